From an optimization exercise on the open Yosys and OpenROAD flow, aimed at small area, a short achievable clock period and few clock cycles per item; shortcuts taken in it are not production practice. At most, simulation tests tie the RTL to the original design; equivalence was not proved. Runs are listed by start time; runs that overlapped did not see each other's results, and the first one shown may already differ from the original design. Some runs may be left out. An edit can pass the tests and still lose a function that they never use. For runs 1, 3 and 5 to 8, only the layout was checked, not whether the RTL still works. Power and IR drop assume default switching activity.

### flow/design.v
package act_pkg;
	localparam int unsigned IP_W  = 32;
	localparam int unsigned MAC_W = 48;
	localparam int unsigned ENT_W = IP_W + MAC_W;
	localparam logic FUNC_LOOKUP = 1'b0;
	localparam logic FUNC_ADD    = 1'b1;
	typedef enum logic [2:0] {
		ST_IDLE = 3'b001,
		ST_SCAN = 3'b010,
		ST_DONE = 3'b100
	} act_state_t;
endpackage
module act_ram #(
	parameter int unsigned WIDTH = 80,
	parameter int unsigned DEPTH = 8
) (
	input  logic                     clk,
	input  logic                     we,
	input  logic [$clog2(DEPTH)-1:0] waddr,
	input  logic [WIDTH-1:0]         wdata,
	input  logic                     re,
	input  logic [$clog2(DEPTH)-1:0] raddr,
	output logic [WIDTH-1:0]         rdata
);
	logic [WIDTH-1:0] mem_q [DEPTH];
	logic [WIDTH-1:0] rdata_q;
	always_ff @(posedge clk) begin
		if (we) begin
			mem_q[waddr] <= wdata;
		end
		if (re) begin
			rdata_q <= mem_q[raddr];
		end
	end
	assign rdata = rdata_q;
endmodule
module arp_cache_table_unit #(
	parameter int unsigned ENTRIES = 8
) (
	input  logic             clk,
	input  logic             arst_n,
	input  logic             in_valid,
	output logic             in_stall,
	input  logic             func,
	input  logic [act_pkg::IP_W-1:0]  ip_address,
	input  logic [act_pkg::MAC_W-1:0] mac_address,
	output logic             out_valid,
	input  logic             out_stall,
	output logic             hit,
	output logic [act_pkg::MAC_W-1:0] mac_out
);
	localparam int unsigned IDX_W = $clog2(ENTRIES);
	act_pkg::act_state_t state_q;
	logic               func_q;
	logic [act_pkg::IP_W-1:0]    ip_q;
	logic [act_pkg::MAC_W-1:0]   mac_q;
	logic [IDX_W:0]     scan_q;
	logic [IDX_W-1:0]   ptr_q;
	logic [ENTRIES-1:0] valid_q;
	logic               cmp_vld_s1;
	logic [IDX_W-1:0]   cmp_idx_s1;
	logic               ent_vld_s1;
	logic               res_hit_q;
	logic [act_pkg::MAC_W-1:0]   res_mac_q;
	logic               out_vld_q;
	logic               out_hit_q;
	logic [act_pkg::MAC_W-1:0]   out_mac_q;
	logic               in_acc;
	logic               rd_en;
	logic [act_pkg::ENT_W-1:0]   rd_data;
	logic [act_pkg::IP_W-1:0]    ent_ip;
	logic [act_pkg::MAC_W-1:0]   ent_mac;
	logic               match;
	logic               last;
	logic               resolve;
	logic               mem_we;
	logic [IDX_W-1:0]   wr_addr;
	logic [IDX_W-1:0]   ptr_nxt;
	logic               out_free;
	assign in_acc   = in_valid && !in_stall;
	assign in_stall = (state_q != act_pkg::ST_IDLE);
	assign rd_en    = (state_q == act_pkg::ST_SCAN) && (scan_q < (IDX_W+1)'(ENTRIES));
	act_ram #(
		.WIDTH (act_pkg::ENT_W),
		.DEPTH (ENTRIES)
	) u_ram (
		.clk   (clk),
		.we    (mem_we),
		.waddr (wr_addr),
		.wdata ({ip_q, mac_q}),
		.re    (rd_en),
		.raddr (scan_q[IDX_W-1:0]),
		.rdata (rd_data)
	);
	assign ent_ip  = ent_vld_s1 ? rd_data[act_pkg::ENT_W-1 -: act_pkg::IP_W] : '0;
	assign ent_mac = ent_vld_s1 ? rd_data[act_pkg::MAC_W-1:0] : '0;
	assign match   = (ent_ip == ip_q);
	assign last    = (cmp_idx_s1 == IDX_W'(ENTRIES - 1));
	assign resolve = (state_q == act_pkg::ST_SCAN) && cmp_vld_s1 && (match || last);
	assign ptr_nxt = (ptr_q == IDX_W'(ENTRIES - 1)) ? '0 : ptr_q + 1'b1;
	assign mem_we  = resolve && (func_q == act_pkg::FUNC_ADD);
	assign wr_addr = match ? cmp_idx_s1 : ptr_nxt;
	assign out_free = !out_vld_q || !out_stall;
	always_ff @(posedge clk or negedge arst_n) begin
		if (!arst_n) begin
			state_q    <= act_pkg::ST_IDLE;
			ptr_q      <= '0;
			valid_q    <= '0;
			cmp_vld_s1 <= 1'b0;
			out_vld_q  <= 1'b0;
		end else begin
			cmp_vld_s1 <= rd_en;
			if (mem_we) begin
				valid_q[wr_addr] <= 1'b1;
				if (!match) begin
					ptr_q <= ptr_nxt;
				end
			end
			if (out_vld_q && !out_stall) begin
				out_vld_q <= 1'b0;
			end
			case (state_q)
				act_pkg::ST_IDLE: begin
					if (in_acc) begin
						state_q <= act_pkg::ST_SCAN;
					end
				end
				act_pkg::ST_SCAN: begin
					if (resolve) begin
						state_q <= act_pkg::ST_DONE;
					end
				end
				act_pkg::ST_DONE: begin
					if (out_free) begin
						out_vld_q <= 1'b1;
						state_q   <= act_pkg::ST_IDLE;
					end
				end
				default: begin
					state_q <= act_pkg::ST_IDLE;
				end
			endcase
		end
	end
	always_ff @(posedge clk) begin
		if (in_acc) begin
			func_q <= func;
			ip_q   <= ip_address;
			mac_q  <= mac_address;
			scan_q <= '0;
		end else if (rd_en) begin
			scan_q <= scan_q + 1'b1;
		end
		if (rd_en) begin
			cmp_idx_s1 <= scan_q[IDX_W-1:0];
			ent_vld_s1 <= valid_q[scan_q[IDX_W-1:0]];
		end
		if (resolve) begin
			res_hit_q <= match;
			res_mac_q <= (func_q == act_pkg::FUNC_LOOKUP && match) ? ent_mac : '0;
		end
		if (state_q == act_pkg::ST_DONE && out_free) begin
			out_hit_q <= res_hit_q;
			out_mac_q <= res_mac_q;
		end
	end
	assign out_valid = out_vld_q;
	assign hit       = out_hit_q;
	assign mac_out   = out_mac_q;
endmodule
### flow/run.sh
#!/bin/bash
# synth_recipe.tcl (not shown) runs the flow's synth.tcl, then flattens the netlist and writes it again
# the make line also repeats each setting of config.mk as NAME=value (left out here)
make -C /OpenROAD-flow-scripts/flow DESIGN_CONFIG=/design/flow/config.mk WORK_HOME=/design/flow/orfs CLKGATE_MAP_FILE= SYNTH_SCRIPT=/design/flow/synth_recipe.tcl finish
### flow/config.mk
export PLATFORM = sky130hd
export DESIGN_NAME = arp_cache_table_unit
export DESIGN_NICKNAME = arp_cache_table_unit
export VERILOG_FILES = /design/flow/design.v
export SDC_FILE = /design/flow/constraint.sdc
export NUM_CORES = 4
export LEC_CHECK = 0
export CAP_MARGIN = 20
export CORE_MARGIN = 2
export CORE_UTILIZATION = 40
export SLEW_MARGIN = 20
### flow/constraint.sdc
create_clock -name core_clock -period 4.5 [get_ports {clk}]
set_input_delay 0.9000 -clock core_clock [delete_from_list [all_inputs] [get_ports {clk}]]
set_output_delay 0.9000 -clock core_clock [all_outputs]
set_load 0.01 [all_outputs]
==> flow_summary.toml, run 1 <==
[cells_and_area]
area_delta_synth_final_pct = 18.2
antennaDiodeCount = 0
final.fill_count = 6708
seqCellArea_mm2 = 0.0276
multi_input_area_mm2 = 0.00628
layout-drive-gt1-share_pct = 24.9
instances_no_fill = 2902
fin_nets = 1783

[sta]
fin_hold_ws_ns = 0.418
worst_slew_pin_slew_ns = 0.997
period_needed_ns = 3.96
rsz0062_at_grt = "false"
final-setup-viol-count = 0
finalCritPeriodShare_pct = 88.1
slew_headroom_pct = 33.4
fin_skew_ns = 0.0233
max_freq_ghz = 0.252
setup_slack_ns = 0.538
hold_violations = 0
maxSlewViolCount = 0

[clock_network]
clock_path_buffers = 3
worst_skew_pair.late_latency_ns = 0.64
numCtsBuffers = 93
htreeDepth = 3
ctsRootBufferMaster = "clkbuf_16"
path_clk_slew_ns = 0.06
cts.sinks = 923
cts_tree = "done"
postCtsSetupBuffers = 0
cts_hold_buf = 0
ctsResizeCount = 0

[logic_synthesis]
yosysMostFrequentCell = "edfxtp_1"
synth_area_leaders = "edfxtp_1 (80%), mux4_2 (11%), mux2_2 (2.8%)"
ys_seq_area_share_pct = 81.1
synth_nets = 1573
synth_top_area_share_pct = 79.7
synthArstFlopShare_pct = 1.73
ys_ff_latch = 923
netlist_area_mm2 = 0.0340
synth_ff_type = "edfxtp_1"
synth_warnings = 2
synth_edf_count = 903
syn_inst = 1482
yosysTopAreaCell = "edfxtp_1"
synth_cell_types = 45
synth_common_cells = "edfxtp_1 (903), mux4_2 (162), mux2_2 (86)"
syn_avg_cell_area_um2 = 23.0

[critical_path]
crit_fanout = 80
cp-end-kind = "register"
cp_top_family = "simple AND/OR/NAND/NOR gates"
cp.required_ns = 4.77
timing.critical_path.buf_inv = 2
critPathKind = "register to register"
startpoint_type = "register"
cp.arrival_ns = 4.23
cp_slowest_cell = "nand4_2"
critPathMaxStageDelay_ns = 0.56
crit_chain = "buf_4 > nand4b_1 > o22ai_1 > a21oi_1 > nor4_1 > nand4_2 > nor2_1 > o21bai_1 > nor3_4 > buf_12"

[pwr]
p_leak_nw = 12.7
p_int_w = 0.0162
p_per_area_mw_per_mm2 = 525
switching_share_pct = 23.4
comb_power_share_pct = 12.1
power.share.clock_pct = 36.8
vdd_drop_max_v = 0.000447
p_seq_share_pct = 51.1
p_sw_w = 0.00495

[placement]
gp_congestion = 0.754
dp_cells = 2731
portBuffers = 135
dp_hpwl_um = 37900
dp_slack_ns = 0.577

[die]
dieHeight_um = 296
fp.dieW_um = 296
num_rows = 106
io_pins = 136
dieArea_mm2 = 0.0874
start_util_pct = 40.5
core_mm2 = 0.0840

[drt]
route.detailed.drc = 0
vias = 15300
viasPerCell = 5.26
dr.pass1.iters = 5
drt-total-wl_um = 69900
drt_iter0_markers = 1352
ant_nets = 0
routedWlPerCell_um = 24.1

[global_routing]
antenna_found_initial = 3
gr-usage-all-layers_pct = 16.3
grt_pass1_wl_um = 105000
overflow = 0
grt_max_degree = 91
grt_pass1_vias = 16000

[min_path]
hp-class = "register to register"

[status]
outcome = "no timing/DRC/antenna violations"

[job]
drv_cap = 0
-- layout make-up --
type,count,area share (%)
multi-input combinational,495,15.6
clock buffer,109,5.99
timing repair buffer,172,4.52
clock inverter,62,1.68
inverter,7,0.0653
sequential,923,68.6
tap,1134,3.53
-- power groups by stage --
| stage | Combinational [W] | Sequential [W] | Clock, W |
|---|---|---|---|
| after floorplan | 0.00189 | 0.0107 | 0 |
| after global placement | 0.00260 | 0.0109 | 0 |
| after detailed placement | 0.00263 | 0.0110 | 0 |
| after CTS | 0.00264 | 0.0108 | 0.00797 |
| after global routing | 0.00278 | 0.0109 | 0.00831 |
| final | 0.00256 | 0.0108 | 0.00778 |
-- cell usage in the layout, fill, tap and decap left out, types with 2 or more instances in the layout --
cell | Yosys | layout
or3_1 | 3 | 3
nor2_4 | 0 | 6
xnor2_1 | 2 | 2
nor2b_1 | 4 | 3
inv_1 | 6 | 6
a21oi_1 | 20 | 19
clkbuf_1 | 34 | 15
nor2_1 | 33 | 27
and2_4 | 0 | 2
o21bai_1 | 3 | 3
ha_1 | 6 | 6
dfxtp_4 | 0 | 3
a31o_1 | 5 | 5
clkinv_2 | 0 | 16
and2_1 | 50 | 48
buf_12 | 0 | 15
nor4_1 | 4 | 4
edfxtp_1 | 903 | 903
clkinvlp_4 | 0 | 3
nor3_4 | 0 | 2
nand3_1 | 22 | 22
xor2_1 | 18 | 18
clkdlybuf4s50_1 | 0 | 135
nand4b_1 | 16 | 16
bufinv_16 | 0 | 14
clkbuf_16 | 0 | 94
mux2_2 | 86 | 86
mux4_2 | 162 | 162
o22ai_1 | 17 | 17
o21ai_0 | 18 | 18
nand2_1 | 5 | 5
dfrtp_1 | 15 | 15
clkinv_1 | 0 | 22
inv_6 | 0 | 5
buf_4 | 1 | 22
nor3_1 | 5 | 3
-- flip-flops by register name (all words and copies together), names as in the netlist, 3 cells and up --
register / flops
scan_q: 4
state_q: 3
u_ram.mem_q: 640
valid_q: 8
ip_q: 32
cmp_idx_s1: 3
u_ram.rdata_q: 80
res_mac_q: 48
out_mac_q: 48
mac_q: 48
ptr_q: 3
-- cells by family (layout without fill, tap and decap cells) --
family / Yosys count / in the layout / synth area share, %
flops: 923 / 923 / 81.1
mux: 251 / 251 / 13.7
simple gates: 147 / 147 / 2.49
compound gates: 71 / 71 / 1.25
buf+inv: 64 / 350 / 0.739
xor+xnor: 20 / 20 / 0.515
fa+ha+maj: 6 / 6 / 0.221
-- final timing paths --
| path | from | endpoint | slack [ns] | depth (start not counted) |
|---|---|---|---|---|
| setup / recovery | ent_vld_s1 | u_ram.mem_q[7][27] | 0.54 | 10 |
| hold / removal | res_mac_q[2] | out_mac_q[2] | 0.42 | 0 |
| setup reg to reg | ent_vld_s1 | u_ram.mem_q[7][27] | 0.54 | 10 |
| hold reg to reg | res_mac_q[2] | out_mac_q[2] | 0.42 | 0 |
| max in group asynchronous | arst_n | out_vld_q | 3.30 | 1 |
| min in group asynchronous | arst_n | valid_q[5] | 0.71 | 1 |
-- metrics by stage --
step / total power [W] / setup TNS (ns) / area (µm²) / utilization [%]
4_1_cts: 0.0214 / 0 / 40200 / 47.9
3_3_place_gp: 0.0135 / 0 / 37200 / 44.3
5_1_grt: 0.0220 / 0 / 40200 / 47.9
6_report: 0.0211 / 0 / 40200 / 47.9
3_5_place_dp: 0.0136 / 0 / 37200 / 44.3
2_1_floorplan: 0.0126 / -177.38 / 34100 / -
-- layer usage --
metal | up-vias | global-route usage (%) | share of wire, %
met1 | 8144 | 23.4 | 45
met3 | 101 | 2.36 | 4.5
met2 | 418 | 26.0 | 48
met5 | - | 0 | 0
met4 | 0 | 5.32 | 2.3
li1 | 6590 | - | -
==> inputs of run 2 (changes only) <==
==> flow/design.v (replaced) <==
package act_pkg;
	localparam int unsigned IP_W  = 32;
	localparam int unsigned MAC_W = 48;
	localparam int unsigned ENT_W = IP_W + MAC_W;
	localparam logic FUNC_LOOKUP = 1'b0;
	localparam logic FUNC_ADD    = 1'b1;
endpackage
module act_ram #(
	parameter int unsigned WIDTH = 80
) (
	input  logic             clk,
	input  logic             we,
	input  logic [WIDTH-1:0] wdata,
	output logic [WIDTH-1:0] rdata
);
	logic [WIDTH-1:0] mem_q;
	always_ff @(posedge clk) begin
		if (we) begin
			mem_q <= wdata;
		end
	end
	assign rdata = mem_q;
endmodule
module arp_cache_table_unit #(
	parameter int unsigned ENTRIES = 8
) (
	input  logic             clk,
	input  logic             arst_n,
	input  logic             in_valid,
	output logic             in_stall,
	input  logic             func,
	input  logic [act_pkg::IP_W-1:0]  ip_address,
	input  logic [act_pkg::MAC_W-1:0] mac_address,
	output logic             out_valid,
	input  logic             out_stall,
	output logic             hit,
	output logic [act_pkg::MAC_W-1:0] mac_out
);
	localparam int unsigned IP_W  = act_pkg::IP_W;
	localparam int unsigned MAC_W = act_pkg::MAC_W;
	logic [ENTRIES-1:0][act_pkg::ENT_W-1:0] ent_q;
	logic [ENTRIES-1:0][IP_W-1:0]  ent_ip;
	logic [ENTRIES-1:0][MAC_W-1:0] ent_mac;
	logic [ENTRIES-1:0] valid_q;
	logic [ENTRIES-1:0] repl_q;      
	logic               out_vld_q;
	logic               out_hit_q;
	logic [MAC_W-1:0]   out_mac_q;
	logic               in_acc;
	logic               ip_zero;
	logic [ENTRIES-1:0] match;
	logic [ENTRIES-1:0] first;
	logic               any;
	logic [ENTRIES-1:0] wsel;
	logic [MAC_W-1:0]   rd_mac;
	assign in_stall = out_vld_q && out_stall;
	assign in_acc   = in_valid && !in_stall;
	for (genvar i = 0; i < ENTRIES; i++) begin : g_slot
		act_ram #(
			.WIDTH (IP_W + MAC_W)
		) u_slot (
			.clk   (clk),
			.we    (wsel[i]),
			.wdata ({ip_address, mac_address}),
			.rdata (ent_q[i])
		);
		assign ent_ip[i]  = ent_q[i][act_pkg::ENT_W-1 -: IP_W];
		assign ent_mac[i] = ent_q[i][MAC_W-1:0];
	end
	assign ip_zero = (ip_address == '0);
	always_comb begin
		for (int i = 0; i < ENTRIES; i++) begin
			match[i] = valid_q[i] ? (ent_ip[i] == ip_address) : ip_zero;
		end
	end
	always_comb begin
		first = '0;
		for (int i = ENTRIES - 1; i >= 0; i--) begin
			if (match[i]) begin
				first = '0;
				first[i] = 1'b1;
			end
		end
	end
	assign any = |match;
	assign wsel = (in_acc && func == act_pkg::FUNC_ADD) ? (any ? first : repl_q) : '0;
	always_comb begin
		rd_mac = '0;
		for (int i = 0; i < ENTRIES; i++) begin
			rd_mac |= (first[i] && valid_q[i]) ? ent_mac[i] : '0;
		end
	end
	always_ff @(posedge clk or negedge arst_n) begin
		if (!arst_n) begin
			valid_q   <= '0;
			repl_q    <= ENTRIES'(2);
			out_vld_q <= 1'b0;
		end else begin
			valid_q <= valid_q | wsel;
			if (in_acc && func == act_pkg::FUNC_ADD && !any) begin
				repl_q <= {repl_q[ENTRIES-2:0], repl_q[ENTRIES-1]};
			end
			if (in_acc) begin
				out_vld_q <= 1'b1;
			end else if (!out_stall) begin
				out_vld_q <= 1'b0;
			end
		end
	end
	always_ff @(posedge clk) begin
		if (in_acc) begin
			out_hit_q <= any;
			out_mac_q <= (func == act_pkg::FUNC_LOOKUP) ? rd_mac : '0;
		end
	end
	assign out_valid = out_vld_q;
	assign hit       = out_hit_q;
	assign mac_out   = out_mac_q;
endmodule
==> flow_summary.toml, run 2 <==
[status]
outcome = "no timing/DRC/antenna violations"

[logic_synthesis]
synth_edf_count = 689
synth_warnings = 2
synth_area_leaders = "edfxtp_1 (76%), xor2_1 (4.6%), xnor2_1 (3.5%)"
synth_cell_types = 56
yosysMostFrequentCell = "edfxtp_1"
synth_common_cells = "edfxtp_1 (689), xor2_1 (143), xnor2_1 (108)"
yosysTopAreaCell = "edfxtp_1"
synthArstFlopShare_pct = 2.41
synth_ff_type = "edfxtp_1"
ys_ff_latch = 706
synth_nets = 1666
syn_inst = 1581
ys_seq_area_share_pct = 77.3
netlist_area_mm2 = 0.0273
synth_top_area_share_pct = 75.7
syn_avg_cell_area_um2 = 17.3

[sta]
finalCritPeriodShare_pct = 88.2
rsz0062_at_grt = "false"
maxSlewViolCount = 0
max_freq_ghz = 0.252
fin_skew_ns = 0.0439
worst_slew_pin_slew_ns = 0.959
period_needed_ns = 3.97
hold_violations = 0
final-setup-viol-count = 0
slew_headroom_pct = 35.9

[clock_network]
postCtsSetupBuffers = 0
numCtsBuffers = 73
ctsResizeCount = 0
htreeDepth = 3
ctsRootBufferMaster = "clkbuf_16"
worst_skew_pair.late_latency_ns = 0.64
cts.sinks = 706
path_clk_slew_ns = 0.06
cts_tree = "done"
clock_path_buffers = 3
cts_hold_buf = 0

[critical_path]
cp-end-kind = "register"
critPathKind = "primary input to register"
cp.arrival_ns = 4.25
r2r_slack_ns = 1.03
startpoint_type = "primary input"
crit_fanout = 32
cp.required_ns = 4.78

[global_routing]
overflow = 0
grt_pass1_wl_um = 101000
antenna_found_initial = 1
gr-usage-all-layers_pct = 19.3
grt_pass1_vias = 15300
grt_max_degree = 51

[cells_and_area]
final.fill_count = 5447
final_common_cell = "edfxtp_1"
largest_reg_flops = 640
area_delta_synth_final_pct = 23.4
final_util_pct = 50.1
top_register = "g_slot.u_slot.mem_q"
top_regs = "g_slot.u_slot.mem_q: 640 flops, out_mac_q: 48 flops"
final_cell_mix = "edfxtp_1 (689), xor2_1 (143), clkdlybuf4s50_1 (134)"
fin_nets = 1937
seqCellArea_mm2 = 0.0211
multi_input_area_mm2 = 0.00595
layout-drive-gt1-share_pct = 15.6

[drt]
vias = 15300
viasPerCell = 5.51
routedWlPerCell_um = 24.4
drt_iter0_markers = 1641
route.detailed.drc = 0
ant_nets = 0
dr.pass1.iters = 6
drt-total-wl_um = 67800

[pwr]
p_per_area_mw_per_mm2 = 444
p_leak_nw = 10.8
vdd_drop_max_v = 0.000262
power_w = 0.0150

[placement]
gp_congestion = 0.802
portBuffers = 135
dp_hpwl_um = 40800

[die]
start_util_pct = 40.6
num_rows = 95
io_pins = 136
dieHeight_um = 265
dieArea_mm2 = 0.0704
fp.dieW_um = 265
core_mm2 = 0.0674

[min_path]
hp-class = "register to register"

[job]
drv_cap = 0
## run 2: changes by cell type in the layout (fill, tap and decap cells not counted), sizes merged, moves of 50 or more
cell    change
edfxtp    -214
mux4      -162
xor2      +125
buf       +119
xnor2     +106
mux2       -81
a31oi      +50
and2       -50
## run 2: power breakdown
part           internal, W  total [W]  switching [W]
combinational     0.000446    0.00115       0.000707
sequential         0.00776    0.00793       0.000162
clock              0.00339    0.00591        0.00251
## run 2: routing by layer
| layer | routed length, µm | global-route usage (%) |
|---|---|---|
| met3 | 4040 | 2.71 |
| met5 | 0 | 0 |
| met4 | 1390 | 5.83 |
| met2 | 32600 | 30.8 |
| met1 | 29800 | 27.5 |
## run 2: final cells by class
cell class	count	area share, %
well taps	873	3.24
repair buffers	290	9.46
clock buffers	89	5.66
diodes	1	0.00742
flip-flops and latches	706	62.6
clock inverters	42	1.29
multi-input cells	770	17.6
inverters	11	0.122
## run 2: final timing paths
path | cells after the start | start | end
worst min register to register | 1 | repl_q[4] | repl_q[5]
worst max register to register | 9 | g_slot[5].u_slot.mem_q[51] | g_slot[5].u_slot.mem_q[60]
max in group asynchronous | 1 | arst_n | valid_q[2]
min in group asynchronous | 1 | arst_n | out_vld_q
worst min-delay path | 1 | repl_q[4] | repl_q[5]
worst max-delay path | 10 | ip_address[5] | g_slot[5].u_slot.mem_q[60]
## run 2: logic make-up after synthesis
kind of cell           synth area share [%]
AND/OR/NAND/NOR                        4.88
XOR/XNOR                               8.04
flip-flops                             77.3
AO/OA/AOI/OAI                          7.70
multiplexers                          0.316
buffers and inverters                  1.80
## run 2: worst max-delay path, cell delays in order
cell	delay (ns)
clkdlybuf4s50_1	0.58
xor2_1	0.25
nor4_1	0.37
nand4_1	0.33
or4_4	0.53
buf_4	0.16
o21ai_2	0.08
a21oi_2	0.07
nor4b_4	0.65
buf_12	0.30
## run 2: metrics by stage
step	instances	TNS [ns]	hold WS (ns)	worst slack (ns)	instance area [µm²]
3_3_place_gp	2649	-10.59	0.490	-0.252	31400
6_report	2782	0	0.508	0.530	33700
3_5_place_dp	2650	-3.18	0.496	-0.0616	31400
4_1_cts	2781	0	0.507	0.578	33700
2_1_floorplan	1581	-252.90	0.461	-0.788	27800
5_1_grt	2782	0	0.512	0.424	33700
Testbench counts for the RTL of run 2, summed over its fixed seeds: cycles 16,008, items 16,000.
==> inputs of run 3 (changes only) <==
--- a/flow/design.v
+++ b/flow/design.v
@@ -39,4 +39,5 @@
 	localparam int unsigned IP_W  = act_pkg::IP_W;
 	localparam int unsigned MAC_W = act_pkg::MAC_W;
+	localparam int unsigned RES_W = 1 + MAC_W;
 	logic [ENTRIES-1:0][act_pkg::ENT_W-1:0] ent_q;
 	logic [ENTRIES-1:0][IP_W-1:0]  ent_ip;
@@ -44,23 +45,36 @@
 	logic [ENTRIES-1:0] valid_q;
 	logic [ENTRIES-1:0] repl_q;      
-	logic               out_vld_q;
-	logic               out_hit_q;
-	logic [MAC_W-1:0]   out_mac_q;
+	logic [ENTRIES-1:0] wnew_q;      
+	logic               r_vld_q;
+	logic               r_func_q;
+	logic [IP_W-1:0]    r_ip_q;
+	logic [MAC_W-1:0]   r_mac_q;
+	logic [ENTRIES-1:0] r_match_q;
+	logic               r_same_q;    
+	logic [2:0]         q_vld_q;
+	logic [RES_W-1:0]   q_res_q [3];
+	logic               stall_q;
 	logic               in_acc;
 	logic               ip_zero;
 	logic [ENTRIES-1:0] match;
+	logic [ENTRIES-1:0] r_match;
 	logic [ENTRIES-1:0] first;
 	logic               any;
+	logic               do_add;
 	logic [ENTRIES-1:0] wsel;
 	logic [MAC_W-1:0]   rd_mac;
-	assign in_stall = out_vld_q && out_stall;
-	assign in_acc   = in_valid && !in_stall;
+	logic [RES_W-1:0]   res;
+	logic               pop;
+	logic [2:0]         q_vld_pop;
+	logic [2:0]         q_vld_nxt;
+	assign in_stall = stall_q;
+	assign in_acc   = in_valid && !stall_q;
 	for (genvar i = 0; i < ENTRIES; i++) begin : g_slot
 		act_ram #(
-			.WIDTH (IP_W + MAC_W)
+			.WIDTH (act_pkg::ENT_W)
 		) u_slot (
 			.clk   (clk),
 			.we    (wsel[i]),
-			.wdata ({ip_address, mac_address}),
+			.wdata ({r_ip_q, r_mac_q}),
 			.rdata (ent_q[i])
 		);
@@ -74,8 +88,16 @@
 		end
 	end
+	always_ff @(posedge clk) begin
+		r_func_q  <= func;
+		r_ip_q    <= ip_address;
+		r_mac_q   <= mac_address;
+		r_match_q <= match;
+		r_same_q  <= (ip_address == r_ip_q);
+	end
+	assign r_match = (r_match_q & ~wnew_q) | (wnew_q & {ENTRIES{r_same_q}});
 	always_comb begin
 		first = '0;
 		for (int i = ENTRIES - 1; i >= 0; i--) begin
-			if (match[i]) begin
+			if (r_match[i]) begin
 				first = '0;
 				first[i] = 1'b1;
@@ -83,6 +105,7 @@
 		end
 	end
-	assign any = |match;
-	assign wsel = (in_acc && func == act_pkg::FUNC_ADD) ? (any ? first : repl_q) : '0;
+	assign any = |r_match;
+	assign do_add = r_vld_q && (r_func_q == act_pkg::FUNC_ADD);
+	assign wsel   = do_add ? (any ? first : repl_q) : '0;
 	always_comb begin
 		rd_mac = '0;
@@ -91,29 +114,38 @@
 		end
 	end
+	assign res = {any, (r_func_q == act_pkg::FUNC_LOOKUP) ? rd_mac : MAC_W'(0)};
+	assign pop       = q_vld_q[0] && !out_stall;
+	assign q_vld_pop = pop ? {1'b0, q_vld_q[2:1]} : q_vld_q;
+	assign q_vld_nxt = r_vld_q ? {q_vld_pop[1:0], 1'b1} : q_vld_pop;
 	always_ff @(posedge clk or negedge arst_n) begin
 		if (!arst_n) begin
-			valid_q   <= '0;
-			repl_q    <= ENTRIES'(2);
-			out_vld_q <= 1'b0;
+			valid_q <= '0;
+			repl_q  <= ENTRIES'(2);
+			wnew_q  <= '0;
+			r_vld_q <= 1'b0;
+			q_vld_q <= '0;
+			stall_q <= 1'b0;
 		end else begin
 			valid_q <= valid_q | wsel;
-			if (in_acc && func == act_pkg::FUNC_ADD && !any) begin
+			wnew_q  <= (do_add && !any) ? repl_q : '0;
+			if (do_add && !any) begin
 				repl_q <= {repl_q[ENTRIES-2:0], repl_q[ENTRIES-1]};
 			end
-			if (in_acc) begin
-				out_vld_q <= 1'b1;
-			end else if (!out_stall) begin
-				out_vld_q <= 1'b0;
+			r_vld_q <= in_acc;
+			q_vld_q <= q_vld_nxt;
+			stall_q <= q_vld_nxt[2] || (q_vld_nxt[1] && in_acc);
+		end
+	end
+	always_ff @(posedge clk) begin
+		for (int k = 0; k < 3; k++) begin
+			if (r_vld_q && !q_vld_pop[k] && (k == 0 || q_vld_pop[k-1])) begin
+				q_res_q[k] <= res;
+			end else if (pop && k < 2) begin
+				q_res_q[k] <= q_res_q[(k < 2) ? k + 1 : k];
 			end
 		end
 	end
-	always_ff @(posedge clk) begin
-		if (in_acc) begin
-			out_hit_q <= any;
-			out_mac_q <= (func == act_pkg::FUNC_LOOKUP) ? rd_mac : '0;
-		end
-	end
-	assign out_valid = out_vld_q;
-	assign hit       = out_hit_q;
-	assign mac_out   = out_mac_q;
+	assign out_valid = q_vld_q[0];
+	assign hit       = q_res_q[0][MAC_W];
+	assign mac_out   = q_res_q[0][MAC_W-1:0];
 endmodule
--- a/flow/config.mk
+++ b/flow/config.mk
@@ -6,6 +6,8 @@
 export NUM_CORES = 4
 export LEC_CHECK = 0
+export ABC_CLOCK_PERIOD_IN_PS = 2000
 export CAP_MARGIN = 20
 export CORE_MARGIN = 2
 export CORE_UTILIZATION = 40
+export SETUP_SLACK_MARGIN = 2.0
 export SLEW_MARGIN = 20
==> flow_summary.toml, run 3 <==
[status]
outcome = "no timing/DRC/antenna violations"

[sta]
slew_headroom_pct = 30.9
fin_skew_ns = 0.0360
finalCritPeriodShare_pct = 58.2
fin_tns_setup_ns = 0
period_needed_ns = 2.62
hold_violations = 0
max_freq_ghz = 0.382
rsz0062_at_grt = "true"
worst_slew_pin_slew_ns = 1.04
maxSlewViolCount = 0
final-setup-viol-count = 0
fin_hold_ws_ns = 0.467

[min_path]
hp-class = "register to register"

[pwr]
vdd_drop_max_v = 0.000376
p_leak_nw = 13.9
p_per_area_mw_per_mm2 = 450

[drt]
route.detailed.drc = 0
routedWlPerCell_um = 27.5
vias = 19300
drt_iter0_markers = 1954
drt-total-wl_um = 95100
ant_nets = 0
dr.pass1.iters = 6
viasPerCell = 5.59

[placement]
portBuffers = 135
gp_congestion = 0.840
dp_hpwl_um = 50000

[critical_path]
cp.arrival_ns = 2.98
cp-end-kind = "register"
cp.required_ns = 4.86
startpoint_type = "register"
critPathKind = "register to register"
crit_fanout = 8

[job]
drv_cap = 0

[logic_synthesis]
ys_ff_latch = 906
synth_ff_type = "edfxtp_1"
synth_edf_count = 787
synth_common_cells = "edfxtp_1 (787), xor2_1 (152), nand2_1 (145)"
synth_nets = 2100
yosysTopAreaCell = "edfxtp_1"
synth_area_leaders = "edfxtp_1 (70%), dfxtp_1 (5.4%), xor2_1 (4.0%)"
yosysMostFrequentCell = "edfxtp_1"
syn_inst = 2015
ys_seq_area_share_pct = 77.8
syn_avg_cell_area_um2 = 16.7
synth_warnings = 4
synthArstFlopShare_pct = 3.20
synth_top_area_share_pct = 70.3
netlist_area_mm2 = 0.0336
synth_cell_types = 51

[die]
io_pins = 136
start_util_pct = 40.3
core_mm2 = 0.0834
dieArea_mm2 = 0.0864
dieHeight_um = 294
num_rows = 106
fp.dieW_um = 294

[clock_network]
cts_tree = "done"
worst_skew_pair.late_latency_ns = 0.66
htreeDepth = 3
cts.sinks = 906
ctsRootBufferMaster = "clkbuf_16"
cts_hold_buf = 0
numCtsBuffers = 92
path_clk_slew_ns = 0.06
clock_path_buffers = 3

[cells_and_area]
fin_nets = 2381
final_common_cell = "edfxtp_1"
antennaDiodeCount = 0
layout-drive-gt1-share_pct = 18.0
top_regs = "g_slot.u_slot.mem_q: 640 flops, q_res_q: 147 flops, r_mac_q: 48 flops"
largest_reg_flops = 640
top_register = "g_slot.u_slot.mem_q"
final_cell_mix = "edfxtp_1 (787), xor2_1 (152), nand2_1 (143)"
area_delta_synth_final_pct = 23.8

[global_routing]
grt_max_degree = 52
antenna_found_initial = 4
gr-usage-all-layers_pct = 20.4
overflow = 0
grt_pass1_vias = 18700
grt_pass1_wl_um = 129000
-- run 3: cell types whose count changed after synthesis, sizes merged, moves of 33 or more --
| cell | change |
|---|---|
| a21o | -48 |
| a221oi | +47 |
| a22oi | -33 |
| a31oi | -49 |
| and3 | +40 |
| dfxtp | +90 |
| edfxtp | +98 |
| nand2 | +93 |
| nand3 | -49 |
| nor2 | +50 |
| o21ai | +91 |
-- run 3: per-stage QoR --
| step | setup slack, ns | cell area [µm²] | utilization, % | total power, W | std cells |
|---|---|---|---|---|---|
| 6_report | 1.88 | 41600 | 49.9 | 0.0187 | 3454 |
| 3_5_place_dp | 1.07 | 36600 | 43.9 | 0.0116 | 3186 |
| 4_1_cts | 1.89 | 40400 | 48.4 | 0.0188 | 3409 |
| 5_1_grt | 1.81 | 41600 | 49.9 | 0.0193 | 3454 |
| 2_1_floorplan | 1.36 | 33800 | - | 0.0107 | 2015 |
| 3_3_place_gp | 1.02 | 36600 | 43.9 | 0.0115 | 3186 |
-- run 3: area by class of cell --
class,instances,area [µm²]
Clock inverter,44,343
Clock buffer,128,2530
Tap cell,1080,1350
Multi-Input combinational cell,995,7510
Sequential cell,906,26200
Inverter,10,37.5
Timing Repair Buffer,291,3660
Fill cell,6817,41800
-- run 3: power by group --
part / switching (W) / leakage, nW / total (W) / internal (W)
sequential: 0.000251 / 8.34 / 0.00991 / 0.00966
clock: 0.00315 / 1.39 / 0.00732 / 0.00416
combinational: 0.000892 / 4.14 / 0.00148 / 0.000588
total: 0.00430 / 13.9 / 0.0187 / 0.0144
-- run 3: final timing paths --
path,cells past startpoint,slack (ns),start,endpoint
worst max-delay path,9,1.88,wnew_q[1],g_slot[7].u_slot.mem_q[29]
worst min-delay path,1,0.47,stall_q,r_vld_q
worst max register to register,9,1.88,wnew_q[1],g_slot[7].u_slot.mem_q[29]
worst min register to register,1,0.47,stall_q,r_vld_q
max in group asynchronous,2,3.51,arst_n,q_vld_q[0]
min in group asynchronous,2,0.65,arst_n,repl_q[2]
-- run 3: critical path, stage by stage, from the launching register on --
cell     delay, ns
dfrtp_1       0.40
o21a_1        0.19
or3_4         0.42
buf_4         0.16
nor3_4        0.25
a22oi_2       0.14
nor2_4        0.28
buf_12        0.22
buf_12        0.13
buf_6         0.12
-- run 3: metal layers --
metal  track usage (%)  up-vias  share of wire, %
met3              3.13      149               8.4
met5                 0        -             0.013
met2              34.0      952                49
li1                  -     8318                 -
met4              5.95        2               2.7
met1              27.8     9874                40
-- run 3: logic make-up after synthesis --
kind of cell    Yosys count  synth area share, %
flops                   906                 77.8
mux                      19                0.618
buf+inv                 115                 1.65
simple gates            407                 6.18
xor+xnor                288                 7.50
compound gates          280                 6.21
-- run 3: timing repair --
action,in CTS,in global routing
endpoints found under the setup margin,859,627
gates cloned,14,27
setup buffers,37,18
pin swaps,21,91
gates resized for setup,82,147
==> inputs of run 4 (changes only) <==
==> flow/design.v: back to that of run 2 <==
--- a/flow/config.mk
+++ b/flow/config.mk
@@ -6,8 +6,8 @@
 export NUM_CORES = 4
 export LEC_CHECK = 0
-export ABC_CLOCK_PERIOD_IN_PS = 2000
+export ABC_CLOCK_PERIOD_IN_PS = 2500
 export CAP_MARGIN = 20
 export CORE_MARGIN = 2
 export CORE_UTILIZATION = 40
-export SETUP_SLACK_MARGIN = 2.0
+export SETUP_SLACK_MARGIN = 1.5
 export SLEW_MARGIN = 20
==> flow_summary.toml, run 4 <==
[status]
outcome = "no timing/DRC/antenna violations"

[critical_path]
cp_slowest_cell = "or3_4"
worstReg2RegEnd = "g_slot[2].u_slot.mem_q[32]"
startpoint_type = "primary input"
critPathKind = "primary input to register"
cp.arrival_ns = 3.84
timing.critical_path.buf_inv = 10
cp_common_cell = "buf_12"
r2r_slack_ns = 1.23
crit_fanout = 6
r2r_start = "g_slot[6].u_slot.mem_q[70]"
critPathMaxStageDelay_ns = 0.44
r2r_cells = 16
cp.required_ns = 4.89
cp_top_family = "buffers and inverters"
crit_chain = "buf_6 > buf_12 > buf_12 > buf_4 > xor2_1 > nor4_1 > nand4_1 > or3_4 > nand4b_1 > buf_4 > nor2_4 > nand4_1 > buf_12 > o22ai_4 > buf_12 > buf_4 > buf_8 > buf_16"
cp-end-kind = "register"

[drt]
ant_nets = 0
wl_met1_um = 35100
viasPerCell = 5.74
dr_wl_met3_um = 8910
routedWlPerCell_um = 29.1
drt-total-wl_um = 90600
route.detailed.drc = 0
dr.pass1.iters = 6
top_layer = "met5"
dr_wl_met2_um = 42700
drt_iter0_markers = 2278
vias = 17900

[global_routing]
grt_pass1_wl_um = 124000
grt_pass1_vias = 17400
gr-usage-all-layers_pct = 24.8
overflow = 0
antenna_found_initial = 3
grt_max_degree = 50

[sta]
max_freq_ghz = 0.290
fin_skew_ns = 0.0343
final-setup-viol-count = 0
fin_hold_ws_ns = 0.516
period_needed_ns = 3.45
rsz0062_at_grt = "true"
setup_slack_ns = 1.05
maxSlewViolCount = 0
worst_slew_pin_slew_ns = 0.952
hold_violations = 0
slew_headroom_pct = 36.4
finalCritPeriodShare_pct = 76.6

[die]
core_mm2 = 0.0674
start_util_pct = 40.6
fp.dieW_um = 265
num_rows = 95
dieHeight_um = 265
dieArea_mm2 = 0.0704
io_pins = 136

[logic_synthesis]
ys_seq_area_share_pct = 77.3
synth_cell_types = 56
synth_ff_type = "edfxtp_1"
synth_common_cells = "edfxtp_1 (689), xor2_1 (143), xnor2_1 (108)"
syn_inst = 1581
synth_area_leaders = "edfxtp_1 (76%), xor2_1 (4.6%), xnor2_1 (3.5%)"
synth_warnings = 2
yosysMostFrequentCell = "edfxtp_1"
synthArstFlopShare_pct = 2.41
netlist_area_mm2 = 0.0273
ys_ff_latch = 706
synth_edf_count = 689
synth_nets = 1666
yosysTopAreaCell = "edfxtp_1"
synth_top_area_share_pct = 75.7
syn_avg_cell_area_um2 = 17.3

[placement]
gp_congestion = 0.779
portBuffers = 135
dp_slack_ns = -0.230
dp_hpwl_um = 39700

[min_path]
hp-class = "register to register"
min_to = "repl_q[7]"
min-delay-start = "repl_q[7]"
hold_depth = 1

[cells_and_area]
final_common_cell = "edfxtp_1"
top_register = "g_slot.u_slot.mem_q"
layout-drive-gt1-share_pct = 33.4
final_cell_mix = "edfxtp_1 (689), buf_4 (175), buf_12 (127)"
fin_nets = 2273
top_regs = "g_slot.u_slot.mem_q: 640 flops, out_mac_q: 48 flops"
area_delta_synth_final_pct = 47.5
final.fill_count = 4585
largest_reg_flops = 640

[clock_network]
clock_path_buffers = 3
worst_skew_pair.late_latency_ns = 0.63
numCtsBuffers = 72
cts_tree = "done"
cts_hold_buf = 0
cts.sinks = 706
ctsRootBufferMaster = "clkbuf_16"
path_clk_slew_ns = 0.07
htreeDepth = 3

[pwr]
p_leak_nw = 13.9
vdd_drop_max_v = 0.000284
p_per_area_mw_per_mm2 = 407

[job]
drv_cap = 0
## run 4: cell types whose count changed after synthesis, moves of 50 or more
cell / before / now
dfxtp_1: 90 / 0
edfxtp_1: 787 / 689
nand2_1: 145 / 52
nor2_1: 62 / 12
o21ai_1: 90 / 0
## run 4: layer usage
metal  global-route usage (%)  vias to the layer above
li1                         -                     7538
met1                     33.2                     9050
met2                     39.2                     1088
met3                     5.30                      217
met4                     10.4                        2
met5                        0                        -
## run 4: worst max path at each step
stage / from / to / slack (ns) / cells after the start
floorplan: ip_address[15] / g_slot[7].u_slot.mem_q[0] / -0.79 / 7
global placement: ip_address[0] / g_slot[2].u_slot.mem_q[20] / -0.31 / 14
detailed placement: ip_address[0] / g_slot[6].u_slot.mem_q[52] / -0.23 / 12
CTS: ip_address[7] / g_slot[2].u_slot.mem_q[27] / 1.17 / 20
global route: ip_address[31] / g_slot[0].u_slot.mem_q[4] / 1.01 / 18
finish: ip_address[31] / g_slot[0].u_slot.mem_q[38] / 1.05 / 18
## run 4: layout make-up
type / instances / area [µm²] / area share [%]
clock buffers: 90 / 1910 / 4.74
clock inverters: 39 / 482 / 1.19
well taps: 873 / 1090 / 2.71
inverters: 11 / 41.3 / 0.102
multi-input cells: 770 / 6630 / 16.4
flip-flops and latches: 706 / 21100 / 52.4
diodes: 3 / 7.51 / 0.0186
repair buffers: 627 / 9040 / 22.4
## run 4: through the flow
stage	cells	power [W]	area (µm²)	setup TNS [ns]	util, %
global route	3118	0.0168	40300	0	59.8
detailed placement	2621	0.00923	31400	-33.87	46.6
floorplan	1581	0.00862	27900	-180.26	-
global placement	2621	0.00918	31400	-52.92	46.6
finish	3119	0.0164	40300	0	59.8
CTS	3069	0.0162	39300	0	58.3
## run 4: cell families (layout without fill, tap and decap cells)
kind of cell	after synthesis	after routing	share of synthesized area, %
DFF	706	706	77.3
AOI/OAI and AO/OA	267	267	7.70
xor gates and xnor gates	251	251	8.04
and+or+nand+nor	244	244	4.88
buffers and inverters	105	767	1.80
muxes	8	8	0.316
other	0	3	0
## run 4: power breakdown
part | internal (W) | switching, W
registers | 0.00776 | 0.000187
logic | 0.00122 | 0.00109
clock network | 0.00356 | 0.00259
total | 0.0125 | 0.00387
## run 4: timing repair
| item | in CTS | in global routing |
|---|---|---|
| endpoints found under the setup margin | 706 | 703 |
| endpoints found under the hold margin | 0 | 0 |
| pin swaps | 73 | 45 |
| gates cloned | 81 | 16 |
| setup buffers | 238 | 31 |
| resized for setup | 375 | 94 |
Testbench counts for the RTL of run 4, summed over its fixed seeds: cycles 16,008, items 16,000.
==> inputs of run 5 (changes only) <==
--- a/flow/design.v
+++ b/flow/design.v
@@ -39,4 +39,5 @@
 	localparam int unsigned IP_W  = act_pkg::IP_W;
 	localparam int unsigned MAC_W = act_pkg::MAC_W;
+	localparam int unsigned RES_W = 1 + MAC_W;
 	logic [ENTRIES-1:0][act_pkg::ENT_W-1:0] ent_q;
 	logic [ENTRIES-1:0][IP_W-1:0]  ent_ip;
@@ -44,23 +45,35 @@
 	logic [ENTRIES-1:0] valid_q;
 	logic [ENTRIES-1:0] repl_q;      
-	logic               out_vld_q;
-	logic               out_hit_q;
-	logic [MAC_W-1:0]   out_mac_q;
+	logic               r_vld_q;
+	logic               r_func_q;
+	logic [IP_W-1:0]    r_ip_q;
+	logic [MAC_W-1:0]   r_mac_q;
+	logic [ENTRIES-1:0] r_match_q;
+	logic [2:0]         q_vld_q;
+	logic [RES_W-1:0]   q_res_q [3];
+	logic               stall_q;
 	logic               in_acc;
 	logic               ip_zero;
 	logic [ENTRIES-1:0] match;
+	logic               r_same;
+	logic               do_repl;
 	logic [ENTRIES-1:0] first;
 	logic               any;
+	logic               do_add;
 	logic [ENTRIES-1:0] wsel;
 	logic [MAC_W-1:0]   rd_mac;
-	assign in_stall = out_vld_q && out_stall;
-	assign in_acc   = in_valid && !in_stall;
+	logic [RES_W-1:0]   res;
+	logic               pop;
+	logic [2:0]         q_vld_pop;
+	logic [2:0]         q_vld_nxt;
+	assign in_stall = stall_q;
+	assign in_acc   = in_valid && !stall_q;
 	for (genvar i = 0; i < ENTRIES; i++) begin : g_slot
 		act_ram #(
-			.WIDTH (IP_W + MAC_W)
+			.WIDTH (act_pkg::ENT_W)
 		) u_slot (
 			.clk   (clk),
 			.we    (wsel[i]),
-			.wdata ({ip_address, mac_address}),
+			.wdata ({r_ip_q, r_mac_q}),
 			.rdata (ent_q[i])
 		);
@@ -74,8 +87,15 @@
 		end
 	end
+	always_ff @(posedge clk) begin
+		r_func_q  <= func;
+		r_ip_q    <= ip_address;
+		r_mac_q   <= mac_address;
+		r_match_q <= do_repl ? ((match & ~repl_q) | (repl_q & {ENTRIES{r_same}})) : match;
+	end
+	assign r_same = (ip_address == r_ip_q);
 	always_comb begin
 		first = '0;
 		for (int i = ENTRIES - 1; i >= 0; i--) begin
-			if (match[i]) begin
+			if (r_match_q[i]) begin
 				first = '0;
 				first[i] = 1'b1;
@@ -83,6 +103,8 @@
 		end
 	end
-	assign any = |match;
-	assign wsel = (in_acc && func == act_pkg::FUNC_ADD) ? (any ? first : repl_q) : '0;
+	assign any = |r_match_q;
+	assign do_add = r_vld_q && (r_func_q == act_pkg::FUNC_ADD);
+	assign do_repl = do_add && !any;
+	assign wsel    = do_add ? (any ? first : repl_q) : '0;
 	always_comb begin
 		rd_mac = '0;
@@ -91,29 +113,36 @@
 		end
 	end
+	assign res = {any, (r_func_q == act_pkg::FUNC_LOOKUP) ? rd_mac : MAC_W'(0)};
+	assign pop       = q_vld_q[0] && !out_stall;
+	assign q_vld_pop = pop ? {1'b0, q_vld_q[2:1]} : q_vld_q;
+	assign q_vld_nxt = r_vld_q ? {q_vld_pop[1:0], 1'b1} : q_vld_pop;
 	always_ff @(posedge clk or negedge arst_n) begin
 		if (!arst_n) begin
-			valid_q   <= '0;
-			repl_q    <= ENTRIES'(2);
-			out_vld_q <= 1'b0;
+			valid_q <= '0;
+			repl_q  <= ENTRIES'(2);
+			r_vld_q <= 1'b0;
+			q_vld_q <= '0;
+			stall_q <= 1'b0;
 		end else begin
 			valid_q <= valid_q | wsel;
-			if (in_acc && func == act_pkg::FUNC_ADD && !any) begin
+			if (do_repl) begin
 				repl_q <= {repl_q[ENTRIES-2:0], repl_q[ENTRIES-1]};
 			end
-			if (in_acc) begin
-				out_vld_q <= 1'b1;
-			end else if (!out_stall) begin
-				out_vld_q <= 1'b0;
+			r_vld_q <= in_acc;
+			q_vld_q <= q_vld_nxt;
+			stall_q <= q_vld_nxt[2] || (q_vld_nxt[1] && in_acc);
+		end
+	end
+	always_ff @(posedge clk) begin
+		for (int k = 0; k < 3; k++) begin
+			if (r_vld_q && !q_vld_pop[k] && (k == 0 || q_vld_pop[k-1])) begin
+				q_res_q[k] <= res;
+			end else if (pop && k < 2) begin
+				q_res_q[k] <= q_res_q[(k < 2) ? k + 1 : k];
 			end
 		end
 	end
-	always_ff @(posedge clk) begin
-		if (in_acc) begin
-			out_hit_q <= any;
-			out_mac_q <= (func == act_pkg::FUNC_LOOKUP) ? rd_mac : '0;
-		end
-	end
-	assign out_valid = out_vld_q;
-	assign hit       = out_hit_q;
-	assign mac_out   = out_mac_q;
+	assign out_valid = q_vld_q[0];
+	assign hit       = q_res_q[0][MAC_W];
+	assign mac_out   = q_res_q[0][MAC_W-1:0];
 endmodule
--- a/flow/config.mk
+++ b/flow/config.mk
@@ -6,8 +6,8 @@
 export NUM_CORES = 4
 export LEC_CHECK = 0
-export ABC_CLOCK_PERIOD_IN_PS = 2500
+export ABC_CLOCK_PERIOD_IN_PS = 2000
 export CAP_MARGIN = 20
 export CORE_MARGIN = 2
 export CORE_UTILIZATION = 40
-export SETUP_SLACK_MARGIN = 1.5
+export SETUP_SLACK_MARGIN = 2.0
 export SLEW_MARGIN = 20
==> flow_summary.toml, run 5 <==
[cells_and_area]
final_common_cell = "edfxtp_1"
largest_reg_flops = 640
area_delta_synth_final_pct = 20.8
top_register = "g_slot.u_slot.mem_q"
antennaDiodeCount = 0
seqCellArea_mm2 = 0.0260
final_cell_mix = "edfxtp_1 (787), xor2_1 (243), nand2_1 (176)"
instances_no_fill = 3414
fin_nets = 2339
multi_input_area_mm2 = 0.00748
layout-drive-gt1-share_pct = 14.6
final.fill_count = 6913
top_regs = "g_slot.u_slot.mem_q: 640 flops, q_res_q: 147 flops, r_mac_q: 48 flops"

[critical_path]
cp_common_cell = "buf_4"
r2r_slack_ns = 1.93
critPathMaxStageDelay_ns = 0.60
critPathKind = "register to register"
crit_fanout = 12
cp_top_family = "simple AND/OR/NAND/NOR gates"
worstReg2RegEnd = "q_res_q[0][9]"
crit_chain = "or4_4 > buf_4 > nor4_4 > buf_4 > buf_12 > a22oi_1 > and4_1 > o21ai_0"
r2r_start = "r_match_q[3]"
cp.arrival_ns = 2.97
timing.critical_path.buf_inv = 3
cp.required_ns = 4.90
startpoint_type = "register"
cp-end-kind = "register"
r2r_cells = 8
cp_slowest_cell = "or4_4"

[logic_synthesis]
yosysTopAreaCell = "edfxtp_1"
ys_seq_area_share_pct = 77.6
synthArstFlopShare_pct = 2.34
syn_avg_cell_area_um2 = 16.5
syn_inst = 2030
synth_top_area_share_pct = 70.7
synth_common_cells = "edfxtp_1 (787), xor2_1 (243), nand2_1 (185)"
ys_ff_latch = 897
synth_nets = 2115
synth_cell_types = 48
yosysMostFrequentCell = "edfxtp_1"
netlist_area_mm2 = 0.0334
synth_warnings = 4
synth_area_leaders = "edfxtp_1 (71%), xor2_1 (6.4%), dfxtp_1 (5.3%)"
synth_edf_count = 787
synth_ff_type = "edfxtp_1"

[clock_network]
ctsRootBufferMaster = "clkbuf_16"
cts.sinks = 897
path_clk_slew_ns = 0.06
cts_tree = "done"
worst_skew_pair.late_latency_ns = 0.66
cts_hold_buf = 0
htreeDepth = 3
clock_path_buffers = 3
numCtsBuffers = 93

[placement]
portBuffers = 135
dp_slack_ns = 0.789
dp_cells = 3190
dp_hpwl_um = 48600
gp_congestion = 0.868

[job]
drv_cap = 0

[global_routing]
antenna_found_initial = 1
gr-usage-all-layers_pct = 20.4
overflow = 0
grt_max_degree = 55
grt_pass1_vias = 19200
grt_pass1_wl_um = 128000

[die]
core_mm2 = 0.0832
dieArea_mm2 = 0.0859
fp.dieW_um = 293
dieHeight_um = 293
io_pins = 136
start_util_pct = 40.2
num_rows = 106

[pwr]
vdd_drop_max_v = 0.000586
p_per_area_mw_per_mm2 = 469
p_leak_nw = 13.5
power_w = 0.0189

[sta]
period_needed_ns = 2.57
maxSlewViolCount = 0
setup_slack_ns = 1.93
finalCritPeriodShare_pct = 57.2
fin_skew_ns = 0.0262
rsz0062_at_grt = "true"
hold_violations = 0
final-setup-viol-count = 0
max_freq_ghz = 0.389
fin_tns_setup_ns = 0
slew_headroom_pct = 39.5
worst_slew_pin_slew_ns = 0.907

[drt]
dr.pass1.iters = 6
drt_iter0_markers = 1797
drt-total-wl_um = 88800
vias = 18900
ant_nets = 0
route.detailed.drc = 0
viasPerCell = 5.53
routedWlPerCell_um = 26.0

[min_path]
hp-class = "register to register"
hold_depth = 1
min_to = "r_vld_q"
min-delay-start = "stall_q"

[status]
outcome = "no timing/DRC/antenna violations"
[run 5: cell count changes after synthesis, sizes merged, moves of 48 or more]
cell,change
a21o,-48
a222oi,-48
a32o,+49
dfxtp,+89
edfxtp,+98
nand2,+133
o21ai,+83
xnor2,-65
xor2,+100
[run 5: cells by family (layout without fill, tap and decap cells)]
logic type	count (synthesis)	after routing	synth area share, %
flip-flops	897	897	77.6
AND/OR/NAND/NOR	427	433	6.63
AO/OA/AOI/OAI	291	292	6.49
XOR/XNOR	286	286	7.49
buffers and inverters	118	415	1.43
multiplexers	11	11	0.337
[run 5: worst register-to-register path, cell delays in order, from the launching register on]
cell and delay, ns:
dfxtp_2 0.36, or4_4 0.60, buf_4 0.19, nor4_4 0.18, buf_4 0.17, buf_12 0.16
a22oi_1 0.07, and4_1 0.23, o21ai_0 0.37
[run 5: how the worst max path moves through the flow]
| stage | from | endpoint | slack [ns] | depth (start not counted) |
|---|---|---|---|---|
| 6_report | r_match_q[3] | q_res_q[0][9] | 1.93 | 8 |
| 4_1_cts | out_stall | q_res_q[0][9] | 1.90 | 5 |
| 3_5_place_dp | out_stall | q_res_q[1][5] | 0.79 | 6 |
| 2_1_floorplan | r_match_q[2] | g_slot[6].u_slot.mem_q[0] | 0.44 | 3 |
| 5_1_grt | r_match_q[2] | q_res_q[0][16] | 1.86 | 6 |
| 3_3_place_gp | out_stall | q_res_q[1][5] | 0.88 | 6 |
[run 5: power breakdown]
group / switching, W / internal, W / total [W]
registers: 0.000212 / 0.00958 / 0.00979
logic: 0.000918 / 0.000602 / 0.00152
clock network: 0.00319 / 0.00442 / 0.00761
[run 5: what timing repair did]
action	CTS	global route
setup buffers	23	8
resized for setup	111	65
endpoints found under the setup margin	818	401
cloned	15	3
pin swaps	11	8
[run 5: layout make-up]
type | count | share of cell area [%]
Clock buffer | 125 | 6.31
Clock inverter | 50 | 1.30
Inverter | 12 | 0.112
Multi-Input combinational cell | 1022 | 18.5
Sequential cell | 897 | 64.3
Tap cell | 1080 | 3.35
Timing Repair Buffer | 228 | 6.13
[run 5: layer usage]
layer	track usage [%]	vias up	part of all wire [%]
met3	3.76	184	6.6
li1	-	8264	-
met5	0.454	-	0.056
met2	34.5	739	49
met4	7.22	2	3.7
met1	26.3	9679	41
[run 5: metrics by stage]
step / utilization (%) / area (µm²) / hold WS, ns
after floorplan: - / 33600 / 0.472
after global placement: 43.7 / 36300 / 0.440
after detailed placement: 43.7 / 36400 / 0.441
after CTS: 48.3 / 40200 / 0.453
after global routing: 48.6 / 40400 / 0.484
final: 48.6 / 40400 / 0.454
==> inputs of run 6 (changes only) <==
--- a/flow/design.v
+++ b/flow/design.v
@@ -49,5 +49,6 @@
 	logic [IP_W-1:0]    r_ip_q;
 	logic [MAC_W-1:0]   r_mac_q;
-	logic [ENTRIES-1:0] r_match_q;
+	logic [ENTRIES-1:0] r_first_q;   
+	logic               r_any_q;     
 	logic [2:0]         q_vld_q;
 	logic [RES_W-1:0]   q_res_q [3];
@@ -58,5 +59,7 @@
 	logic               r_same;
 	logic               do_repl;
-	logic [ENTRIES-1:0] first;
+	logic [ENTRIES-1:0] match_fix;
+	logic [ENTRIES-1:0] first_a;
+	logic [ENTRIES-1:0] first_b;
 	logic               any;
 	logic               do_add;
@@ -91,24 +94,33 @@
 		r_ip_q    <= ip_address;
 		r_mac_q   <= mac_address;
-		r_match_q <= do_repl ? ((match & ~repl_q) | (repl_q & {ENTRIES{r_same}})) : match;
 	end
 	assign r_same = (ip_address == r_ip_q);
+	assign match_fix = (match & ~repl_q) | (repl_q & {ENTRIES{r_same}});
 	always_comb begin
-		first = '0;
+		first_a = '0;
+		first_b = '0;
 		for (int i = ENTRIES - 1; i >= 0; i--) begin
-			if (r_match_q[i]) begin
-				first = '0;
-				first[i] = 1'b1;
+			if (match[i]) begin
+				first_a = '0;
+				first_a[i] = 1'b1;
+			end
+			if (match_fix[i]) begin
+				first_b = '0;
+				first_b[i] = 1'b1;
 			end
 		end
 	end
-	assign any = |r_match_q;
+	always_ff @(posedge clk) begin
+		r_first_q <= do_repl ? first_b : first_a;
+		r_any_q   <= do_repl ? (|match_fix) : (|match);
+	end
+	assign any = r_any_q;
 	assign do_add = r_vld_q && (r_func_q == act_pkg::FUNC_ADD);
 	assign do_repl = do_add && !any;
-	assign wsel    = do_add ? (any ? first : repl_q) : '0;
+	assign wsel    = do_add ? (any ? r_first_q : repl_q) : '0;
 	always_comb begin
 		rd_mac = '0;
 		for (int i = 0; i < ENTRIES; i++) begin
-			rd_mac |= (first[i] && valid_q[i]) ? ent_mac[i] : '0;
+			rd_mac |= (r_first_q[i] && valid_q[i]) ? ent_mac[i] : '0;
 		end
 	end
--- a/flow/config.mk
+++ b/flow/config.mk
@@ -10,4 +10,8 @@
 export CORE_MARGIN = 2
 export CORE_UTILIZATION = 40
-export SETUP_SLACK_MARGIN = 2.0
+export CTS_BUF_LIST = sky130_fd_sc_hd__clkbuf_8
+export CTS_CLUSTER_DIAMETER = 50
+export CTS_CLUSTER_SIZE = 20
+export SETUP_SLACK_MARGIN = 2.5
 export SLEW_MARGIN = 20
+export TNS_END_PERCENT = 5
==> flow_summary.toml, run 6 <==
[cells_and_area]
top_register = "g_slot.u_slot.mem_q"
instances_no_fill = 3444
final_common_cell = "edfxtp_1"
area_delta_synth_final_pct = 20.6
final_cell_mix = "edfxtp_1 (787), xnor2_1 (196), a22oi_1 (192)"
antennaDiodeCount = 0
top_regs = "g_slot.u_slot.mem_q: 640 flops, q_res_q: 147 flops, r_mac_q: 48 flops"
seqCellArea_mm2 = 0.0260
multi_input_area_mm2 = 0.00852
fin_nets = 2310
final.fill_count = 7103
largest_reg_flops = 640
final_util_pct = 48.8
layout-drive-gt1-share_pct = 27.4

[drt]
drt-total-wl_um = 102000
routedWlPerCell_um = 29.6
drt_iter0_markers = 1757
ant_nets = 0
viasPerCell = 5.58
dr.pass1.iters = 5
vias = 19200
route.detailed.drc = 0

[global_routing]
grt_max_degree = 61
overflow = 0
gr-usage-all-layers_pct = 21.8
grt_pass1_vias = 19400
grt_pass1_wl_um = 136000
antenna_found_initial = 0

[critical_path]
crit_fanout = 49
timing.critical_path.buf_inv = 2
cp_top_family = "buffers and inverters"
startpoint_type = "primary input"
cp.arrival_ns = 2.79
r2r_slack_ns = 2.14
r2r_cells = 4
cp-end-kind = "register"
cp_slowest_cell = "clkdlybuf4s50_1"
worstReg2RegEnd = "q_res_q[0][9]"
critPathKind = "primary input to register"
crit_chain = "clkdlybuf4s50_1 > nand2b_1 > mux2_2 > nor2_4 > buf_12"
r2r_start = "valid_q[7]"
critPathMaxStageDelay_ns = 0.60
cp.required_ns = 4.90

[sta]
period_needed_ns = 2.39
slew_headroom_pct = 34.3
rsz0062_at_grt = "true"
fin_skew_ns = 0.0736
finalCritPeriodShare_pct = 53.2
maxSlewViolCount = 0
worst_slew_pin_slew_ns = 0.983
max_freq_ghz = 0.418
final-setup-viol-count = 0
fin_hold_ws_ns = 0.354
fin_tns_setup_ns = 0
hold_violations = 0

[die]
core_mm2 = 0.0838
start_util_pct = 40.5
dieHeight_um = 295
fp.dieW_um = 295
io_pins = 136
num_rows = 106
dieArea_mm2 = 0.0872

[job]
drv_cap = 0

[logic_synthesis]
yosysMostFrequentCell = "edfxtp_1"
synth_warnings = 4
ys_seq_area_share_pct = 76.5
synth_top_area_share_pct = 69.6
netlist_area_mm2 = 0.0340
synth-xor-area-share_pct = 7.40
synth_ff_type = "edfxtp_1"
synth_area_leaders = "edfxtp_1 (70%), xnor2_1 (5.6%), dfxtp_1 (5.3%)"
synthArstFlopShare_pct = 2.34
yosysTopAreaCell = "edfxtp_1"
synthAdderAreaFrac_pct = 0
syn_inst = 1927
syn_avg_cell_area_um2 = 17.6
synth_comb_area_leader = "XOR/XNOR gates"
synth_edf_count = 787
synth_common_cells = "edfxtp_1 (787), xnor2_1 (218), a22oi_1 (193)"
synth_compound_area_share_pct = 6.57
ys_ff_latch = 898
synthMuxAreaShare_pct = 3.78
yosys.area_share.simple_pct = 4.30
synth_nets = 2012
synth_cell_types = 63

[pwr]
vdd_drop_max_v = 0.000305
p_leak_nw = 13.0
p_per_area_mw_per_mm2 = 439

[status]
outcome = "no timing/DRC/antenna violations"

[clock_network]
clock_path_buffers = 3
worst_skew_pair.late_latency_ns = 0.75
htreeDepth = 3
cts.sinks = 898
numCtsBuffers = 98
ctsRootBufferMaster = "clkbuf_8"
cts_tree = "done"
path_clk_slew_ns = 0.08

[placement]
dp_hpwl_um = 56400
dp_cells = 3193
portBuffers = 135
gp_congestion = 0.929

[min_path]
min-delay-start = "ip_address[2]"
hold_depth = 1
min_to = "r_ip_q[2]"
hp-class = "primary input to register"
==> run 6: changes by cell type in the layout (fill, tap and decap cells not counted), sizes merged, moves of 37 or more <==
cell / before / now
a32o: 50 / 0
a22oi: 49 / 193
nand2: 189 / 27
a41oi: 0 / 48
buf: 85 / 164
clkdlybuf4s50: 102 / 52
xor2: 243 / 65
xnor2: 43 / 220
o21ai: 90 / 14
nand4: 20 / 63
mux2: 2 / 105
a221oi: 37 / 0
==> run 6: repair_timing <==
action,4_1_cts,5_1_grt
setup buffers,38,4
hold buffers,0,0
pin swaps,47,25
gates resized for setup,378,54
endpoints found under the setup margin,749,560
cloned,3,21
==> run 6: cell families after synthesis <==
group,count (synthesis)
buffers and inverters,102
AOI/OAI and AO/OA,293
DFF,898
and+or+nand+nor,234
xor gates and xnor gates,285
muxes,115
==> run 6: final cells by class <==
cell class	instances	area share, %
Multi-Input combinational cell	949	20.8
Clock inverter	83	2.33
Inverter	8	0.0734
Clock buffer	102	3.43
Tap cell	1134	3.47
Timing Repair Buffer	270	6.33
Sequential cell	898	63.5
==> run 6: how the worst max path moves through the flow <==
stage | from | end | slack (ns) | depth (start not counted)
6_report | out_stall | q_res_q[2][45] | 2.11 | 5
5_1_grt | q_res_q[0][12] | mac_out[12] | 2.05 | 1
4_1_cts | r_vld_q | g_slot[7].u_slot.mem_q[56] | 2.00 | 3
3_5_place_dp | ip_address[21] | r_first_q[7] | 0.53 | 10
3_3_place_gp | ip_address[28] | r_first_q[2] | 0.50 | 10
2_1_floorplan | ip_address[15] | r_first_q[3] | 1.83 | 10
==> run 6: layer usage <==
layer	wire length [µm]	GRT usage [%]
met1	41200	28.4
met2	50300	36.7
met3	6560	3.38
met4	4000	8.65
met5	0	0
==> run 6: where the power goes <==
part | internal, W | switching, W | leakage, nW
registers | 0.00963 | 0.000223 | 8.18
clock network | 0.00284 | 0.00342 | 1.20
logic | 0.000795 | 0.00105 | 3.60
==> run 6: per-stage QoR <==
step | setup slack (ns) | cell area, µm² | total power, W
6_report | 2.11 | 40900 | 0.0180
3_5_place_dp | 0.534 | 37300 | 0.0118
5_1_grt | 2.05 | 40900 | 0.0186
4_1_cts | 2.00 | 40500 | 0.0180
3_3_place_gp | 0.498 | 37200 | 0.0118
2_1_floorplan | 1.83 | 34100 | 0.0109
==> inputs of run 7 (changes only) <==
--- a/flow/config.mk
+++ b/flow/config.mk
@@ -13,5 +13,4 @@
 export CTS_CLUSTER_DIAMETER = 50
 export CTS_CLUSTER_SIZE = 20
-export SETUP_SLACK_MARGIN = 2.5
+export SETUP_SLACK_MARGIN = 2.0
 export SLEW_MARGIN = 20
-export TNS_END_PERCENT = 5
==> flow_summary.toml, run 7 <==
[global_routing]
grt_pass1_wl_um = 133000
overflow = 0
grt_max_degree = 82
grt_pass1_vias = 18500
antenna_found_initial = 1
gr-usage-all-layers_pct = 21.3

[sta]
slew_headroom_pct = 30.1
worst_slew_pin_slew_ns = 1.05
hold_violations = 0
rsz0062_at_grt = "true"
finalCritPeriodShare_pct = 56.0
fin_tns_setup_ns = 0
period_needed_ns = 2.52
fin_skew_ns = 0.0569
final-setup-viol-count = 0
fin_hold_ws_ns = 0.389
max_freq_ghz = 0.397
maxSlewViolCount = 0

[cells_and_area]
largest_reg_flops = 640
final_cell_mix = "edfxtp_1 (787), a22oi_1 (192), xnor2_1 (187)"
final_common_cell = "edfxtp_1"
fin_nets = 2263
layout-drive-gt1-share_pct = 24.7
top_regs = "g_slot.u_slot.mem_q: 640 flops, q_res_q: 147 flops, r_mac_q: 48 flops"
postLayoutCellArea_mm2 = 0.0403
area_delta_synth_final_pct = 18.6
top_register = "g_slot.u_slot.mem_q"

[logic_synthesis]
synth_warnings = 4
ys_ff_latch = 898
synth-xor-area-share_pct = 7.40
synth_compound_area_share_pct = 6.57
synth_edf_count = 787
synth_cell_types = 63
syn_avg_cell_area_um2 = 17.6
ys_seq_area_share_pct = 76.5
synth_ff_type = "edfxtp_1"
synthArstFlopShare_pct = 2.34
synthMuxAreaShare_pct = 3.78
synth_area_leaders = "edfxtp_1 (70%), xnor2_1 (5.6%), dfxtp_1 (5.3%)"
synth_common_cells = "edfxtp_1 (787), xnor2_1 (218), a22oi_1 (193)"
netlist_area_mm2 = 0.0340
synth_nets = 2012
syn_inst = 1927
yosysMostFrequentCell = "edfxtp_1"
synthAdderAreaFrac_pct = 0
yosysTopAreaCell = "edfxtp_1"
synth_top_area_share_pct = 69.6
yosys.area_share.simple_pct = 4.30
synth_comb_area_leader = "XOR/XNOR gates"

[pwr]
power_w = 0.0176
p_sw_w = 0.00454
power.share.clock_pct = 34.2
p_leak_nw = 12.7
p_seq_share_pct = 55.9
comb_power_share_pct = 9.9
vdd_drop_max_v = 0.000327
p_per_area_mw_per_mm2 = 438
switching_share_pct = 25.7
p_int_w = 0.0131

[placement]
portBuffers = 135
gp_congestion = 0.903
dp_hpwl_um = 55800
place_area_mm2 = 0.0372

[critical_path]
startpoint_type = "register"
cp.required_ns = 5.07
critPathMaxStageDelay_ns = 0.77
worstSetupEndpoint = "q_res_q[1][23]"
worstReg2RegEnd = "q_res_q[1][23]"
critPathKind = "register to register"
cp.arrival_ns = 3.09
crit_path_start = "valid_q[1]"
crit_fanout = 48
cp_slowest_cell = "and2_4"
cp-end-kind = "register"
r2r_slack_ns = 1.98
crit_chain = "and2_4 > a22oi_1 > a41oi_1 > mux2_2"
r2r_cells = 4
r2r_start = "valid_q[1]"

[die]
io_pins = 136
dieHeight_um = 295
core_mm2 = 0.0838
num_rows = 106
fp.dieW_um = 295
start_util_pct = 40.5
dieArea_mm2 = 0.0872

[clock_network]
worst_skew_pair.late_latency_ns = 0.75
cts.sinks = 898
numCtsBuffers = 93
cts_tree = "done"
ctsRootBufferMaster = "clkbuf_8"
htreeDepth = 3
clock_path_buffers = 3
path_clk_slew_ns = 0.09

[drt]
routedWlPerCell_um = 27.6
drt-total-wl_um = 93800
viasPerCell = 5.46
route.detailed.drc = 0
ant_nets = 0
vias = 18500
drt_iter0_markers = 1623
dr.pass1.iters = 5

[job]
drv_cap = 0

[status]
outcome = "no timing/DRC/antenna violations"

[min_path]
hp-class = "primary input to register"
==> run 7: cell counts after synthesis <==
No cell type changed its count.
==> run 7: worst min path at each step <==
stage | depth (start not counted) | endpoint | from
floorplan | 0 | q_res_q[2][48] | r_any_q
global placement | 0 | g_slot[7].u_slot.mem_q[53] | r_ip_q[5]
detailed placement | 0 | g_slot[7].u_slot.mem_q[53] | r_ip_q[5]
CTS | 1 | r_ip_q[13] | ip_address[13]
global route | 1 | r_ip_q[9] | ip_address[9]
finish | 1 | r_ip_q[9] | ip_address[9]
==> run 7: final cells by class <==
cell class	instances	area, µm²
clock inverters	81	931
multi-input cells	928	8350
fillers	7149	43500
inverters	8	30.0
diodes	1	2.50
clock buffers	95	1310
well taps	1134	1420
repair buffers	249	2250
flip-flops and latches	898	26000
==> run 7: what timing repair did <==
action                     4_1_cts  5_1_grt
hold buffers                     0        0
setup endpoints to repair      283      174
setup buffers                   19        8
pin swaps                       22       31
hold endpoints to repair         0        0
cloned                           0        1
gates resized for setup        223       85
==> run 7: kinds of logic after synthesis <==
family / count (synthesis)
flops: 898
compound gates: 293
xor+xnor: 285
simple gates: 234
mux: 115
buf+inv: 102
==> run 7: critical path, delay by kind of cell, from the launching register on <==
family             cells  cell delay [ns]
and+or+nand+nor        1             0.77
AOI/OAI and AO/OA      2             0.65
DFF                    1             0.66
muxes                  1             0.24
==> run 7: through the flow <==
step | cells | worst slack (ns) | util, %
final | 3394 | 1.98 | 48.1
after global routing | 3394 | 1.93 | 48.1
after CTS | 3384 | 2.00 | 47.8
after detailed placement | 3189 | 0.473 | 44.4
after global placement | 3189 | 0.438 | 44.4
after floorplan | 1927 | 1.84 | -
==> run 7: power groups by stage <==
| stage | clock, W | combinational, W | sequential, W |
|---|---|---|---|
| after global placement | 0 | 0.00178 | 0.0101 |
| after global routing | 0.00650 | 0.00187 | 0.00992 |
| after CTS | 0.00618 | 0.00175 | 0.00987 |
| after detailed placement | 0 | 0.00180 | 0.0101 |
| after floorplan | 0 | 0.000839 | 0.0101 |
| final | 0.00603 | 0.00175 | 0.00986 |
==> run 7: per-layer routing <==
metal / track usage, % / part of all wire, % / vias to the layer above
met4: 7.19 / 3.4 / 0
met5: 0 / 0 / -
met3: 2.90 / 5.3 / 139
met1: 28.0 / 41 / 9599
met2: 36.4 / 50 / 661
li1: - / - / 8121
==> inputs of run 8 (changes only) <==
--- a/flow/design.v
+++ b/flow/design.v
@@ -51,4 +51,5 @@
 	logic [ENTRIES-1:0] r_first_q;   
 	logic               r_any_q;     
+	logic [ENTRIES-1:0] r_sel_q;     
 	logic [2:0]         q_vld_q;
 	logic [RES_W-1:0]   q_res_q [3];
@@ -62,4 +63,5 @@
 	logic [ENTRIES-1:0] first_a;
 	logic [ENTRIES-1:0] first_b;
+	logic [ENTRIES-1:0] first_s;
 	logic               any;
 	logic               do_add;
@@ -111,7 +113,9 @@
 		end
 	end
+	assign first_s = do_repl ? first_b : first_a;
 	always_ff @(posedge clk) begin
-		r_first_q <= do_repl ? first_b : first_a;
+		r_first_q <= first_s;
 		r_any_q   <= do_repl ? (|match_fix) : (|match);
+		r_sel_q   <= (func == act_pkg::FUNC_LOOKUP) ? (first_s & (valid_q | wsel)) : '0;
 	end
 	assign any = r_any_q;
@@ -122,8 +126,8 @@
 		rd_mac = '0;
 		for (int i = 0; i < ENTRIES; i++) begin
-			rd_mac |= (r_first_q[i] && valid_q[i]) ? ent_mac[i] : '0;
+			rd_mac |= r_sel_q[i] ? ent_mac[i] : '0;
 		end
 	end
-	assign res = {any, (r_func_q == act_pkg::FUNC_LOOKUP) ? rd_mac : MAC_W'(0)};
+	assign res = {any, rd_mac};
 	assign pop       = q_vld_q[0] && !out_stall;
 	assign q_vld_pop = pop ? {1'b0, q_vld_q[2:1]} : q_vld_q;
--- a/flow/config.mk
+++ b/flow/config.mk
@@ -10,7 +10,8 @@
 export CORE_MARGIN = 2
 export CORE_UTILIZATION = 40
-export CTS_BUF_LIST = sky130_fd_sc_hd__clkbuf_8
+export CTS_BUF_LIST = sky130_fd_sc_hd__clkbuf_16
 export CTS_CLUSTER_DIAMETER = 50
 export CTS_CLUSTER_SIZE = 20
-export SETUP_SLACK_MARGIN = 2.0
+export SETUP_SLACK_MARGIN = 2.5
 export SLEW_MARGIN = 20
+export TNS_END_PERCENT = 5
==> flow_summary.toml, run 8 <==
[logic_synthesis]
yosysMostFrequentCell = "edfxtp_1"
synth_top_area_share_pct = 69.8
synth_edf_count = 787
ys_seq_area_share_pct = 77.1
synth_cell_types = 55
synth_common_cells = "edfxtp_1 (787), a22oi_1 (192), xnor2_1 (163)"
syn_avg_cell_area_um2 = 16.5
synth_warnings = 4
synth_nets = 2140
synth_ff_type = "edfxtp_1"
netlist_area_mm2 = 0.0339
synth_area_leaders = "edfxtp_1 (70%), dfxtp_1 (5.8%), a22oi_1 (4.3%)"
yosysTopAreaCell = "edfxtp_1"
ys_ff_latch = 906
synthArstFlopShare_pct = 2.32
syn_inst = 2055

[cells_and_area]
top_register = "g_slot.u_slot.mem_q"
top_regs = "g_slot.u_slot.mem_q: 640 flops, q_res_q: 147 flops, r_mac_q: 48 flops"
fin_nets = 2384
final_common_cell = "edfxtp_1"
antennaDiodeCount = 0
final.fill_count = 7054
postLayoutCellArea_mm2 = 0.0410
largest_reg_flops = 640
final_cell_mix = "edfxtp_1 (787), a22oi_1 (192), xnor2_1 (153)"
area_delta_synth_final_pct = 21.1
layout-drive-gt1-share_pct = 18.7

[sta]
final-setup-viol-count = 0
period_needed_ns = 2.45
max_freq_ghz = 0.408
fin_hold_ws_ns = 0.266
hold_violations = 0
rsz0062_at_grt = "true"
slew_headroom_pct = 29.7
finalCritPeriodShare_pct = 54.5
worst_slew_pin_slew_ns = 1.05
fin_tns_setup_ns = 0
maxSlewViolCount = 0
fin_skew_ns = 0.0452

[critical_path]
r2r_cells = 9
r2r_start = "g_slot[7].u_slot.mem_q[64]"
critPathKind = "primary input to register"
startpoint_type = "primary input"
crit_fanout = 6
worstReg2RegEnd = "r_sel_q[7]"
r2r_slack_ns = 2.08
cp-end-kind = "register"
cp.arrival_ns = 2.97
cp.required_ns = 5.01

[min_path]
hp-class = "primary input to asynchronous set/reset pin"

[pwr]
p_seq_share_pct = 50.9
p_per_area_mw_per_mm2 = 476
vdd_drop_max_v = 0.000289
p_int_w = 0.0147
p_leak_nw = 13.8
comb_power_share_pct = 9.1
switching_share_pct = 25.0
power.share.clock_pct = 40.1
power_w = 0.0195
p_sw_w = 0.00488

[clock_network]
worst_skew_pair.late_latency_ns = 0.66
cts_tree = "done"
cts_hold_buf = 0
ctsRootBufferMaster = "clkbuf_16"
path_clk_slew_ns = 0.06
clock_path_buffers = 3
htreeDepth = 3
cts.sinks = 906
numCtsBuffers = 92

[drt]
ant_nets = 0
drt_iter0_markers = 1638
drt-total-wl_um = 92100
viasPerCell = 5.35
dr.pass1.iters = 6
vias = 18800
routedWlPerCell_um = 26.2
route.detailed.drc = 0

[placement]
place_area_mm2 = 0.0369
gp_congestion = 0.906
portBuffers = 135
dp_hpwl_um = 51700

[global_routing]
grt_pass1_vias = 19100
grt_max_degree = 98
antenna_found_initial = 3
grt_pass1_wl_um = 130000
overflow = 0
gr-usage-all-layers_pct = 20.6

[die]
fp.dieW_um = 295
core_mm2 = 0.0838
dieHeight_um = 295
io_pins = 136
dieArea_mm2 = 0.0870
start_util_pct = 40.4
num_rows = 106

[status]
outcome = "no timing/DRC/antenna violations"

[job]
drv_cap = 0
[run 8: cell families after synthesis]
kind of cell | share of synthesized area (%)
AOI/OAI and AO/OA | 6.80
xor gates and xnor gates | 7.44
buffers and inverters | 2.47
DFF | 77.1
muxes | 0.454
and+or+nand+nor | 5.73
[run 8: worst max-delay path, stage by stage]
cell	delay (ns)
buf_4	0.14
buf_12	0.14
xor2_1	0.17
nor4_2	0.29
nand3_1	0.19
or3_4	0.45
o2bb2ai_4	0.17
nor3b_4	0.18
o211a_1	0.12
or2_1	0.21
[run 8: cell type report]
class | count | area [µm²] | area share (%)
Clock buffer | 94 | 2350 | 5.73
Clock inverter | 79 | 800 | 1.95
Inverter | 60 | 225 | 0.549
Multi-Input combinational cell | 997 | 7680 | 18.7
Sequential cell | 906 | 26200 | 63.8
Tap cell | 1134 | 1420 | 3.46
Timing Repair Buffer | 242 | 2370 | 5.78
[run 8: how the worst max path moves through the flow]
| stage | from | cells past startpoint | endpoint |
|---|---|---|---|
| final | ip_address[7] | 10 | r_first_q[4] |
| after global routing | ip_address[6] | 11 | r_first_q[4] |
| after CTS | q_res_q[0][37] | 1 | mac_out[37] |
| after detailed placement | ip_address[27] | 9 | r_first_q[4] |
| after global placement | ip_address[27] | 9 | r_first_q[4] |
| after floorplan | ip_address[24] | 9 | r_first_q[4] |
[run 8: timing repair]
action                     CTS  global route
setup endpoints to repair  839           639
gates cloned                 4             4
resized for setup          371            27
setup buffers               18            11
pin swaps                   45            23
[run 8: power groups by stage]
stage / logic (W) / registers, W / clock network, W
after global placement: 0.00161 / 0.0101 / 0
final: 0.00177 / 0.00994 / 0.00783
after global routing: 0.00192 / 0.00998 / 0.00828
after CTS: 0.00166 / 0.00995 / 0.00797
after floorplan: 0.000732 / 0.0101 / 0
after detailed placement: 0.00163 / 0.0101 / 0
[run 8: per-layer routing]
metal	part of all wire (%)	vias to the layer above	GRT usage [%]
met1	41	9605	26.7
met4	3.5	2	7.35
met2	50	663	35.4
met3	5.5	171	3.25
met5	0.017	-	0
li1	-	8360	-
[run 8: per-stage QoR]
stage	util [%]	setup WS [ns]	instances
5_1_grt	48.9	2.05	3512
6_report	48.9	2.05	3512
3_3_place_gp	44.0	0.252	3302
2_1_floorplan	-	1.85	2055
3_5_place_dp	44.0	0.342	3302
4_1_cts	48.6	2.07	3497

==> re-timing with driven ports <==
How much do the figures lean on ideal ports? The routed layouts below were timed once more, with nothing changed but the port constraints.
Step 1, drivers: a clkbuf_16 drives clk and a buf_2 each remaining input, both assumed.
Step 2, shift: input delay + t, output delay - t, t = (earliest + latest rising clock arrival at the registers) / 2. This alone moves slack from input paths to output paths.
Slacks: ideal / step 1 / step 2; pairs: ideal / step 1.
run	shift t [ns]	setup WS [ns]	worst hold slack (ns)	worst slew at a driven data input, ns
run 1	0.695	0.538 / 0.538 / 0.538	0.418 / 0.418 / 0.418	0.07
run 2	0.676	0.530 / 0.572 / -0.104	0.508 / 0.508 / 0.508	0.08
run 3	0.698	1.879 / 1.879 / 1.348	0.467 / 0.467 / 0.467	0.06
run 4	0.683	1.053 / 1.088 / 0.405	0.516 / 0.516 / 0.516	0.10
run 5	0.704	1.926 / 1.926 / 1.353	0.454 / 0.454 / 0.454	0.06
run 6	0.772	2.108 / 2.065 / 1.363	0.354 / 0.328 / 0.422	0.07
run 7	0.772	1.981 / 1.981 / 1.241	0.389 / 0.363 / 0.445	0.05
run 8	0.704	2.046 / 2.051 / 1.365	0.266 / 0.224 / 0.444	0.11
Met with ideal ports but missed after step 2: setup timing in run 2. The setup slack of run 6, which loses most, moves by -0.043 ns with the drivers and by -0.745 ns with both steps.
